From an optimization exercise on the open Yosys and OpenROAD flow, aimed at small area, a short achievable clock period and few clock cycles per item; shortcuts taken in it are not production practice. Only simulation tests tie the RTL to the original design; equivalence was not proved. Runs are listed by start time; runs that overlapped did not see each other's results, and the first one shown may already differ from the original design. Not every run is shown, and edits may drop behaviour that the tests do not exercise. Power figures rest on the tool's default switching activity, not on a simulated workload.

<file path="run.sh">
#!/bin/bash
# synth_recipe.tcl (not shown) runs the flow's synth.tcl, then flattens the netlist and writes it again
# the make line also repeats each setting of config.mk as NAME=value (left out here)
make -C /OpenROAD-flow-scripts/flow DESIGN_CONFIG=/design/flow/config.mk WORK_HOME=/design/flow/orfs CLKGATE_MAP_FILE= SYNTH_SCRIPT=/design/flow/synth_recipe.tcl finish
</file>
<file path="config.mk">
export PLATFORM = sky130hd
export DESIGN_NAME = keyed_fifo_queue
export DESIGN_NICKNAME = keyed_fifo_queue
export VERILOG_FILES = /design/flow/design.v
export SDC_FILE = /design/flow/constraint.sdc
export NUM_CORES = 4
export LEC_CHECK = 0
export CAP_MARGIN = 20
export CORE_MARGIN = 2
export CORE_UTILIZATION = 40
export SLEW_MARGIN = 20
</file>
<file path="constraint.sdc">
create_clock -name core_clock -period 5.0 [get_ports {clk_i}]
set_input_delay 1.0000 -clock core_clock [delete_from_list [all_inputs] [get_ports {clk_i}]]
set_output_delay 1.0000 -clock core_clock [all_outputs]
set_load 0.01 [all_outputs]
</file>
<file path="design.v">
package kfq_pkg;
  localparam int unsigned DefaultDepth = 16;
  localparam int unsigned KeyW = 32;
  localparam int unsigned CmdW = 3;
  localparam int unsigned StatusW = 2;
  typedef enum logic [CmdW-1:0] {
    CMD_ENQUEUE = 3'd0,
    CMD_DEQUEUE = 3'd1,
    CMD_PEEK    = 3'd2,
    CMD_FIND    = 3'd3,
    CMD_REMOVE  = 3'd4
  } cmd_e;
  typedef enum logic [StatusW-1:0] {
    STAT_OK        = 2'd0,
    STAT_EMPTY     = 2'd1,
    STAT_NOT_FOUND = 2'd2,
    STAT_FULL      = 2'd3
  } status_e;
  typedef enum logic [1:0] {
    OP_HOLD   = 2'd0,
    OP_PUSH   = 2'd1,
    OP_POP    = 2'd2,
    OP_ROTATE = 2'd3
  } op_e;
  typedef enum logic {
    ST_IDLE   = 1'b0,
    ST_SEARCH = 1'b1
  } state_e;
  typedef struct packed {
    op_e                   op;
    logic signed [KeyW-1:0] key;
    logic signed [KeyW-1:0] value;
  } cell_ctl_t;
  typedef struct packed {
    status_e                status;
    logic signed [KeyW-1:0] key_out;
    logic signed [KeyW-1:0] value_out;
  } rsp_t;
endpackage
module kfq_cell (
  input  logic                            clk_i,
  input  logic                            rst_ni,
  input  kfq_pkg::cell_ctl_t              ctl_i,
  input  logic                            prev_occ_i,
  input  logic                            next_occ_i,
  input  logic signed [kfq_pkg::KeyW-1:0] next_key_i,
  input  logic signed [kfq_pkg::KeyW-1:0] next_value_i,
  output logic                            occ_o,
  output logic signed [kfq_pkg::KeyW-1:0] key_o,
  output logic signed [kfq_pkg::KeyW-1:0] value_o
);
  logic                   occ_q, occ_d;
  logic signed [kfq_pkg::KeyW-1:0] key_q, key_d;
  logic signed [kfq_pkg::KeyW-1:0] value_q, value_d;
  always_comb begin
    occ_d   = occ_q;
    key_d   = key_q;
    value_d = value_q;
    case (ctl_i.op)
      kfq_pkg::OP_PUSH: begin
        if (!occ_q && prev_occ_i) begin
          occ_d   = 1'b1;
          key_d   = ctl_i.key;
          value_d = ctl_i.value;
        end
      end
      kfq_pkg::OP_POP: begin
        occ_d   = next_occ_i;
        key_d   = next_key_i;
        value_d = next_value_i;
      end
      kfq_pkg::OP_ROTATE: begin
        if (occ_q && next_occ_i) begin
          key_d   = next_key_i;
          value_d = next_value_i;
        end else if (occ_q) begin
          key_d   = ctl_i.key;
          value_d = ctl_i.value;
        end
      end
      default: begin
        occ_d = occ_q;
      end
    endcase
  end
  always_ff @(posedge clk_i or negedge rst_ni) begin
    if (!rst_ni) begin
      occ_q <= 1'b0;
    end else begin
      occ_q <= occ_d;
    end
  end
  always_ff @(posedge clk_i) begin
    key_q   <= key_d;
    value_q <= value_d;
  end
  assign occ_o   = occ_q;
  assign key_o   = key_q;
  assign value_o = value_q;
endmodule
module kfq_out_buf (
  input  logic            clk_i,
  input  logic            rst_ni,
  input  logic            push_i,
  input  kfq_pkg::rsp_t   data_i,
  output logic            room_o,
  output logic            rsp_valid_o,
  input  logic            rsp_ready_i,
  output logic [1:0]      rsp_status_o,
  output logic [31:0]     rsp_key_o,
  output logic [31:0]     rsp_value_o
);
  kfq_pkg::rsp_t       slot0_q, slot0_d;
  kfq_pkg::rsp_t       slot1_q, slot1_d;
  logic [1:0] cnt_q, cnt_d;
  logic       pop;
  assign pop = rsp_valid_o && rsp_ready_i;
  always_comb begin
    slot0_d = slot0_q;
    slot1_d = slot1_q;
    cnt_d   = cnt_q;
    case ({push_i, pop})
      2'b10: begin
        if (cnt_q == 2'd0) begin
          slot0_d = data_i;
        end else begin
          slot1_d = data_i;
        end
        cnt_d = cnt_q + 2'd1;
      end
      2'b01: begin
        slot0_d = slot1_q;
        cnt_d   = cnt_q - 2'd1;
      end
      2'b11: begin
        if (cnt_q == 2'd1) begin
          slot0_d = data_i;
        end else begin
          slot0_d = slot1_q;
          slot1_d = data_i;
        end
      end
      default: begin
        cnt_d = cnt_q;
      end
    endcase
  end
  always_ff @(posedge clk_i or negedge rst_ni) begin
    if (!rst_ni) begin
      cnt_q <= 2'd0;
    end else begin
      cnt_q <= cnt_d;
    end
  end
  always_ff @(posedge clk_i) begin
    slot0_q <= slot0_d;
    slot1_q <= slot1_d;
  end
  assign room_o          = (cnt_q != 2'd2);
  assign rsp_valid_o     = (cnt_q != 2'd0);
  assign rsp_status_o    = slot0_q.status;
  assign rsp_key_o       = slot0_q.key_out;
  assign rsp_value_o     = slot0_q.value_out;
endmodule
module keyed_fifo_queue #(
  parameter int unsigned Depth = kfq_pkg::DefaultDepth
) (
  input  logic        clk_i,
  input  logic        rst_ni,
  input  logic        cmd_valid_i,
  output logic        cmd_ready_o,
  input  logic [2:0]  cmd_command_i,
  input  logic [31:0] cmd_key_i,
  input  logic [31:0] cmd_value_i,
  output logic        rsp_valid_o,
  input  logic        rsp_ready_i,
  output logic [1:0]  rsp_status_o,
  output logic [31:0] rsp_key_o,
  output logic [31:0] rsp_value_o
);
  localparam int unsigned CntW = $clog2(Depth + 1);
  localparam logic [CntW-1:0] CntFull = CntW'(Depth);
  localparam logic [CntW-1:0] CntOne = CntW'(1);
  kfq_pkg::state_e                 state_q, state_d;
  logic [CntW-1:0]        count_q, count_d;
  logic [CntW-1:0]        steps_q, steps_d;
  logic                   found_q, found_d;
  logic                   rm_q, rm_d;
  logic signed [kfq_pkg::KeyW-1:0] srch_key_q, srch_key_d;
  logic signed [kfq_pkg::KeyW-1:0] hit_key_q, hit_key_d;
  logic signed [kfq_pkg::KeyW-1:0] hit_val_q, hit_val_d;
  logic [Depth-1:0]       occ;
  logic signed [kfq_pkg::KeyW-1:0] cell_key [Depth];
  logic signed [kfq_pkg::KeyW-1:0] cell_val [Depth];
  kfq_pkg::cell_ctl_t              ctl;
  logic                   cmd_fire;
  logic                   in_ready;
  logic                   buf_room;
  logic                   res_push;
  kfq_pkg::rsp_t                   res;
  logic                   is_search;
  logic                   hit;
  assign cmd_fire    = cmd_valid_i && cmd_ready_o;
  assign in_ready    = (state_q == kfq_pkg::ST_IDLE) && buf_room;
  assign cmd_ready_o = in_ready;
  assign is_search   = (cmd_command_i == kfq_pkg::CMD_FIND) ||
                       (cmd_command_i == kfq_pkg::CMD_REMOVE);
  assign hit         = !found_q && (cell_key[0] == srch_key_q);
  for (genvar i = 0; i < Depth; i++) begin : g_cell
    logic                   prev_occ;
    logic                   next_occ;
    logic signed [kfq_pkg::KeyW-1:0] next_key;
    logic signed [kfq_pkg::KeyW-1:0] next_val;
    if (i == 0) begin : g_first
      assign prev_occ = 1'b1;
    end else begin : g_mid
      assign prev_occ = occ[i-1];
    end
    if (i == Depth - 1) begin : g_last
      assign next_occ = 1'b0;
      assign next_key = '0;
      assign next_val = '0;
    end else begin : g_inner
      assign next_occ = occ[i+1];
      assign next_key = cell_key[i+1];
      assign next_val = cell_val[i+1];
    end
    kfq_cell u_cell (
      .clk_i       (clk_i),
      .rst_ni      (rst_ni),
      .ctl_i       (ctl),
      .prev_occ_i  (prev_occ),
      .next_occ_i  (next_occ),
      .next_key_i  (next_key),
      .next_value_i(next_val),
      .occ_o       (occ[i]),
      .key_o       (cell_key[i]),
      .value_o     (cell_val[i])
    );
  end
  always_comb begin
    state_d = state_q;
    case (state_q)
      kfq_pkg::ST_IDLE: begin
        if (cmd_fire && is_search && (count_q != '0)) begin
          state_d = kfq_pkg::ST_SEARCH;
        end
      end
      kfq_pkg::ST_SEARCH: begin
        if (steps_q == CntOne) begin
          state_d = kfq_pkg::ST_IDLE;
        end
      end
      default: begin
        state_d = kfq_pkg::ST_IDLE;
      end
    endcase
  end
  always_comb begin
    ctl.op        = kfq_pkg::OP_HOLD;
    ctl.key       = cell_key[0];
    ctl.value     = cell_val[0];
    res_push      = 1'b0;
    res.status    = kfq_pkg::STAT_OK;
    res.key_out   = '0;
    res.value_out = '0;
    count_d       = count_q;
    steps_d       = steps_q;
    found_d       = found_q;
    rm_d          = rm_q;
    srch_key_d    = srch_key_q;
    hit_key_d     = hit_key_q;
    hit_val_d     = hit_val_q;
    case (state_q)
      kfq_pkg::ST_IDLE: begin
        if (cmd_fire) begin
          res_push = 1'b1;
          case (cmd_command_i)
            kfq_pkg::CMD_ENQUEUE: begin
              if (count_q == CntFull) begin
                res.status = kfq_pkg::STAT_FULL;
              end else begin
                ctl.op    = kfq_pkg::OP_PUSH;
                ctl.key   = cmd_key_i;
                ctl.value = cmd_value_i;
                count_d   = count_q + CntOne;
              end
            end
            kfq_pkg::CMD_DEQUEUE, kfq_pkg::CMD_PEEK: begin
              if (count_q == '0) begin
                res.status = kfq_pkg::STAT_EMPTY;
              end else begin
                res.key_out   = cell_key[0];
                res.value_out = cell_val[0];
                if (cmd_command_i == kfq_pkg::CMD_DEQUEUE) begin
                  ctl.op  = kfq_pkg::OP_POP;
                  count_d = count_q - CntOne;
                end
              end
            end
            kfq_pkg::CMD_FIND, kfq_pkg::CMD_REMOVE: begin
              if (count_q == '0) begin
                res.status = kfq_pkg::STAT_EMPTY;
              end else begin
                res_push   = 1'b0;
                steps_d    = count_q;
                found_d    = 1'b0;
                rm_d       = (cmd_command_i == kfq_pkg::CMD_REMOVE);
                srch_key_d = cmd_key_i;
                hit_key_d  = '0;
                hit_val_d  = '0;
              end
            end
            default: begin
              res.status = kfq_pkg::STAT_OK;
            end
          endcase
        end
      end
      kfq_pkg::ST_SEARCH: begin
        steps_d = steps_q - CntOne;
        if (hit) begin
          found_d   = 1'b1;
          hit_key_d = cell_key[0];
          hit_val_d = cell_val[0];
        end
        if (hit && rm_q) begin
          ctl.op  = kfq_pkg::OP_POP;
          count_d = count_q - CntOne;
        end else begin
          ctl.op = kfq_pkg::OP_ROTATE;
        end
        if (steps_q == CntOne) begin
          res_push      = 1'b1;
          res.status    = (found_q || hit) ? kfq_pkg::STAT_OK : kfq_pkg::STAT_NOT_FOUND;
          res.key_out   = hit ? cell_key[0] : hit_key_q;
          res.value_out = hit ? cell_val[0] : hit_val_q;
        end
      end
      default: begin
        ctl.op = kfq_pkg::OP_HOLD;
      end
    endcase
  end
  always_ff @(posedge clk_i or negedge rst_ni) begin
    if (!rst_ni) begin
      state_q <= kfq_pkg::ST_IDLE;
      count_q <= '0;
      steps_q <= '0;
      found_q <= 1'b0;
      rm_q    <= 1'b0;
    end else begin
      state_q <= state_d;
      count_q <= count_d;
      steps_q <= steps_d;
      found_q <= found_d;
      rm_q    <= rm_d;
    end
  end
  always_ff @(posedge clk_i) begin
    srch_key_q <= srch_key_d;
    hit_key_q  <= hit_key_d;
    hit_val_q  <= hit_val_d;
  end
  kfq_out_buf u_out_buf (
    .clk_i (clk_i),
    .rst_ni(rst_ni),
    .push_i(res_push),
    .data_i(res),
    .room_o(buf_room),
    .rsp_valid_o (rsp_valid_o),
    .rsp_ready_i (rsp_ready_i),
    .rsp_status_o(rsp_status_o),
    .rsp_key_o   (rsp_key_o),
    .rsp_value_o (rsp_value_o)
  );
endmodule
</file>
==> impl_metrics.yaml, run 1 <==
logic_synthesis:
  synth_top_area_share: 0.689
  synth_nets: 4412
  async_flop_share: 0.0242
  synthTopCellsByArea: "edfxtp_1 69%, o21ai_0 8.8%, nand2_1 6.8%"
  yosys_register_bits: 1283
  netlist_area_um2: 54600
  synth_top_area_cell: "edfxtp_1"
  ys_types: 49
  syn_inst: 4325
  ys_seq_area_frac: 0.703
  avgSynthCellArea_um2: 12.6
  synth_ff_type: "edfxtp_1"
  synth-edff-count: 1252
  synth-warning-count: 5
cts:
  clkTransAtPathRegs_ns: 0.06
  post_cts_buffers: 0
  clockRootBuffer: "clkbuf_16"
  cts_tree: "done"
  cts_sinks: 1283
  htreeDepth: 4
  hold_buffers: 0
  numCtsBuffers: 132
  cts_resized: 0
  clk_latency_ns: 0.75
  cts.path.max_buffers: 3
placement:
  io_buffers: 138
  place.gp.congestion: 0.785
  dp_hpwl_um: 76000
worst_setup_path:
  crit_arrival_ns: 4.84
  rr_worst_depth: 15
  crit_required_ns: 5.55
  reg2reg_from: "g_cell[0].u_cell.key_q[7]"
  worstSetupEndpointType: "flip-flop"
  startpoint_type: "flip-flop"
  rrSetupSlack_ns: 0.71
  path_class: "reg2reg"
  crit_path_max_fanout: 18
  r2r_end: "g_cell[1].u_cell.key_q[8]"
grt:
  grt_pass1_vias: 33471
  grt_max_degree: 71
  grt_usage: 0.180
  gr-total-overflow: 0
  antenna_found_initial: 0
  grt_pass1_wl_um: 199000
final_layout:
  insertedDiodeCount: 0
  utilization: 0.465
  syn_to_final_growth_pct: 15.5
  drive_gt1_frac: 0.0947
  num-nets-final: 4448
timing:
  slew_headroom: 0.313
  finalSetupViolCount: 0
  period_share: 0.858
  hold_viol_final: 0
  tightest_slew_ns: 1.03
  slew_viol_final: 0
  rsz0062_at_grt: "false"
  whs_ns: 0.488
  post-route-min-period_ns: 4.29
  skew_ns: 0.0260
  max_freq_ghz: 0.233
run:
  cap_violations: 0
floorplan:
  design.core.area_um2: 135000
  ios: 139
  die_h_um: 373
  start_util: 0.403
  rows: 135
  die_width_um: 373
  die_area_um2: 139000
worst_hold_path:
  hp-class: "reg2reg"
  hold_start: "rm_q"
  hold_path_depth: 2
  holdPathEnd: "rm_q"
route:
  vias_per_cell: 5.36
  drt-initial-drc-count: 2429
  drt-total-wl_um: 126000
  via_count: 33463
  drc: 0
  drtPass1Iterations: 7
  detail-route-antenna-nets: 0
  wl_per_cell_um: 20.2
outcome:
  status: "finished clean"
[cell usage after synthesis (all sizes together) (2+ instances only)]
master,instances
a221o,64
nor3b,2
a211oi,16
nand4,8
buf,150
a21o,14
inv,31
and2,66
o221a,3
a22o,67
o21ai,982
xor2,7
xnor2,37
nand2b,2
a31o,15
a21oi,59
edfxtp,1252
nor2b,5
nor4,4
nor4b,2
nor3,6
clkbuf,207
a41oi,2
ha,16
nor2,138
nand2,992
mux2i,131
dfrtp,31
nand3,5
[sequential cells by signal, summed over array words and instances, names as in the netlist]
name / count
hit_val_q: 32
found_q: 1
state_q: 1
u_out_buf.slot1_q: 66
g_cell.u_cell.value_q: 512
u_out_buf.cnt_q: 2
steps_q: 5
g_cell.u_cell.occ_q: 16
srch_key_q: 32
count_q: 5
u_out_buf.slot0_q: 66
g_cell.u_cell.key_q: 512
hit_key_q: 32
rm_q: 1
[logic make-up (layout without fill, tap and decap cells)]
| logic type | Yosys count | in the layout | share of synthesized area |
|---|---|---|---|
| xor+xnor | 44 | 44 | 0.00706 |
| compound gates | 1228 | 1228 | 0.127 |
| simple gates | 1235 | 1235 | 0.0903 |
| mux | 131 | 131 | 0.0373 |
| fa+ha+maj | 16 | 16 | 0.00367 |
| buf+inv | 388 | 520 | 0.0317 |
| flops | 1283 | 1283 | 0.703 |
[worst max path at each step]
stage | start | endpoint | cells after the start
after global placement | cmd_valid_i | g_cell[11].u_cell.value_q[23] | 11
final | g_cell[0].u_cell.key_q[7] | g_cell[1].u_cell.key_q[8] | 15
after floorplan | cmd_command_i[2] | g_cell[10].u_cell.key_q[0] | 10
after global routing | g_cell[0].u_cell.key_q[5] | g_cell[11].u_cell.value_q[13] | 11
after detailed placement | cmd_valid_i | g_cell[11].u_cell.value_q[6] | 11
after CTS | g_cell[0].u_cell.key_q[5] | g_cell[11].u_cell.value_q[13] | 11
[layout by cell type, fill, tap and decap left out, types with 30 or more instances in the layout]
cell type / count
a221o_1: 64
mux2i_4: 58
dfrtp_1: 31
buf_4: 56
mux2i_1: 73
xnor2_1: 37
buf_12: 65
inv_1: 30
clkbuf_16: 137
o21ai_0: 956
nand2_1: 990
clkdlybuf4s50_1: 138
a21oi_1: 43
and2_1: 66
edfxtp_1: 1252
nor2_1: 136
a22o_1: 67
[routing by layer]
metal | global-route usage | wire length (um)
met4 | 0.0459 | 2380
met5 | 0 | 0
met2 | 0.316 | 63300
met1 | 0.233 | 53400
met3 | 0.0282 | 6600
[through the flow]
stage | instance area, um^2 | setup TNS (ns) | setup slack [ns] | instances
after CTS | 63000 | 0 | 0.735 | 6238
after detailed placement | 58800 | 0 | 0.387 | 6008
after floorplan | 54600 | -950.38 | -0.952 | 4325
after global routing | 63000 | 0 | 0.454 | 6238
final | 63000 | 0 | 0.711 | 6238
after global placement | 58800 | 0 | 0.267 | 6008
[area by class of cell]
cell class                      count  area (um^2)
Tap cell                         1781         2230
Fill cell                       11840        72500
Clock buffer                      168         3570
Inverter                           31          116
Clock inverter                     62          628
Multi-Input combinational cell   2654        15000
Sequential cell                  1283        38400
Timing Repair Buffer              259         3100
[critical path: stages (launching register included)]
cell      delay (ns)
edfxtp_1        0.50
xnor2_1         0.29
nand4_1         0.20
nor4_2          0.43
nand3b_1        0.20
or2_2           0.30
a21boi_0        0.46
buf_4           0.23
ha_4            0.16
nor2_4          0.04
nor2b_1         0.11
buf_4           0.25
a31o_2          0.46
buf_4           0.30
nand2_1         0.07
o21ai_0         0.09
Testbench counts, summed over its fixed seeds: cycles 55,721, items 12,800.
Power of run 1 is not shown: the default activity estimate is doubtful for this run.
==> inputs of run 2 (changes only) <==
==> design.v (replaced) <==
package kfq_pkg;
  localparam int unsigned DefaultDepth = 16;
  localparam int unsigned KeyW = 32;
  localparam int unsigned CmdW = 3;
  localparam int unsigned StatusW = 2;
  typedef enum logic [CmdW-1:0] {
    CMD_ENQUEUE = 3'd0,
    CMD_DEQUEUE = 3'd1,
    CMD_PEEK    = 3'd2,
    CMD_FIND    = 3'd3,
    CMD_REMOVE  = 3'd4
  } cmd_e;
  typedef enum logic [StatusW-1:0] {
    STAT_OK        = 2'd0,
    STAT_EMPTY     = 2'd1,
    STAT_NOT_FOUND = 2'd2,
    STAT_FULL      = 2'd3
  } status_e;
  typedef enum logic [1:0] {
    OP_HOLD   = 2'd0,
    OP_PUSH   = 2'd1,
    OP_POP    = 2'd2,
    OP_ROTATE = 2'd3
  } op_e;
  typedef enum logic {
    ST_IDLE   = 1'b0,
    ST_SEARCH = 1'b1
  } state_e;
  typedef struct packed {
    op_e                   op;
    logic signed [KeyW-1:0] key;
    logic signed [KeyW-1:0] value;
  } cell_ctl_t;
  typedef struct packed {
    status_e                status;
    logic signed [KeyW-1:0] key_out;
    logic signed [KeyW-1:0] value_out;
  } rsp_t;
endpackage
module kfq_cell (
  input  logic        clk_i,
  input  logic        we_i,
  input  logic [31:0] key_i,
  input  logic [31:0] value_i,
  output logic [31:0] key_o,
  output logic [31:0] value_o
);
  logic [31:0] key_q, value_q;
  always_ff @(posedge clk_i) begin
    if (we_i) begin
      key_q   <= key_i;
      value_q <= value_i;
    end
  end
  assign key_o   = key_q;
  assign value_o = value_q;
endmodule
module kfq_out_buf #(
  parameter int unsigned Depth = 16
) (
  input  logic             clk_i,
  input  logic             rst_ni,
  input  logic             load_i,
  input  logic             valid_i,
  input  logic [1:0]       status_i,
  input  logic [Depth-1:0] sel_i,
  input  logic [Depth-1:0][31:0] slot_key_i,
  input  logic [Depth-1:0][31:0] slot_val_i,
  output logic             rsp_valid_o,
  output logic [1:0]       rsp_status_o,
  output logic [31:0]      rsp_key_o,
  output logic [31:0]      rsp_value_o
);
  logic [31:0] key_d, val_d;
  always_comb begin
    key_d = '0;
    val_d = '0;
    for (int i = 0; i < Depth; i++) begin
      key_d = key_d | (slot_key_i[i] & {32{sel_i[i]}});
      val_d = val_d | (slot_val_i[i] & {32{sel_i[i]}});
    end
  end
  always_ff @(posedge clk_i or negedge rst_ni) begin
    if (!rst_ni) begin
      rsp_valid_o <= 1'b0;
    end else if (load_i) begin
      rsp_valid_o <= valid_i;
    end
  end
  always_ff @(posedge clk_i) begin
    if (load_i) begin
      rsp_status_o <= status_i;
      rsp_key_o    <= key_d;
      rsp_value_o  <= val_d;
    end
  end
endmodule
module keyed_fifo_queue #(
  parameter int unsigned Depth = kfq_pkg::DefaultDepth
) (
  input  logic        clk_i,
  input  logic        rst_ni,
  input  logic        cmd_valid_i,
  output logic        cmd_ready_o,
  input  logic [2:0]  cmd_command_i,
  input  logic [31:0] cmd_key_i,
  input  logic [31:0] cmd_value_i,
  output logic        rsp_valid_o,
  input  logic        rsp_ready_i,
  output logic [1:0]  rsp_status_o,
  output logic [31:0] rsp_key_o,
  output logic [31:0] rsp_value_o
);
  logic        a_v_q;
  logic [2:0]  a_cmd_q;
  logic [31:0] a_key_q, a_val_q;
  logic             b_v_q;
  logic [1:0]       b_status_q;
  logic [Depth-1:0] b_sel_q;
  logic [Depth-1:0] valid_q;
  logic [Depth-1:0][Depth-1:0] age_q;   
  logic [Depth-1:0][31:0] slot_key;
  logic [Depth-1:0][31:0] slot_val;
  logic advance;
  logic cmd_fire;
  assign advance     = !rsp_valid_o || rsp_ready_i;
  assign cmd_ready_o = advance || !a_v_q;
  assign cmd_fire    = cmd_valid_i && cmd_ready_o;
  always_ff @(posedge clk_i or negedge rst_ni) begin
    if (!rst_ni) begin
      a_v_q <= 1'b0;
    end else if (cmd_ready_o) begin
      a_v_q <= cmd_valid_i;
    end
  end
  always_ff @(posedge clk_i) begin
    if (cmd_fire) begin
      a_cmd_q <= cmd_command_i;
      a_key_q <= cmd_key_i;
      a_val_q <= cmd_value_i;
    end
  end
  logic is_enq, is_deq, is_peek, is_find, is_rem, is_dp, is_fr;
  logic [Depth-1:0] match, cand, sel, alloc, remove;
  logic full, empty, any;
  logic [1:0] status;
  assign is_enq  = a_cmd_q == kfq_pkg::CMD_ENQUEUE;
  assign is_deq  = a_cmd_q == kfq_pkg::CMD_DEQUEUE;
  assign is_peek = a_cmd_q == kfq_pkg::CMD_PEEK;
  assign is_find = a_cmd_q == kfq_pkg::CMD_FIND;
  assign is_rem  = a_cmd_q == kfq_pkg::CMD_REMOVE;
  assign is_dp   = is_deq || is_peek;
  assign is_fr   = is_find || is_rem;
  assign full  = &valid_q;
  assign empty = ~|valid_q;
  for (genvar i = 0; i < Depth; i++) begin : g_slot
    logic [Depth-1:0] older;   
    logic             beaten;
    assign match[i] = slot_key[i] == a_key_q;
    assign cand[i]  = valid_q[i] && (is_dp || match[i]);
    for (genvar j = 0; j < Depth; j++) begin : g_age
      if (j < i) begin : g_lo
        assign older[j] = age_q[j][i];
      end else if (j > i) begin : g_hi
        assign older[j] = !age_q[i][j];
      end else begin : g_eq
        assign older[j] = 1'b0;
      end
    end
    assign beaten = |(cand & older);
    assign sel[i] = cand[i] && !beaten && (is_dp || is_fr);
    if (i == 0) begin : g_a0
      assign alloc[i] = is_enq && !valid_q[i];
    end else begin : g_an
      assign alloc[i] = is_enq && !valid_q[i] && (&valid_q[i-1:0]);
    end
    kfq_cell u_cell (
      .clk_i  (clk_i),
      .we_i   (advance && a_v_q && alloc[i]),
      .key_i  (a_key_q),
      .value_i(a_val_q),
      .key_o  (slot_key[i]),
      .value_o(slot_val[i])
    );
  end
  assign any    = |cand;
  assign remove = sel & {Depth{is_deq || is_rem}};
  always_comb begin
    status = kfq_pkg::STAT_OK;
    if (is_enq && full) status = kfq_pkg::STAT_FULL;
    if ((is_dp || is_fr) && empty) status = kfq_pkg::STAT_EMPTY;
    else if (is_fr && !any) status = kfq_pkg::STAT_NOT_FOUND;
  end
  always_ff @(posedge clk_i or negedge rst_ni) begin
    if (!rst_ni) begin
      valid_q <= '0;
      b_v_q   <= 1'b0;
    end else if (advance) begin
      b_v_q <= a_v_q;
      if (a_v_q) valid_q <= (valid_q & ~remove) | alloc;
    end
  end
  always_ff @(posedge clk_i) begin
    if (advance) begin
      b_status_q <= status;
      b_sel_q    <= sel;
    end
  end
  for (genvar i = 0; i < Depth; i++) begin : g_age_row
    for (genvar j = i + 1; j < Depth; j++) begin : g_age_col
      always_ff @(posedge clk_i) begin
        if (advance && a_v_q && (alloc[i] || alloc[j])) begin
          age_q[i][j] <= alloc[j];
        end
      end
    end
    for (genvar j = 0; j <= i; j++) begin : g_age_unused
      assign age_q[i][j] = 1'b0;
    end
  end
  kfq_out_buf #(.Depth(Depth)) u_out_buf (
    .clk_i       (clk_i),
    .rst_ni      (rst_ni),
    .load_i      (advance),
    .valid_i     (b_v_q),
    .status_i    (b_status_q),
    .sel_i       (b_sel_q),
    .slot_key_i  (slot_key),
    .slot_val_i  (slot_val),
    .rsp_valid_o (rsp_valid_o),
    .rsp_status_o(rsp_status_o),
    .rsp_key_o   (rsp_key_o),
    .rsp_value_o (rsp_value_o)
  );
endmodule
==> run 2 against run 1 <==
Critical path depth decreased by 6. Global-route usage increased by 7.3 points. Hold slack got worse by 0.080 ns. Critical path type unchanged. Still clean on timing, DRC and antenna.
==> impl_metrics.yaml, run 2 <==
outcome:
  status: "finished clean"
logic_synthesis:
  synthTopCellsByArea: "edfxtp_1 72%, xnor2_1 7.1%, a221oi_1 4.3%"
  yosysMostFrequentCell: "edfxtp_1"
  ys_top_cells_by_count: "1,295 x edfxtp_1, 439 x xnor2_1, 268 x a221oi_1"
  synth-warning-count: 139
  netlist_area_um2: 54400
  avgSynthCellArea_um2: 16.2
  synth_top_area_cell: "edfxtp_1"
  synth_nets: 3426
  ys_types: 67
  synth_xor_area_frac: 0.0840
  synth-edff-count: 1295
  async_flop_share: 0.0145
  synthAdderAreaFrac: 0
  ys_seq_area_frac: 0.724
  synth_top_area_share: 0.715
  synth_comb_area_leader: "compound AO/OA/AOI/OAI gates"
  yosys_register_bits: 1314
  synth-compound-area-share: 0.108
  synth-simple-area-share: 0.0550
  synth_ff_type: "edfxtp_1"
  syn_inst: 3355
  synth.area.mux_share: 0
final_layout:
  fin_area_um2: 62700
  final-seq-area_um2: 39400
  layout_common_cells: "1,295 x edfxtp_1, 439 x xnor2_1, 268 x a221oi_1"
  syn_to_final_growth_pct: 15.4
  nFillCells: 11608
  multiInputGateArea_um2: 13500
  num-nets-final: 3616
  mostFrequentLayoutCell: "edfxtp_1"
  insertedDiodeCount: 0
  reg.largest.list: "g_slot.u_cell.key_q (512), g_slot.u_cell.value_q (512), age_q (120)"
  drive_gt1_frac: 0.105
cts:
  cts_tree: "done"
  post_cts_buffers: 0
  clk_latency_ns: 0.80
  clkTransAtPathRegs_ns: 0.06
  cts_resized: 0
  hold_buffers: 0
  clockRootBuffer: "clkbuf_16"
  numCtsBuffers: 140
  cts.path.max_buffers: 3
  cts_sinks: 1314
  htreeDepth: 4
worst_setup_path:
  crit_required_ns: 5.60
  path_class: "reg2reg"
  crit_path_max_fanout: 19
  max_stage_delay_ns: 0.90
  worstSetupEndpointType: "flip-flop"
  path_cells: "buf_4, xnor2_1, nand4_1, nor4_1, a21oi_1, nand2b_1, a211oi_1, o211ai_1, nor3_1"
  crit_arrival_ns: 5.12
  startpoint_type: "flip-flop"
  crit_slowest_cell: "nor4_1"
route:
  drt-initial-drc-count: 4543
  drt-total-wl_um: 180000
  via_count: 33636
  wl_per_cell_um: 33.1
  drtPass1Iterations: 5
  vias_per_cell: 6.18
  drc: 0
  detail-route-antenna-nets: 0
grt:
  antenna_found_initial: 5
  gr-total-overflow: 0
  grt_pass1_wl_um: 251000
  grt_usage: 0.253
  grt_pass1_vias: 32739
  grt_max_degree: 65
placement:
  io_buffers: 138
  place_area_um2: 58100
  pre_cts_ws_ns: 0.759
  dp_hpwl_um: 109000
  place.gp.congestion: 0.981
timing:
  skew_ns: 0.0636
  max_freq_ghz: 0.222
  period_share: 0.903
  tightest_slew_ns: 1.21
  post-route-min-period_ns: 4.51
  fin_ws_ns: 0.487
  hold_viol_final: 0
  finalSetupViolCount: 0
  slew_headroom: 0.187
  fin_tns_setup_ns: 0
  slew_viol_final: 0
  rsz0062_at_grt: "false"
floorplan:
  die_h_um: 373
  rows: 135
  die_width_um: 373
  start_util: 0.402
  die_area_um2: 139000
  ios: 139
  design.core.area_um2: 135000
power_and_ir_drop:
  leakagePower_uw: 0.0203
  vdd_drop_max_v: 0.000258
  power_uw: 25700
  cellPowerDensity_nw_per_um2: 410
worst_hold_path:
  hp-class: "reg2reg"
run:
  cap_violations: 0
## run 2: area by class of cell
| type | instances | area share |
|---|---|---|
| Sequential cell | 1314 | 0.628 |
| Multi-Input combinational cell | 1768 | 0.215 |
| Clock buffer | 172 | 0.0581 |
| Timing Repair Buffer | 282 | 0.0450 |
| Tap cell | 1781 | 0.0355 |
| Clock inverter | 84 | 0.0156 |
| Inverter | 39 | 0.00303 |
## run 2: stage by stage
step	hold WS, ns	instances	util
after floorplan	0.400	3355	-
after global placement	0.408	5183	0.430
after detailed placement	0.410	5184	0.430
after CTS	0.406	5440	0.464
after global routing	0.438	5440	0.464
final	0.407	5440	0.464
## run 2: cells by family after synthesis
kind of cell,after synthesis
flops,1314
compound gates,694
simple gates,561
xor+xnor,513
buf+inv,273
## run 2: worst max-delay path: cells and delay by family, from the launching register on
family                    cells  cell delay [ns]
buffers and inverters         1             0.34
AOI/OAI and AO/OA             3             0.90
xor gates and xnor gates      1             0.14
DFF                           1             0.87
and+or+nand+nor               4             2.06
## run 2: worst paths after layout
kind	to	cells after the start	startpoint	slack, ns
min in group asynchronous	a_v_q	2	rst_ni	0.62
max	b_sel_q[13]	9	a_key_q[24]	0.49
min reg2reg	u_out_buf.rsp_status_o[0]	0	b_status_q[0]	0.41
min	u_out_buf.rsp_status_o[0]	0	b_status_q[0]	0.41
max reg2reg	b_sel_q[13]	9	a_key_q[24]	0.49
max in group asynchronous	valid_q[1]	2	rst_ni	4.06
## run 2: where the power goes
group | internal, uW | switching, uW | total (uW)
registers | 12400 | 321 | 12700
logic | 918 | 1640 | 2560
clock network | 5890 | 4520 | 10400
total | 19200 | 6480 | 25700
## run 2: layer usage
layer | vias up | global-route usage | part of all wire
li1 | 13887 | - | -
met1 | 17294 | 0.349 | 0.41
met4 | 2 | 0.0965 | 0.038
met5 | - | 0 | 0.000072
met2 | 2066 | 0.398 | 0.46
met3 | 387 | 0.0488 | 0.095
Testbench counts for the RTL of run 2, summed over its fixed seeds: cycles 12,824, items 12,800.
==> inputs of run 3 (changes only) <==
--- a/design.v
+++ b/design.v
@@ -112,7 +112,4 @@
   output logic [31:0] rsp_value_o
 );
-  logic        a_v_q;
-  logic [2:0]  a_cmd_q;
-  logic [31:0] a_key_q, a_val_q;
   logic             b_v_q;
   logic [1:0]       b_status_q;
@@ -125,29 +122,15 @@
   logic cmd_fire;
   assign advance     = !rsp_valid_o || rsp_ready_i;
-  assign cmd_ready_o = advance || !a_v_q;
-  assign cmd_fire    = cmd_valid_i && cmd_ready_o;
-  always_ff @(posedge clk_i or negedge rst_ni) begin
-    if (!rst_ni) begin
-      a_v_q <= 1'b0;
-    end else if (cmd_ready_o) begin
-      a_v_q <= cmd_valid_i;
-    end
-  end
-  always_ff @(posedge clk_i) begin
-    if (cmd_fire) begin
-      a_cmd_q <= cmd_command_i;
-      a_key_q <= cmd_key_i;
-      a_val_q <= cmd_value_i;
-    end
-  end
+  assign cmd_ready_o = advance;
+  assign cmd_fire    = cmd_valid_i && advance;
   logic is_enq, is_deq, is_peek, is_find, is_rem, is_dp, is_fr;
   logic [Depth-1:0] match, cand, sel, alloc, remove;
   logic full, empty, any;
   logic [1:0] status;
-  assign is_enq  = a_cmd_q == kfq_pkg::CMD_ENQUEUE;
-  assign is_deq  = a_cmd_q == kfq_pkg::CMD_DEQUEUE;
-  assign is_peek = a_cmd_q == kfq_pkg::CMD_PEEK;
-  assign is_find = a_cmd_q == kfq_pkg::CMD_FIND;
-  assign is_rem  = a_cmd_q == kfq_pkg::CMD_REMOVE;
+  assign is_enq  = cmd_command_i == kfq_pkg::CMD_ENQUEUE;
+  assign is_deq  = cmd_command_i == kfq_pkg::CMD_DEQUEUE;
+  assign is_peek = cmd_command_i == kfq_pkg::CMD_PEEK;
+  assign is_find = cmd_command_i == kfq_pkg::CMD_FIND;
+  assign is_rem  = cmd_command_i == kfq_pkg::CMD_REMOVE;
   assign is_dp   = is_deq || is_peek;
   assign is_fr   = is_find || is_rem;
@@ -157,5 +140,5 @@
     logic [Depth-1:0] older;   
     logic             beaten;
-    assign match[i] = slot_key[i] == a_key_q;
+    assign match[i] = slot_key[i] == cmd_key_i;
     assign cand[i]  = valid_q[i] && (is_dp || match[i]);
     for (genvar j = 0; j < Depth; j++) begin : g_age
@@ -177,7 +160,7 @@
     kfq_cell u_cell (
       .clk_i  (clk_i),
-      .we_i   (advance && a_v_q && alloc[i]),
-      .key_i  (a_key_q),
-      .value_i(a_val_q),
+      .we_i   (cmd_fire && alloc[i]),
+      .key_i  (cmd_key_i),
+      .value_i(cmd_value_i),
       .key_o  (slot_key[i]),
       .value_o(slot_val[i])
@@ -197,6 +180,6 @@
       b_v_q   <= 1'b0;
     end else if (advance) begin
-      b_v_q <= a_v_q;
-      if (a_v_q) valid_q <= (valid_q & ~remove) | alloc;
+      b_v_q <= cmd_valid_i;
+      if (cmd_valid_i) valid_q <= (valid_q & ~remove) | alloc;
     end
   end
@@ -210,5 +193,5 @@
     for (genvar j = i + 1; j < Depth; j++) begin : g_age_col
       always_ff @(posedge clk_i) begin
-        if (advance && a_v_q && (alloc[i] || alloc[j])) begin
+        if (cmd_fire && (alloc[i] || alloc[j])) begin
           age_q[i][j] <= alloc[j];
         end
--- a/config.mk
+++ b/config.mk
@@ -6,6 +6,8 @@
 export NUM_CORES = 4
 export LEC_CHECK = 0
+export ABC_CLOCK_PERIOD_IN_PS = 2500
 export CAP_MARGIN = 20
 export CORE_MARGIN = 2
 export CORE_UTILIZATION = 40
+export SETUP_SLACK_MARGIN = 2.4
 export SLEW_MARGIN = 20
==> run 3 against run 2 <==
Cell count grew 7.3%. Non-clock buffer count grew 447. Clock power is essentially flat. Global-route usage grew 5.1 points. Sequential power shrank 7%. Flip-flop and latch count shrank 68. Critical endpoint is now valid_q[3]. Highest routed layer unchanged.
==> impl_metrics.yaml, run 3 <==
route:
  detail-route-antenna-nets: 0
  via_count: 37144
  drc: 0
  wl_per_cell_um: 36.2
  drt-initial-drc-count: 5561
  drtPass1Iterations: 7
  vias_per_cell: 6.37
  drt-total-wl_um: 211000
timing:
  period_share: 0.584
  skew_ns: 0.0308
  fin_tns_setup_ns: 0
  slew_viol_final: 0
  slew_headroom: 0.202
  max_freq_ghz: 0.343
  fin_ws_ns: 2.08
  whs_ns: 0.321
  hold_viol_final: 0
  finalSetupViolCount: 0
  post-route-min-period_ns: 2.92
  rsz0062_at_grt: "true"
  tightest_slew_ns: 1.20
worst_setup_path:
  crit_path_max_fanout: 12
  crit_required_ns: 5.61
  worstSetupEndpointType: "flip-flop"
  startpoint_type: "input port"
  crit_arrival_ns: 3.53
  path_class: "in2reg"
placement:
  place_inst: 5248
  place.gp.congestion: 1.04
  io_buffers: 138
  pre_cts_ws_ns: 0.0468
  dp_hpwl_um: 116000
cts:
  clk_latency_ns: 0.79
  htreeDepth: 4
  hold_buffers: 0
  cts_tree: "done"
  numCtsBuffers: 136
  clockRootBuffer: "clkbuf_16"
  cts_sinks: 1246
  cts.path.max_buffers: 3
  clkTransAtPathRegs_ns: 0.06
logic_synthesis:
  synth-edff-count: 1228
  avgSynthCellArea_um2: 15.6
  synth_top_area_share: 0.702
  synth_top_area_cell: "edfxtp_1"
  synth-warning-count: 139
  synth_nets: 3427
  ys_seq_area_frac: 0.711
  async_flop_share: 0.0144
  ys_top_cells_by_count: "1,228 x edfxtp_1, 353 x xnor2_1, 286 x a221oi_1"
  synth_ff_type: "edfxtp_1"
  ys_types: 55
  yosys_register_bits: 1246
  synthTopCellsByArea: "edfxtp_1 70%, xnor2_1 5.9%, a221oi_1 4.8%"
  netlist_area_um2: 52500
  yosysMostFrequentCell: "edfxtp_1"
  syn_inst: 3356
power_and_ir_drop:
  leakagePower_uw: 0.0242
  combPwrFrac: 0.144
  vdd_drop_max_v: 0.000346
  switching_share: 0.262
  p_int_uw: 18900
  pwr-share-seq: 0.461
  cellPowerDensity_nw_per_um2: 365
  pwr-share-clk: 0.395
  net-switching-power_uw: 6730
floorplan:
  ios: 139
  die_width_um: 366
  design.core.area_um2: 130000
  start_util: 0.404
  die_area_um2: 134000
  rows: 132
  die_h_um: 366
final_layout:
  nFillCells: 10293
  syn_to_final_growth_pct: 33.9
  num-nets-final: 4057
  final_cells: 5835
  utilization: 0.541
  mostFrequentLayoutCell: "edfxtp_1"
  drive_gt1_frac: 0.286
  layout_common_cells: "1,228 x edfxtp_1, 317 x buf_4, 272 x xnor2_1, 272 x a221oi_1, 256 x a22o_1"
  reg.largest.list: "g_slot.u_cell.key_q (512), g_slot.u_cell.value_q (512), age_q (120)"
run:
  cap_violations: 0
grt:
  antenna_found_initial: 8
  grt_pass1_vias: 35875
  grt_usage: 0.304
  gr-total-overflow: 0
  grt_pass1_wl_um: 287000
  grt_max_degree: 65
worst_hold_path:
  hp-class: "in2async"
outcome:
  status: "finished clean"
## run 3: cell count changes after synthesis, moves of 14 or more
cell | before | now
a221oi_1 | 268 | 286
a22oi_1 | 30 | 4
edfxtp_1 | 1295 | 1228
inv_1 | 38 | 54
nand2_1 | 188 | 219
nand2b_1 | 21 | 40
nand4_1 | 194 | 169
nor4_1 | 54 | 86
o2111ai_1 | 18 | 4
o32ai_1 | 4 | 57
xnor2_1 | 439 | 353
xor2_1 | 64 | 161
## run 3: final timing paths
kind	end	start	slack [ns]	depth (start not counted)
min in group core_clock	u_out_buf.rsp_status_o[0]	b_status_q[0]	0.42	0
worst min-delay path	valid_q[14]	rst_ni	0.32	1
worst min register to register	u_out_buf.rsp_status_o[0]	b_status_q[0]	0.42	0
max in group asynchronous	valid_q[6]	rst_ni	4.11	1
worst max register to register	g_slot[14].u_cell.value_q[24]	valid_q[12]	2.11	12
worst max-delay path	valid_q[3]	cmd_key_i[8]	2.08	15
## run 3: repair_timing
item,4_1_cts,5_1_grt
cloned,69,14
setup buffers,210,49
pin swaps,176,69
gates resized for setup,781,148
hold endpoints to repair,0,0
endpoints found under the setup margin,1283,747
## run 3: layer usage
metal  vias to the layer above  part of all wire  GRT usage
met1                     18961              0.38      0.402
met3                       590              0.12     0.0783
met5                         -           0.00039          0
li1                      14845                 -          -
met2                      2742              0.45      0.462
met4                         6             0.061      0.160
## run 3: critical path, cell delays in order
cell and delay, ns:
buf_12 0.10, buf_12 0.12, buf_12 0.13, buf_12 0.12, buf_4 0.12, xnor2_1 0.11, nand4_1 0.17, nor4_2 0.05
buf_4 0.17, a21oi_4 0.32, nor2_1 0.09, buf_6 0.19, a221oi_1 0.41, and4_1 0.30, a22oi_1 0.08
## run 3: cells by family after synthesis
kind of cell / after synthesis / synth area share
compound gates: 710 / 0.115
xor+xnor: 514 / 0.0857
flops: 1246 / 0.711
buf+inv: 294 / 0.0294
simple gates: 592 / 0.0589
## run 3: power groups by stage
stage               clock, uW  combinational [uW]  sequential [uW]
detailed placement          0                2810            12100
floorplan                   0                1460            12000
global route            10600                3760            11800
global placement            0                2830            12100
CTS                     10200                3440            11800
finish                  10100                3690            11800
## run 3: layout make-up
| class | count | area [um^2] | share of cell area |
|---|---|---|---|
| Timing Repair Buffer | 729 | 9390 | 0.133 |
| Sequential cell | 1246 | 37300 | 0.531 |
| Tap cell | 1742 | 2180 | 0.0310 |
| Inverter | 57 | 289 | 0.00411 |
| Clock inverter | 73 | 837 | 0.0119 |
| Antenna cell | 2 | 5.00 | 0.0000712 |
| Multi-Input combinational cell | 1816 | 16700 | 0.237 |
| Clock buffer | 170 | 3580 | 0.0510 |
## run 3: through the flow
stage	total power (uW)	instance area, um^2
global placement	14900	57600
CTS	25500	68700
finish	25600	70300
global route	26200	70300
floorplan	13400	52800
detailed placement	14900	57600
Testbench counts for the RTL of run 3, summed over its fixed seeds: cycles 12,816, items 12,800.
==> inputs of run 4 (changes only) <==
--- a/design.v
+++ b/design.v
@@ -112,25 +112,53 @@
   output logic [31:0] rsp_value_o
 );
+  logic             a_v_q;
+  logic [2:0]       a_cmd_q;
+  logic [31:0]      a_key_q, a_val_q;
+  logic [Depth-1:0] a_match_q;
   logic             b_v_q;
   logic [1:0]       b_status_q;
   logic [Depth-1:0] b_sel_q;
-  logic [Depth-1:0] valid_q;
+  logic [Depth-1:0]            valid_q;
   logic [Depth-1:0][Depth-1:0] age_q;   
-  logic [Depth-1:0][31:0] slot_key;
-  logic [Depth-1:0][31:0] slot_val;
-  logic advance;
-  logic cmd_fire;
+  logic [Depth-1:0][31:0]      slot_key;
+  logic [Depth-1:0][31:0]      slot_val;
+  logic             advance;
+  logic             cmd_fire;
+  logic             b_fire;
+  logic [Depth-1:0] we;
   assign advance     = !rsp_valid_o || rsp_ready_i;
-  assign cmd_ready_o = advance;
-  assign cmd_fire    = cmd_valid_i && advance;
+  assign cmd_ready_o = advance || !a_v_q;
+  assign cmd_fire    = cmd_valid_i && cmd_ready_o;
+  assign b_fire      = advance && a_v_q;
+  logic             eq_wr;
+  logic [Depth-1:0] match_d;
+  assign eq_wr = cmd_key_i == a_key_q;
+  for (genvar i = 0; i < Depth; i++) begin : g_match
+    assign match_d[i] = we[i] ? eq_wr : (cmd_key_i == slot_key[i]);
+  end
+  always_ff @(posedge clk_i or negedge rst_ni) begin
+    if (!rst_ni) begin
+      a_v_q <= 1'b0;
+    end else if (cmd_ready_o) begin
+      a_v_q <= cmd_valid_i;
+    end
+  end
+  always_ff @(posedge clk_i) begin
+    if (cmd_fire) begin
+      a_cmd_q   <= cmd_command_i;
+      a_key_q   <= cmd_key_i;
+      a_val_q   <= cmd_value_i;
+      a_match_q <= match_d;
+    end
+  end
   logic is_enq, is_deq, is_peek, is_find, is_rem, is_dp, is_fr;
-  logic [Depth-1:0] match, cand, sel, alloc, remove;
+  logic [Depth-1:0] cand, sel, alloc, remove;
   logic full, empty, any;
   logic [1:0] status;
-  assign is_enq  = cmd_command_i == kfq_pkg::CMD_ENQUEUE;
-  assign is_deq  = cmd_command_i == kfq_pkg::CMD_DEQUEUE;
-  assign is_peek = cmd_command_i == kfq_pkg::CMD_PEEK;
-  assign is_find = cmd_command_i == kfq_pkg::CMD_FIND;
-  assign is_rem  = cmd_command_i == kfq_pkg::CMD_REMOVE;
+  assign is_enq  = a_cmd_q == kfq_pkg::CMD_ENQUEUE;
+  assign is_deq  = a_cmd_q == kfq_pkg::CMD_DEQUEUE;
+  assign is_peek = a_cmd_q == kfq_pkg::CMD_PEEK;
+  assign is_find = a_cmd_q == kfq_pkg::CMD_FIND;
+  assign is_rem  = a_cmd_q == kfq_pkg::CMD_REMOVE;
   assign is_dp   = is_deq || is_peek;
   assign is_fr   = is_find || is_rem;
@@ -140,6 +168,5 @@
     logic [Depth-1:0] older;   
     logic             beaten;
-    assign match[i] = slot_key[i] == cmd_key_i;
-    assign cand[i]  = valid_q[i] && (is_dp || match[i]);
+    assign cand[i] = valid_q[i] && (is_dp || a_match_q[i]);
     for (genvar j = 0; j < Depth; j++) begin : g_age
       if (j < i) begin : g_lo
@@ -158,9 +185,10 @@
       assign alloc[i] = is_enq && !valid_q[i] && (&valid_q[i-1:0]);
     end
+    assign we[i] = b_fire && alloc[i];
     kfq_cell u_cell (
       .clk_i  (clk_i),
-      .we_i   (cmd_fire && alloc[i]),
-      .key_i  (cmd_key_i),
-      .value_i(cmd_value_i),
+      .we_i   (we[i]),
+      .key_i  (a_key_q),
+      .value_i(a_val_q),
       .key_o  (slot_key[i]),
       .value_o(slot_val[i])
@@ -180,6 +208,6 @@
       b_v_q   <= 1'b0;
     end else if (advance) begin
-      b_v_q <= cmd_valid_i;
-      if (cmd_valid_i) valid_q <= (valid_q & ~remove) | alloc;
+      b_v_q <= a_v_q;
+      if (a_v_q) valid_q <= (valid_q & ~remove) | alloc;
     end
   end
@@ -193,5 +221,5 @@
     for (genvar j = i + 1; j < Depth; j++) begin : g_age_col
       always_ff @(posedge clk_i) begin
-        if (cmd_fire && (alloc[i] || alloc[j])) begin
+        if (b_fire && (alloc[i] || alloc[j])) begin
           age_q[i][j] <= alloc[j];
         end
--- a/config.mk
+++ b/config.mk
@@ -6,8 +6,7 @@
 export NUM_CORES = 4
 export LEC_CHECK = 0
-export ABC_CLOCK_PERIOD_IN_PS = 2500
 export CAP_MARGIN = 20
 export CORE_MARGIN = 2
 export CORE_UTILIZATION = 40
-export SETUP_SLACK_MARGIN = 2.4
+export SETUP_SLACK_MARGIN = 2.5
 export SLEW_MARGIN = 20
==> run 4 against run 3 <==
Area after synthesis grew 6.7%. Global-route usage grew 5.1 points. First-iteration DRC count grew 33%. Flip-flop and latch count grew 84. Die area grew 6.7%. Sequential power grew about 10%. Hold slack gained 0.098 ns. Cell area shrank 1.1%. Synthesized cell count grew 9.7%. Count of clock-buffer cells in the layout grew 8. Via count grew 10%. Highest routed layer unchanged. Critical path depth shrank 8.
==> impl_metrics.yaml, run 4 <==
placement:
  io_buffers: 138
  place_area_um2: 60900
  dp_hpwl_um: 163000
  place.gp.congestion: 1.09
cts:
  cts_tree: "done"
  clockRootBuffer: "clkbuf_16"
  clkTransAtPathRegs_ns: 0.06
  cts.path.max_buffers: 3
  htreeDepth: 4
  numCtsBuffers: 142
  cts_sinks: 1330
  clk_latency_ns: 0.81
outcome:
  status: "finished clean"
logic_synthesis:
  synth-warning-count: 139
  syn_inst: 3680
  synth_top_area_share: 0.702
  ys_top_cells_by_count: "1,311 x edfxtp_1, 418 x xnor2_1, 268 x a221oi_1"
  synth_top_area_cell: "edfxtp_1"
  synth_ff_type: "edfxtp_1"
  netlist_area_um2: 56100
  synth_nets: 3751
  yosys_register_bits: 1330
  async_flop_share: 0.0143
  avgSynthCellArea_um2: 15.2
  ys_seq_area_frac: 0.711
  yosysMostFrequentCell: "edfxtp_1"
  synth-edff-count: 1311
  synthTopCellsByArea: "edfxtp_1 70%, xnor2_1 6.5%, a221oi_1 4.2%"
  ys_types: 61
timing:
  period_share: 0.520
  skew_ns: 0.0436
  tightest_slew_ns: 1.11
  max_freq_ghz: 0.385
  hold_viol_final: 0
  whs_ns: 0.418
  post-route-min-period_ns: 2.60
  rsz0062_at_grt: "true"
  fin_tns_setup_ns: 0
  slew_viol_final: 0
  slew_headroom: 0.260
  finalSetupViolCount: 0
worst_setup_path:
  timing.critical_path.from: "cmd_key_i[7]"
  reg2reg_from: "a_cmd_q[1]"
  worstSetupEndpointType: "flip-flop"
  critical_path.endpoint: "a_match_q[5]"
  path_class: "in2reg"
  crit_required_ns: 5.65
  startpoint_type: "input port"
  crit_arrival_ns: 3.25
  rrSetupSlack_ns: 2.41
  rr_worst_depth: 10
  crit_path_max_fanout: 12
  r2r_end: "g_slot[14].u_cell.value_q[6]"
power_and_ir_drop:
  leakagePower_uw: 0.0232
  cellPowerDensity_nw_per_um2: 407
  vdd_drop_max_v: 0.000324
floorplan:
  rows: 137
  die_area_um2: 143000
  start_util: 0.402
  design.core.area_um2: 139000
  die_h_um: 378
  ios: 139
  die_width_um: 378
grt:
  grt_pass1_wl_um: 342000
  grt_pass1_vias: 37462
  antenna_found_initial: 26
  grt_busiest_layer: "met2"
  grt_usage: 0.356
  gr-total-overflow: 0
  grt_max_degree: 65
  use_met2: 0.512
  met1_usage: 0.491
  met3_usage: 0.113
route:
  via_count: 40915
  drt-total-wl_um: 260000
  vias_per_cell: 6.74
  drtPass1Iterations: 7
  detail-route-antenna-nets: 0
  drc: 0
  drt-initial-drc-count: 7397
  wl_per_cell_um: 42.9
final_layout:
  syn_to_final_growth_pct: 24.0
  num-nets-final: 4142
  drive_gt1_frac: 0.190
  fin_area_um2: 69500
  layout_common_cells: "1,311 x edfxtp_1, 353 x xnor2_1, 267 x a22o_1, 267 x a221oi_1, 239 x buf_4"
  reg.largest.list: "g_slot.u_cell.key_q (512), g_slot.u_cell.value_q (512), age_q (120)"
  mostFrequentLayoutCell: "edfxtp_1"
worst_hold_path:
  hp-class: "reg2reg"
  hold_path_depth: 0
run:
  cap_violations: 0
[run 4: cell types whose count changed after synthesis, sizes merged, moves of 43 or more]
cell	delta
edfxtp	+83
o32ai	-57
clkbuf	+97
xnor2	+65
o21ai	+51
buf	-70
o22ai	+43
[run 4: how the worst min path moves through the flow]
stage,to,slack (ns),from
after floorplan,u_out_buf.rsp_status_o[0],0.40,b_status_q[0]
after global placement,u_out_buf.rsp_status_o[0],0.40,b_status_q[0]
after detailed placement,u_out_buf.rsp_status_o[0],0.40,b_status_q[0]
after CTS,u_out_buf.rsp_status_o[0],0.42,b_status_q[0]
after global routing,u_out_buf.rsp_status_o[1],0.44,b_status_q[1]
final,u_out_buf.rsp_status_o[0],0.42,b_status_q[0]
[run 4: cell type report]
cell class	count	area (um^2)
Antenna cell	9	22.5
Clock buffer	178	3810
Clock inverter	79	995
Fill cell	11710	69800
Inverter	36	210
Multi-Input combinational cell	2050	16400
Sequential cell	1330	39900
Tap cell	1876	2350
Timing Repair Buffer	511	5850
[run 4: metal layers]
metal	up-vias	part of all wire
met4	23	0.057
li1	15645	-
met3	731	0.14
met5	-	0.00081
met1	21102	0.38
met2	3414	0.42
[run 4: kinds of logic (layout without fill, tap and decap cells)]
kind of cell | after synthesis | after routing | synth area share
mux | 12 | 12 | 0.00217
flops | 1330 | 1330 | 0.711
other cells | 0 | 9 | 0
simple gates | 657 | 657 | 0.0605
xor+xnor | 546 | 546 | 0.0853
compound gates | 835 | 835 | 0.121
buf+inv | 300 | 804 | 0.0204
[run 4: power by group]
| part | switching [uW] | internal, uW | leakage [uW] |
|---|---|---|---|
| clock network | 4590 | 6480 | 0.00234 |
| registers | 364 | 12600 | 0.0122 |
| logic | 2930 | 1360 | 0.00868 |
| total | 7880 | 20400 | 0.0232 |
[run 4: repair_timing]
item,in CTS,in global routing
hold buffers,0,0
resized for setup,377,136
endpoints found under the setup margin,1315,554
setup buffers,86,49
cloned,22,11
pin swaps,21,36
[run 4: per-stage QoR]
stage / setup slack (ns) / total power [uW] / utilization / instances
finish: 2.40 / 28300 / 0.499 / 6069
global route: 2.40 / 28900 / 0.499 / 6065
CTS: 2.42 / 28100 / 0.489 / 6000
detailed placement: 0.790 / 16900 / 0.437 / 5635
global placement: 0.696 / 17000 / 0.437 / 5635
floorplan: 1.12 / 14900 / - / 3680
[run 4: worst max-delay path, stage by stage]
cell             delay (ns)
clkdlybuf4s50_1        0.51
buf_12                 0.21
xnor2_2                0.53
nand4_1                0.35
nor4_4                 0.43
nand3_1                0.12
o21ai_0                0.09
Testbench counts for the RTL of run 4, summed over its fixed seeds: cycles 12,824, items 12,800.
==> inputs of run 5 (changes only) <==
--- a/config.mk
+++ b/config.mk
@@ -9,4 +9,4 @@
 export CORE_MARGIN = 2
 export CORE_UTILIZATION = 40
-export SETUP_SLACK_MARGIN = 2.5
+export SETUP_SLACK_MARGIN = 2.2
 export SLEW_MARGIN = 20
==> run 5 against run 4 <==
Synthesized cell count did not move. Critical path depth down 1. Critical endpoint is now b_sel_q[13]. Cell area fell by 3.7%. Still clean. Sequential power about the same. First-iteration DRC count is 3.7% higher. Total power is 0.95% lower. Clock power hardly changed. Setup slack lost 0.37 ns. Count of clock-buffer cells in the layout unchanged.
==> impl_metrics.yaml, run 5 <==
outcome:
  status: "finished clean"
logic_synthesis:
  yosys_register_bits: 1330
  ys_seq_area_frac: 0.711
  synth-edff-count: 1311
  synthTopCellsByArea: "edfxtp_1 70%, xnor2_1 6.5%, a221oi_1 4.2%"
  synth_top_area_cell: "edfxtp_1"
  async_flop_share: 0.0143
  synth_top_area_share: 0.702
  synth_nets: 3751
  yosysMostFrequentCell: "edfxtp_1"
  synth-warning-count: 139
  ys_top_cells_by_count: "1,311 x edfxtp_1, 418 x xnor2_1, 268 x a221oi_1"
  netlist_area_um2: 56100
  syn_inst: 3680
  ys_types: 61
  synth_ff_type: "edfxtp_1"
  avgSynthCellArea_um2: 15.2
timing:
  skew_ns: 0.0369
  hold_viol_final: 0
  post-route-min-period_ns: 2.97
  slew_viol_final: 0
  slew_headroom: 0.211
  rsz0062_at_grt: "true"
  max_freq_ghz: 0.337
  tightest_slew_ns: 1.18
  whs_ns: 0.420
  finalSetupViolCount: 0
  period_share: 0.593
  fin_tns_setup_ns: 0
worst_setup_path:
  crit_buf_inv: 1
  crit_arrival_ns: 3.42
  timing.critical_path.from: "a_match_q[14]"
  r2r_end: "b_sel_q[13]"
  worstSetupEndpointType: "flip-flop"
  path_depth: 6
  rrSetupSlack_ns: 2.03
  path_class: "reg2reg"
  crit_required_ns: 5.46
  startpoint_type: "flip-flop"
  cp_top_family: "simple AND/OR/NAND/NOR gates"
  rr_worst_depth: 6
  path_cells: "nand2_2, buf_4, nor2_1, a221oi_1, o2111ai_1, nor3_1"
  crit_path_max_fanout: 8
  critical_path.endpoint: "b_sel_q[13]"
  max_stage_delay_ns: 0.78
  reg2reg_from: "a_match_q[14]"
  crit_slowest_cell: "nor3_1"
final_layout:
  drive_gt1_frac: 0.139
  syn_to_final_growth_pct: 19.5
  fin_area_um2: 67000
  final-seq-area_um2: 39900
  multiInputGateArea_um2: 15500
  utilization: 0.481
  num-nets-final: 4027
  nFillCells: 11963
  mostFrequentLayoutCell: "edfxtp_1"
  reg.largest.list: "g_slot.u_cell.key_q (512), g_slot.u_cell.value_q (512), age_q (120)"
  layout_common_cells: "1,311 x edfxtp_1, 396 x xnor2_1, 268 x a221oi_1"
route:
  wl_per_cell_um: 42.4
  vias_per_cell: 6.71
  via_count: 39922
  drtPass1Iterations: 6
  drt-initial-drc-count: 7671
  detail-route-antenna-nets: 0
  drt-total-wl_um: 252000
  drc: 0
worst_hold_path:
  hp-class: "reg2reg"
  hold_start: "b_status_q[0]"
floorplan:
  die_width_um: 378
  ios: 139
  die_h_um: 378
  design.core.area_um2: 139000
  start_util: 0.402
  rows: 137
  die_area_um2: 143000
grt:
  gr-total-overflow: 0
  grt_pass1_wl_um: 334000
  grt_pass1_vias: 36876
  antenna_found_initial: 24
  grt_max_degree: 65
  grt_usage: 0.347
run:
  cap_violations: 0
cts:
  numCtsBuffers: 142
  cts.path.max_buffers: 3
  cts_sinks: 1330
  hold_buffers: 0
  clockRootBuffer: "clkbuf_16"
  cts_tree: "done"
  clk_latency_ns: 0.81
  htreeDepth: 4
  clkTransAtPathRegs_ns: 0.07
placement:
  dp_hpwl_um: 163000
  place.gp.congestion: 1.09
  place_area_um2: 60900
  io_buffers: 138
power_and_ir_drop:
  power_uw: 28100
  vdd_drop_max_v: 0.000339
  leakagePower_uw: 0.0219
  cellPowerDensity_nw_per_um2: 419
## run 5: cell counts after synthesis
No cell type changed its count.
## run 5: timing repair
action	in CTS	in global routing
pin swaps	5	4
setup endpoints to repair	1102	413
setup buffers	28	14
gates resized for setup	90	36
cloned	8	3
## run 5: how the worst min path moves through the flow
| stage | cells after the start | to |
|---|---|---|
| detailed placement | 0 | u_out_buf.rsp_status_o[0] |
| floorplan | 0 | u_out_buf.rsp_status_o[0] |
| CTS | 0 | u_out_buf.rsp_status_o[0] |
| global route | 0 | u_out_buf.rsp_status_o[1] |
| global placement | 0 | u_out_buf.rsp_status_o[0] |
| finish | 0 | u_out_buf.rsp_status_o[0] |
## run 5: cell families (layout without fill, tap and decap cells)
group / after synthesis / after routing / synth area share
XOR/XNOR: 546 / 546 / 0.0853
multiplexers: 12 / 12 / 0.00217
AND/OR/NAND/NOR: 657 / 657 / 0.0605
buffers and inverters: 300 / 689 / 0.0204
AO/OA/AOI/OAI: 835 / 835 / 0.121
flip-flops: 1330 / 1330 / 0.711
other: 0 / 6 / 0
## run 5: where the power goes
group | switching [uW] | internal (uW) | total (uW)
Combinational | 2700 | 1230 | 3930
Sequential | 465 | 12600 | 13100
Clock | 4580 | 6480 | 11100
Total | 7750 | 20300 | 28100
## run 5: cell type report
cell class                 count  area share
clock buffer                 178      0.0570
sequential                  1330       0.595
clock inverter                79      0.0149
multi-input combinational   2050       0.232
tap                         1876      0.0350
antenna                        6    0.000224
timing repair buffer         396      0.0628
inverter                      36     0.00303
## run 5: per-layer routing
metal  wire length, um  up-vias  part of all wire  track usage
li1                  -    15398                 -            -
met1             97400    20639              0.39        0.481
met2            107000     3191              0.43        0.498
met3             33800      666              0.13        0.109
met4             13500       28             0.054        0.156
met5               164        -           0.00065            0
## run 5: stage by stage
step / instances / worst slack [ns]
finish: 5951 / 2.03
global route: 5950 / 2.13
CTS: 5928 / 2.16
detailed placement: 5635 / 0.790
global placement: 5635 / 0.696
floorplan: 3680 / 1.12
==> inputs of run 6 (changes only) <==
--- a/config.mk
+++ b/config.mk
@@ -8,5 +8,8 @@
 export CAP_MARGIN = 20
 export CORE_MARGIN = 2
-export CORE_UTILIZATION = 40
-export SETUP_SLACK_MARGIN = 2.2
+export CORE_UTILIZATION = 55
+export CTS_CLUSTER_DIAMETER = 120
+export CTS_CLUSTER_SIZE = 24
+export PLACE_DENSITY = 0.65
+export SETUP_SLACK_MARGIN = 2.5
 export SLEW_MARGIN = 20
==> run 6 against run 5 <==
Still clean. Maximum frequency rose by 12%. Wire length rose by 3.1%. Count of clock-buffer cells in the layout fell by 92. Combinational power rose by 12%. Hold slack improved by 0.018 ns. Die area fell by 27%. Synthesized cell count did not move. Clock skew rose by 0.054 ns. Critical path type unchanged. Largest power group unchanged.
==> impl_metrics.yaml, run 6 <==
timing:
  tightest_slew_ns: 1.17
  max_freq_ghz: 0.378
  finalSetupViolCount: 0
  rsz0062_at_grt: "true"
  skew_ns: 0.0913
  hold_viol_final: 0
  period_share: 0.529
  fin_ws_ns: 2.36
  slew_viol_final: 0
  slew_headroom: 0.220
  post-route-min-period_ns: 2.64
  fin_tns_setup_ns: 0
  whs_ns: 0.438
worst_hold_path:
  hp-class: "reg2reg"
outcome:
  status: "finished clean"
cts:
  numCtsBuffers: 61
  hold_buffers: 0
  cts_tree: "done"
  cts_sinks: 1330
  cts.path.max_buffers: 3
  htreeDepth: 2
  clockRootBuffer: "clkbuf_16"
  clk_latency_ns: 0.80
  clkTransAtPathRegs_ns: 0.11
floorplan:
  ios: 139
  die_area_um2: 104000
  die_h_um: 323
  design.core.area_um2: 101000
  die_width_um: 323
  start_util: 0.553
  rows: 117
logic_synthesis:
  synth_top_area_cell: "edfxtp_1"
  avgSynthCellArea_um2: 15.2
  yosysMostFrequentCell: "edfxtp_1"
  synth_top_area_share: 0.702
  ys_seq_area_frac: 0.711
  ys_types: 61
  ys_top_cells_by_count: "1,311 x edfxtp_1, 418 x xnor2_1, 268 x a221oi_1"
  yosys_register_bits: 1330
  syn_inst: 3680
  synth_nets: 3751
  synth-warning-count: 139
  synth-edff-count: 1311
  async_flop_share: 0.0143
  synth_ff_type: "edfxtp_1"
  synthTopCellsByArea: "edfxtp_1 70%, xnor2_1 6.5%, a221oi_1 4.2%"
  netlist_area_um2: 56100
route:
  drc: 0
  detail-route-antenna-nets: 0
  drtPass1Iterations: 9
  drt-total-wl_um: 260000
  drt-initial-drc-count: 9687
  wl_per_cell_um: 47.5
  via_count: 42884
  vias_per_cell: 7.83
worst_setup_path:
  worstSetupEndpointType: "flip-flop"
  crit_required_ns: 5.27
  crit_arrival_ns: 2.91
  path_class: "reg2reg"
  startpoint_type: "flip-flop"
  crit_path_max_fanout: 14
final_layout:
  nFillCells: 6871
  reg.largest.list: "g_slot.u_cell.key_q (512), g_slot.u_cell.value_q (512), age_q (120)"
  drive_gt1_frac: 0.177
  num-nets-final: 4134
  layout_common_cells: "1,311 x edfxtp_1, 360 x xnor2_1, 293 x buf_4"
  utilization: 0.655
  syn_to_final_growth_pct: 18.6
  mostFrequentLayoutCell: "edfxtp_1"
  final-seq-area_um2: 39900
  multiInputGateArea_um2: 16300
power_and_ir_drop:
  leakagePower_uw: 0.0220
  cellPowerDensity_nw_per_um2: 350
  vdd_drop_max_v: 0.000456
  power_uw: 23300
run:
  cap_violations: 0
grt:
  grt_usage: 0.478
  gr-total-overflow: 0
  grt_max_degree: 65
  antenna_found_initial: 23
  grt_pass1_wl_um: 336000
  grt_pass1_vias: 38616
placement:
  io_buffers: 138
  pre_cts_ws_ns: 0.798
  place.gp.congestion: 1.12
  dp_hpwl_um: 164000
==> run 6: cell counts after synthesis <==
No cell type changed its count.
==> run 6: cell type report <==
class                      instances  share of cell area
antenna                           17            0.000640
tap                             1368              0.0258
timing repair buffer             584              0.0994
clock buffer                      86              0.0244
sequential                      1330               0.600
clock inverter                     4             0.00124
multi-input combinational       2050               0.246
inverter                          36             0.00311
==> run 6: through the flow <==
step,std cells,area [um^2]
detailed placement,5130,60300
global route,5466,66400
global placement,5130,60300
CTS,5344,64600
floorplan,3680,56300
finish,5475,66500
==> run 6: where the power goes <==
| part | total, uW | switching (uW) | internal [uW] |
|---|---|---|---|
| sequential | 13000 | 387 | 12600 |
| clock | 5900 | 3620 | 2290 |
| combinational | 4400 | 3020 | 1380 |
| total | 23300 | 7020 | 16300 |
==> run 6: worst paths after layout <==
| kind | from | to | slack (ns) | cells after the start |
|---|---|---|---|---|
| worst max-delay path | b_sel_q[8] | u_out_buf.rsp_key_o[27] | 2.36 | 4 |
| worst min-delay path | b_status_q[0] | u_out_buf.rsp_status_o[0] | 0.44 | 0 |
| worst max register to register | b_sel_q[8] | u_out_buf.rsp_key_o[27] | 2.36 | 4 |
| worst min register to register | b_status_q[0] | u_out_buf.rsp_status_o[0] | 0.44 | 0 |
| max in group asynchronous | rst_ni | valid_q[3] | 3.94 | 2 |
| min in group asynchronous | rst_ni | valid_q[11] | 0.66 | 2 |
==> run 6: repair_timing <==
action                                  4_1_cts  5_1_grt
cloned                                       14       26
setup buffers                               110       88
pin swaps                                    34       38
resized for setup                           370      129
endpoints found under the setup margin     1367      756
==> run 6: kinds of logic (layout without fill, tap and decap cells) <==
logic type,count (synthesis),after routing,share of synthesized area
other cells,0,17,0
flops,1330,1330,0.711
mux,12,12,0.00217
buf+inv,300,710,0.0204
xor+xnor,546,546,0.0853
simple gates,657,657,0.0605
compound gates,835,835,0.121
==> run 6: layer usage <==
layer	global-route usage	vias to the layer above	wire length (um)
met1	0.640	21013	86400
met2	0.669	5310	105000
met5	0.00139	-	126
met4	0.220	18	18100
met3	0.215	1034	50000
li1	-	15509	-
==> run 6: critical path, cell delays in order (launching register included) <==
cell	delay, ns
edfxtp_1	0.63
buf_4	0.33
a22o_1	0.24
a221oi_1	0.27
nand4_1	0.69
==> inputs of run 7 (changes only) <==
--- a/config.mk
+++ b/config.mk
@@ -9,6 +9,5 @@
 export CORE_MARGIN = 2
 export CORE_UTILIZATION = 55
-export CTS_CLUSTER_DIAMETER = 120
-export CTS_CLUSTER_SIZE = 24
+export CTS_BUF_LIST = sky130_fd_sc_hd__clkbuf_4 sky130_fd_sc_hd__clkbuf_8
 export PLACE_DENSITY = 0.65
 export SETUP_SLACK_MARGIN = 2.5
==> run 7 against run 6 <==
Sequential power is essentially flat. Area after synthesis is the same. Flip-flop and latch count is the same. Global-route usage grew 2.2 points. Non-clock buffer count shrank 43. Count of clock-buffer cells in the layout grew 168. Die area is the same. First-iteration DRC count grew 6.7%. Clock power grew 65%. Maximum frequency shrank 2.1%. Cell count grew 4.3%. Critical path type is now in2reg. Largest cell class unchanged. Highest routed layer unchanged.
==> impl_metrics.yaml, run 7 <==
power_and_ir_drop:
  switching_share: 0.310
  leakagePower_uw: 0.0230
  vdd_drop_max_v: 0.000545
  cellPowerDensity_nw_per_um2: 399
  combPwrFrac: 0.161
  pwr-share-seq: 0.480
  p_int_uw: 18700
  pwr-share-clk: 0.359
  net-switching-power_uw: 8410
worst_setup_path:
  path_class: "in2reg"
  crit_arrival_ns: 3.44
  rr_worst_depth: 4
  critical_path.endpoint: "a_match_q[5]"
  crit_path_max_fanout: 17
  reg2reg_from: "b_sel_q[12]"
  worstSetupEndpointType: "flip-flop"
  r2r_end: "u_out_buf.rsp_key_o[19]"
  startpoint_type: "input port"
  timing.critical_path.from: "cmd_key_i[8]"
  rrSetupSlack_ns: 2.37
  crit_required_ns: 5.74
logic_synthesis:
  syn_inst: 3680
  yosysMostFrequentCell: "edfxtp_1"
  synth-warning-count: 139
  ys_top_cells_by_count: "1,311 x edfxtp_1, 418 x xnor2_1, 268 x a221oi_1"
  synthTopCellsByArea: "edfxtp_1 70%, xnor2_1 6.5%, a221oi_1 4.2%"
  synth_ff_type: "edfxtp_1"
  avgSynthCellArea_um2: 15.2
  ys_types: 61
  ys_seq_area_frac: 0.711
  async_flop_share: 0.0143
  synth_top_area_share: 0.702
  synth_nets: 3751
  netlist_area_um2: 56100
  yosys_register_bits: 1330
  synth-edff-count: 1311
  synth_top_area_cell: "edfxtp_1"
floorplan:
  start_util: 0.553
  die_area_um2: 104000
  design.core.area_um2: 101000
  rows: 117
  die_width_um: 323
  ios: 139
  die_h_um: 323
timing:
  tightest_slew_ns: 1.34
  fin_tns_setup_ns: 0
  skew_ns: 0.0914
  finalSetupViolCount: 0
  slew_viol_final: 0
  period_share: 0.540
  rsz0062_at_grt: "true"
  post-route-min-period_ns: 2.70
  max_freq_ghz: 0.370
  hold_viol_final: 0
  slew_headroom: 0.104
route:
  detail-route-antenna-nets: 0
  drt-total-wl_um: 270000
  drtPass1Iterations: 7
  drt-initial-drc-count: 10340
  drc: 0
  wl_per_cell_um: 47.2
  vias_per_cell: 7.73
  via_count: 44187
cts:
  hold_buffers: 0
  cts_sinks: 1330
  cts_tree: "done"
  clkTransAtPathRegs_ns: 0.06
  cts.path.max_buffers: 3
  clk_latency_ns: 0.98
  numCtsBuffers: 205
  clockRootBuffer: "clkbuf_8"
  htreeDepth: 4
grt:
  grt_usage: 0.500
  grt_max_degree: 65
  antenna_found_initial: 17
  grt_pass1_wl_um: 350000
  grt_pass1_vias: 40675
  gr-total-overflow: 0
final_layout:
  drive_gt1_frac: 0.226
  fin_area_um2: 68000
  num-nets-final: 4235
  syn_to_final_growth_pct: 21.2
  mostFrequentLayoutCell: "edfxtp_1"
  reg.largest.list: "g_slot.u_cell.key_q (512), g_slot.u_cell.value_q (512), age_q (120)"
  layout_common_cells: "1,311 x edfxtp_1, 369 x xnor2_1, 274 x buf_4"
placement:
  place.gp.congestion: 1.12
  place_area_um2: 60300
  dp_hpwl_um: 164000
  io_buffers: 138
outcome:
  status: "finished clean"
worst_hold_path:
  hp-class: "reg2reg"
run:
  cap_violations: 0
-- run 7: cell counts after synthesis --
No cell type changed its count.
-- run 7: area by class of cell --
class	instances	area, um^2
multi-input cells	2050	16200
flip-flops and latches	1330	39900
clock buffers	254	3190
repair buffers	541	5740
fillers	6681	33500
well taps	1368	1710
inverters	36	210
clock inverters	121	1030
diodes	13	32.5
-- run 7: kinds of logic (layout without fill, tap and decap cells) --
| kind of cell | after synthesis | in the layout | share of synthesized area |
|---|---|---|---|
| xor gates and xnor gates | 546 | 546 | 0.0853 |
| and+or+nand+nor | 657 | 657 | 0.0605 |
| buffers and inverters | 300 | 952 | 0.0204 |
| AOI/OAI and AO/OA | 835 | 835 | 0.121 |
| muxes | 12 | 12 | 0.00217 |
| other | 0 | 13 | 0 |
| DFF | 1330 | 1330 | 0.711 |
-- run 7: worst min path at each step --
stage / start / to / slack [ns] / depth (start not counted)
final: b_v_q / u_out_buf.rsp_valid_o / 0.44 / 2
after global routing: b_status_q[1] / u_out_buf.rsp_status_o[1] / 0.45 / 0
after CTS: rst_ni / valid_q[9] / 0.44 / 2
after detailed placement: b_status_q[0] / u_out_buf.rsp_status_o[0] / 0.42 / 0
after global placement: b_status_q[1] / u_out_buf.rsp_status_o[1] / 0.40 / 0
after floorplan: b_status_q[0] / u_out_buf.rsp_status_o[0] / 0.40 / 0
-- run 7: power by group through the flow --
| stage | clock network, uW | registers [uW] | logic [uW] |
|---|---|---|---|
| floorplan | 0 | 13000 | 1850 |
| global placement | 0 | 13300 | 3540 |
| detailed placement | 0 | 13300 | 3530 |
| CTS | 9500 | 13000 | 3830 |
| global route | 10000 | 13000 | 4280 |
| finish | 9740 | 13000 | 4370 |
-- run 7: critical path, stage by stage --
cell,delay (ns)
clkdlybuf4s50_1,0.52
buf_8,0.24
xnor2_1,0.79
nand4_1,0.21
nor4_2,0.45
nand3_1,0.12
o21ai_0,0.10
-- run 7: metal layers --
| metal | share of wire | global-route usage |
|---|---|---|
| met4 | 0.079 | 0.257 |
| met2 | 0.40 | 0.697 |
| met1 | 0.32 | 0.652 |
| met5 | 0.0016 | 0.00880 |
| met3 | 0.19 | 0.235 |
-- run 7: timing repair --
action                                   CTS  global route
resized for setup                        489           120
pin swaps                                 17            25
cloned                                    18            15
endpoints found under the hold margin      0             0
setup buffers                            102            60
endpoints found under the setup margin  1346          1080
-- run 7: through the flow --
stage | worst slack, ns | utilization | hold slack [ns] | std cells | power [uW]
floorplan | 1.12 | - | 0.400 | 3680 | 14900
global placement | 0.334 | 0.594 | 0.403 | 5130 | 16900
detailed placement | 0.798 | 0.594 | 0.417 | 5130 | 16900
CTS | 2.34 | 0.656 | 0.440 | 5625 | 26400
global route | 2.37 | 0.670 | 0.450 | 5703 | 27400
finish | 2.30 | 0.670 | 0.441 | 5713 | 27100
==> inputs of run 8 (changes only) <==
--- a/design.v
+++ b/design.v
@@ -113,12 +113,16 @@
 );
   logic             a_v_q;
-  logic [2:0]       a_cmd_q;
+  logic             a_enq_q;    
+  logic             a_dp_q;     
+  logic             a_fr_q;     
+  logic             a_take_q;   
   logic [31:0]      a_key_q, a_val_q;
-  logic [Depth-1:0] a_match_q;
+  logic [Depth-1:0] a_cand_q;
   logic             b_v_q;
   logic [1:0]       b_status_q;
   logic [Depth-1:0] b_sel_q;
   logic [Depth-1:0]            valid_q;
-  logic [Depth-1:0][Depth-1:0] age_q;   
+  logic [Depth-1:0]            free_q;   
+  logic [Depth-1:0][Depth-1:0] age_q;    
   logic [Depth-1:0][31:0]      slot_key;
   logic [Depth-1:0][31:0]      slot_val;
@@ -131,9 +135,15 @@
   assign cmd_fire    = cmd_valid_i && cmd_ready_o;
   assign b_fire      = advance && a_v_q;
+  logic             in_enq, in_dp, in_fr, in_take;
   logic             eq_wr;
-  logic [Depth-1:0] match_d;
-  assign eq_wr = cmd_key_i == a_key_q;
+  logic [Depth-1:0] match_d, cand_d;
+  assign in_enq  = cmd_command_i == kfq_pkg::CMD_ENQUEUE;
+  assign in_dp   = (cmd_command_i == kfq_pkg::CMD_DEQUEUE) || (cmd_command_i == kfq_pkg::CMD_PEEK);
+  assign in_fr   = (cmd_command_i == kfq_pkg::CMD_FIND) || (cmd_command_i == kfq_pkg::CMD_REMOVE);
+  assign in_take = (cmd_command_i == kfq_pkg::CMD_DEQUEUE) || (cmd_command_i == kfq_pkg::CMD_REMOVE);
+  assign eq_wr   = cmd_key_i == a_key_q;
   for (genvar i = 0; i < Depth; i++) begin : g_match
     assign match_d[i] = we[i] ? eq_wr : (cmd_key_i == slot_key[i]);
+    assign cand_d[i]  = in_dp || (in_fr && match_d[i]);
   end
   always_ff @(posedge clk_i or negedge rst_ni) begin
@@ -146,27 +156,22 @@
   always_ff @(posedge clk_i) begin
     if (cmd_fire) begin
-      a_cmd_q   <= cmd_command_i;
-      a_key_q   <= cmd_key_i;
-      a_val_q   <= cmd_value_i;
-      a_match_q <= match_d;
-    end
-  end
-  logic is_enq, is_deq, is_peek, is_find, is_rem, is_dp, is_fr;
+      a_enq_q  <= in_enq;
+      a_dp_q   <= in_dp;
+      a_fr_q   <= in_fr;
+      a_take_q <= in_take;
+      a_key_q  <= cmd_key_i;
+      a_val_q  <= cmd_value_i;
+      a_cand_q <= cand_d;
+    end
+  end
   logic [Depth-1:0] cand, sel, alloc, remove;
   logic full, empty, any;
   logic [1:0] status;
-  assign is_enq  = a_cmd_q == kfq_pkg::CMD_ENQUEUE;
-  assign is_deq  = a_cmd_q == kfq_pkg::CMD_DEQUEUE;
-  assign is_peek = a_cmd_q == kfq_pkg::CMD_PEEK;
-  assign is_find = a_cmd_q == kfq_pkg::CMD_FIND;
-  assign is_rem  = a_cmd_q == kfq_pkg::CMD_REMOVE;
-  assign is_dp   = is_deq || is_peek;
-  assign is_fr   = is_find || is_rem;
-  assign full  = &valid_q;
+  assign full  = ~|free_q;
   assign empty = ~|valid_q;
   for (genvar i = 0; i < Depth; i++) begin : g_slot
     logic [Depth-1:0] older;   
     logic             beaten;
-    assign cand[i] = valid_q[i] && (is_dp || a_match_q[i]);
+    assign cand[i] = valid_q[i] && a_cand_q[i];
     for (genvar j = 0; j < Depth; j++) begin : g_age
       if (j < i) begin : g_lo
@@ -178,12 +183,8 @@
       end
     end
-    assign beaten = |(cand & older);
-    assign sel[i] = cand[i] && !beaten && (is_dp || is_fr);
-    if (i == 0) begin : g_a0
-      assign alloc[i] = is_enq && !valid_q[i];
-    end else begin : g_an
-      assign alloc[i] = is_enq && !valid_q[i] && (&valid_q[i-1:0]);
-    end
-    assign we[i] = b_fire && alloc[i];
+    assign beaten   = |(cand & older);
+    assign sel[i]   = cand[i] && !beaten;
+    assign alloc[i] = a_enq_q && free_q[i];
+    assign we[i]    = b_fire && alloc[i];
     kfq_cell u_cell (
       .clk_i  (clk_i),
@@ -196,10 +197,10 @@
   end
   assign any    = |cand;
-  assign remove = sel & {Depth{is_deq || is_rem}};
+  assign remove = sel & {Depth{a_take_q}};
   always_comb begin
     status = kfq_pkg::STAT_OK;
-    if (is_enq && full) status = kfq_pkg::STAT_FULL;
-    if ((is_dp || is_fr) && empty) status = kfq_pkg::STAT_EMPTY;
-    else if (is_fr && !any) status = kfq_pkg::STAT_NOT_FOUND;
+    if (a_enq_q && full) status = kfq_pkg::STAT_FULL;
+    if ((a_dp_q || a_fr_q) && empty) status = kfq_pkg::STAT_EMPTY;
+    else if (a_fr_q && !any) status = kfq_pkg::STAT_NOT_FOUND;
   end
   always_ff @(posedge clk_i or negedge rst_ni) begin
@@ -216,4 +217,21 @@
       b_status_q <= status;
       b_sel_q    <= sel;
+    end
+  end
+  logic [Depth-1:0] others, others_low, free_d;
+  assign others = ~valid_q & ~free_q;
+  for (genvar i = 0; i < Depth; i++) begin : g_low
+    if (i == 0) begin : g_l0
+      assign others_low[i] = others[i];
+    end else begin : g_ln
+      assign others_low[i] = others[i] && !(|others[i-1:0]);
+    end
+  end
+  assign free_d = ((a_enq_q && !full) ? others_low : free_q) | (remove & {Depth{full}});
+  always_ff @(posedge clk_i or negedge rst_ni) begin
+    if (!rst_ni) begin
+      free_q <= Depth'(1);
+    end else if (b_fire) begin
+      free_q <= free_d;
     end
   end
==> flow/run.sh (new file) <==
#!/bin/bash
# The standard layout, with faster port buffers and cell resizing not tied to
# the cell footprint. The make output goes to standard_flow.log; ORFS keeps
# each step's log under orfs/logs/.
set -o pipefail
bash standard.sh \
  BUFFER_PORTS_ARGS="-buffer_cell sky130_fd_sc_hd__buf_4" \
  MATCH_CELL_FOOTPRINT=0 \
  finish > standard_flow.log 2>&1
==> standard.sh (new file) <==
#!/bin/bash
# synth_recipe.tcl (not shown) runs the flow's synth.tcl, then flattens the netlist and writes it again
# the make line also repeats each setting of config.mk as NAME=value (left out here)
make -C /OpenROAD-flow-scripts/flow DESIGN_CONFIG=/design/flow/config.mk WORK_HOME=/design/flow/orfs CLKGATE_MAP_FILE= SYNTH_SCRIPT=/design/flow/synth_recipe.tcl "${@:-finish}"
--- a/config.mk
+++ b/config.mk
@@ -9,6 +9,7 @@
 export CORE_MARGIN = 2
 export CORE_UTILIZATION = 55
-export CTS_BUF_LIST = sky130_fd_sc_hd__clkbuf_4 sky130_fd_sc_hd__clkbuf_8
+export CTS_CLUSTER_DIAMETER = 120
+export CTS_CLUSTER_SIZE = 24
 export PLACE_DENSITY = 0.65
-export SETUP_SLACK_MARGIN = 2.5
+export SETUP_SLACK_MARGIN = 2.6
 export SLEW_MARGIN = 20
removed: run.sh
==> run 8 against run 7 <==
Flip-flop and latch count grew 17. First-iteration DRC count down 36%. Total power shrank 22%. Critical path depth down 1. Cell area is 8.3% lower. Die area is 0.63% lower. Via count fell by 15%. Combinational power is about 50% lower.
==> impl_metrics.yaml, run 8 <==
cts:
  hold_buffers: 0
  cts_tree: "done"
  htreeDepth: 3
  numCtsBuffers: 66
  clk_latency_ns: 0.72
  clockRootBuffer: "clkbuf_16"
  clkTransAtPathRegs_ns: 0.11
  cts_sinks: 1347
  cts.path.max_buffers: 3
route:
  drtPass1Iterations: 6
  drc: 0
  drt-initial-drc-count: 6600
  wl_per_cell_um: 42.3
  via_count: 37388
  vias_per_cell: 7.34
  detail-route-antenna-nets: 0
  drt-total-wl_um: 216000
worst_setup_path:
  path_cells: "buf_4, xnor2_1, nand4_1, nor4_1, nand4_1, o211ai_1"
  critical_path.endpoint: "a_cand_q[10]"
  timing.critical_path.from: "cmd_key_i[27]"
  startpoint_type: "input port"
  rr_worst_depth: 5
  path_class: "in2reg"
  crit_required_ns: 5.53
  rrSetupSlack_ns: 2.52
  crit_arrival_ns: 3.11
  crit_slowest_cell: "nor4_1"
  cpMostUsedCell: "nand4_1"
  reg2reg_from: "g_slot[10].u_cell.key_q[27]"
  crit_path_max_fanout: 18
  worstSetupEndpointType: "flip-flop"
  path_depth: 6
  max_stage_delay_ns: 0.81
  cp_top_family: "simple AND/OR/NAND/NOR gates"
  crit_buf_inv: 1
  r2r_end: "a_cand_q[10]"
final_layout:
  drive_gt1_frac: 0.137
  utilization: 0.621
  mostFrequentLayoutCell: "edfxtp_1"
  num-nets-final: 3781
  layout_common_cells: "1,312 x edfxtp_1, 525 x xnor2_1, 271 x buf_4"
  syn_to_final_growth_pct: 11.9
  reg.largest.list: "g_slot.u_cell.key_q (512), g_slot.u_cell.value_q (512), age_q (120)"
timing:
  period_share: 0.516
  max_freq_ghz: 0.387
  hold_viol_final: 0
  tightest_slew_ns: 1.09
  rsz0062_at_grt: "true"
  finalSetupViolCount: 0
  slew_viol_final: 0
  fin_tns_setup_ns: 0
  fin_ws_ns: 2.42
  post-route-min-period_ns: 2.58
  skew_ns: 0.0640
  slew_headroom: 0.270
grt:
  antenna_found_initial: 14
  grt_usage: 0.412
  grt_pass1_wl_um: 292000
  gr-total-overflow: 0
  grt_max_degree: 65
  grt_pass1_vias: 34293
logic_synthesis:
  yosysMostFrequentCell: "edfxtp_1"
  ys_top_cells_by_count: "1,312 x edfxtp_1, 540 x xnor2_1, 257 x a22o_1"
  synth_top_area_share: 0.707
  synth-edff-count: 1312
  yosys_register_bits: 1347
  synth_nets: 3629
  syn_inst: 3558
  ys_seq_area_frac: 0.723
  synth-warning-count: 139
  synth_top_area_cell: "edfxtp_1"
  avgSynthCellArea_um2: 15.7
  synthTopCellsByArea: "edfxtp_1 71%, xnor2_1 8.5%, a22o_1 4.0%"
  ys_types: 48
  async_flop_share: 0.0260
  netlist_area_um2: 55700
  synth_ff_type: "edfxtp_1"
placement:
  dp_hpwl_um: 135000
  io_buffers: 138
  place.gp.congestion: 1.09
  pre_cts_ws_ns: 0.623
outcome:
  status: "finished clean"
floorplan:
  start_util: 0.555
  die_area_um2: 104000
  die_h_um: 322
  rows: 116
  design.core.area_um2: 100000
  die_width_um: 322
  ios: 139
run:
  cap_violations: 0
power_and_ir_drop:
  leakagePower_uw: 0.0201
  vdd_drop_max_v: 0.000389
  cellPowerDensity_nw_per_um2: 338
worst_hold_path:
  hp-class: "in2async"
[run 8: cell types whose count changed in the layout (fill, tap and decap cells not counted), sizes merged, moves of 35 or more]
cell,change
o21ai,-54
o22ai,-59
nand3b,+71
a22oi,-35
clkbuf,-188
xor2,-123
nand4,+38
nand2,-36
clkinv,-100
clkdlybuf4s50,-53
o2111ai,+38
buf,-128
nand3,+85
xnor2,+122
[run 8: cell families after synthesis]
| logic type | Yosys count | synth area share |
|---|---|---|
| xor+xnor | 545 | 0.0857 |
| buf+inv | 277 | 0.0194 |
| flops | 1347 | 0.723 |
| compound gates | 635 | 0.0977 |
| mux | 1 | 0.000202 |
| simple gates | 753 | 0.0739 |
[run 8: layer usage]
metal  track usage  routed length (um)
met1         0.581               80000
met2         0.601               93200
met3         0.126               30800
met4         0.163               11300
met5             0                 144
[run 8: report_power, final]
part | internal (uW) | switching (uW) | total, uW
Sequential | 12600 | 200 | 12800
Clock | 2490 | 3640 | 6130
Combinational | 721 | 1470 | 2190
[run 8: worst register-to-register path: cells and delay by family, from the launching register on]
kind	cells	cell delay [ns]
xor+xnor	1	0.58
simple gates	3	1.15
flops	1	0.43
compound gates	1	0.13
[run 8: final cells by class]
type                    count  area (um^2)
repair buffers            336         3340
inverters                  20          135
well taps                1357         1700
flip-flops and latches   1347        40300
repair inverters            5         37.5
clock buffers              77         1690
fillers                  7416        38000
clock inverters             8          185
diodes                      9         22.5
multi-input cells        1934        14900
[run 8: repair_timing]
item | 4_1_cts | 5_1_grt
setup buffers | 39 | 60
gates cloned | 9 | 3
pin swaps | 3 | 5
gates resized for setup | 68 | 45
endpoints found under the setup margin | 1159 | 417
[run 8: how the worst min path moves through the flow]
stage | cells after the start | slack [ns] | to | from
after floorplan | 0 | 0.40 | u_out_buf.rsp_status_o[0] | b_status_q[0]
after global placement | 0 | 0.41 | u_out_buf.rsp_status_o[1] | b_status_q[1]
after detailed placement | 0 | 0.43 | u_out_buf.rsp_status_o[0] | b_status_q[0]
after CTS | 1 | 0.25 | b_v_q | rst_ni
after global routing | 1 | 0.28 | a_v_q | rst_ni
final | 1 | 0.27 | a_v_q | rst_ni
[run 8: per-stage QoR]
stage / power, uW / hold slack (ns) / instance area [um^2] / cells
2_1_floorplan: 14000 / 0.400 / 56000 / 3558
3_3_place_gp: 14900 / 0.406 / 58600 / 4887
3_5_place_dp: 15000 / 0.426 / 58700 / 4888
4_1_cts: 20900 / 0.254 / 61400 / 5021
5_1_grt: 21500 / 0.278 / 62300 / 5085
6_report: 21100 / 0.267 / 62300 / 5093
Testbench counts for the RTL of run 8, summed over its fixed seeds: cycles 12,824, items 12,800.
==> inputs of run 9 (changes only) <==
--- a/config.mk
+++ b/config.mk
@@ -12,4 +12,4 @@
 export CTS_CLUSTER_SIZE = 24
 export PLACE_DENSITY = 0.65
-export SETUP_SLACK_MARGIN = 2.6
+export SETUP_SLACK_MARGIN = 2.8
 export SLEW_MARGIN = 20
==> run 9 against run 8 <==
Combinational power grew 12%. First-iteration DRC count rose by 13%. Still clean. Largest power group unchanged. Flip-flop and latch count unchanged. Highest routed layer unchanged.
==> impl_metrics.yaml, run 9 <==
logic_synthesis:
  yosys_register_bits: 1347
  avgSynthCellArea_um2: 15.7
  yosysMostFrequentCell: "edfxtp_1"
  ys_seq_area_frac: 0.723
  synthTopCellsByArea: "edfxtp_1 71%, xnor2_1 8.5%, a22o_1 4.0%"
  synth_top_area_share: 0.707
  netlist_area_um2: 55700
  synth-warning-count: 139
  synth_ff_type: "edfxtp_1"
  synthAdderAreaFrac: 0
  ys_top_cells_by_count: "1,312 x edfxtp_1, 540 x xnor2_1, 257 x a22o_1"
  synth_comb_area_leader: "compound AO/OA/AOI/OAI gates"
  async_flop_share: 0.0260
  synth-compound-area-share: 0.0977
  syn_inst: 3558
  synth_nets: 3629
  synth_xor_area_frac: 0.0857
  synth_top_area_cell: "edfxtp_1"
  synth.area.mux_share: 0.000202
  synth-edff-count: 1312
  synth-simple-area-share: 0.0739
  ys_types: 48
final_layout:
  nFillCells: 7011
  syn_to_final_growth_pct: 18.9
  reg.largest.list: "g_slot.u_cell.key_q (512), g_slot.u_cell.value_q (512), age_q (120)"
  num-nets-final: 4009
  layout_common_cells: "1,312 x edfxtp_1, 497 x xnor2_1, 318 x buf_4"
  drive_gt1_frac: 0.198
  mostFrequentLayoutCell: "edfxtp_1"
grt:
  grt_max_degree: 65
  grt_pass1_wl_um: 300000
  grt_usage: 0.426
  antenna_found_initial: 19
  gr-total-overflow: 0
  grt_pass1_vias: 35034
worst_setup_path:
  worstSetupEndpointType: "primary output"
  startpoint_type: "input port"
  crit_path_max_fanout: 2
  crit_arrival_ns: 1.43
  crit_required_ns: 4.00
  path_class: "in2out"
worst_hold_path:
  hp-class: "in2async"
floorplan:
  die_h_um: 322
  design.core.area_um2: 100000
  die_area_um2: 104000
  start_util: 0.555
  die_width_um: 322
  ios: 139
  rows: 116
timing:
  tightest_slew_ns: 1.24
  hold_viol_final: 0
  finalSetupViolCount: 0
  slew_viol_final: 0
  max_freq_ghz: 0.412
  rsz0062_at_grt: "true"
  post-route-min-period_ns: 2.43
  skew_ns: 0.0588
  whs_ns: 0.249
  period_share: 0.485
  slew_headroom: 0.170
  fin_tns_setup_ns: 0
route:
  drt-total-wl_um: 234000
  wl_per_cell_um: 44.0
  vias_per_cell: 7.45
  drt-initial-drc-count: 7467
  via_count: 39652
  detail-route-antenna-nets: 0
  drc: 0
  drtPass1Iterations: 9
cts:
  htreeDepth: 3
  cts_tree: "done"
  clockRootBuffer: "clkbuf_16"
  clk_latency_ns: 0.73
  numCtsBuffers: 66
  clkTransAtPathRegs_ns: 0.11
  cts_sinks: 1347
  cts.path.max_buffers: 3
power_and_ir_drop:
  power_uw: 21300
  leakagePower_uw: 0.0220
  vdd_drop_max_v: 0.000392
  cellPowerDensity_nw_per_um2: 322
placement:
  place.gp.congestion: 1.09
  io_buffers: 138
  dp_hpwl_um: 135000
run:
  cap_violations: 0
outcome:
  status: "finished clean"
==> run 9: cell types whose count changed in the layout (fill, tap and decap cells not counted), moves of 23 or more <==
cell	previous run	this run
buf_12	42	65
xnor2_2	15	39
xnor2_1	525	497
clkbuf_16	73	113
buf_4	271	318
buf_6	6	99
==> run 9: final timing paths <==
check                           slack, ns                   from  cells after the start                            to
worst max-delay path                 2.57            rsp_ready_i                      3                   cmd_ready_o
worst min-delay path                 0.25                 rst_ni                      1                         a_v_q
worst max register to register       2.61  u_out_buf.rsp_valid_o                     10  g_slot[11].u_cell.value_q[1]
worst min register to register       0.44          b_status_q[0]                      0     u_out_buf.rsp_status_o[0]
max in group asynchronous            4.34                 rst_ni                      1                   valid_q[14]
min in group core_clock              0.44          b_status_q[0]                      0     u_out_buf.rsp_status_o[0]
==> run 9: stage by stage <==
stage               setup slack (ns)  instances  instance area (um^2)  utilization
finish                          2.57       5324                 66200        0.660
global route                    2.55       5315                 66200        0.660
CTS                             2.58       5093                 62900        0.627
detailed placement             0.623       4888                 58700        0.585
global placement               0.834       4887                 58600        0.585
floorplan                       1.62       3558                 56000            -
==> run 9: kinds of logic after synthesis <==
kind of cell | count (synthesis)
compound gates | 635
flops | 1347
xor+xnor | 545
simple gates | 753
mux | 1
buf+inv | 277
==> run 9: area by class of cell <==
class                      instances  area (um^2)  area share
multi-input combinational       1938        15500       0.234
antenna                           12         30.0    0.000454
timing repair buffer             560         6670       0.101
clock buffer                      77         1690      0.0256
inverter                          20          135     0.00204
clock inverter                     8          185     0.00280
tap                             1357         1700      0.0256
timing repair inverter             5         37.5    0.000567
sequential                      1347        40300       0.608
==> run 9: power breakdown <==
group          internal [uW]  total (uW)  switching (uW)  leakage [uW]
Clock                   2490        6170            3680      0.000903
Combinational            839        2460            1620       0.00851
Sequential             12600       12700             164        0.0126
==> run 9: worst max-delay path, cell delays in order <==
cell and delay (ns):
buf_6 0.09, nand3b_1 0.17, buf_4 0.16
==> run 9: what timing repair did <==
item / 4_1_cts / 5_1_grt
pin swaps: 7 / 14
setup endpoints to repair: 1343 / 1013
endpoints found under the hold margin: 0 / 0
hold buffers: 0 / 0
gates cloned: 29 / 47
gates resized for setup: 208 / 146
setup buffers: 91 / 172
==> run 9: layer usage <==
metal	routed length, um	global-route usage	share of wire
met5	516	0.0120	0.0022
met4	14900	0.178	0.064
met3	36500	0.136	0.16
met2	99700	0.619	0.43
met1	82800	0.594	0.35
==> inputs of run 10 (changes only) <==
--- a/design.v
+++ b/design.v
@@ -120,5 +120,7 @@
   logic [Depth-1:0] a_cand_q;
   logic             b_v_q;
-  logic [1:0]       b_status_q;
+  logic             b_full_q;    
+  logic             b_empty_q;   
+  logic             b_fr_q;      
   logic [Depth-1:0] b_sel_q;
   logic [Depth-1:0]            valid_q;
@@ -131,6 +133,7 @@
   logic             b_fire;
   logic [Depth-1:0] we;
+  logic             blk_q;   
   assign advance     = !rsp_valid_o || rsp_ready_i;
-  assign cmd_ready_o = advance || !a_v_q;
+  assign cmd_ready_o = !blk_q || rsp_ready_i;
   assign cmd_fire    = cmd_valid_i && cmd_ready_o;
   assign b_fire      = advance && a_v_q;
@@ -150,6 +153,8 @@
     if (!rst_ni) begin
       a_v_q <= 1'b0;
-    end else if (cmd_ready_o) begin
-      a_v_q <= cmd_valid_i;
+      blk_q <= 1'b0;
+    end else begin
+      if (cmd_ready_o) a_v_q <= cmd_valid_i;
+      blk_q <= (cmd_ready_o ? cmd_valid_i : a_v_q) && (advance ? b_v_q : rsp_valid_o);
     end
   end
@@ -166,6 +171,5 @@
   end
   logic [Depth-1:0] cand, sel, alloc, remove;
-  logic full, empty, any;
-  logic [1:0] status;
+  logic full, empty;
   assign full  = ~|free_q;
   assign empty = ~|valid_q;
@@ -196,12 +200,5 @@
     );
   end
-  assign any    = |cand;
   assign remove = sel & {Depth{a_take_q}};
-  always_comb begin
-    status = kfq_pkg::STAT_OK;
-    if (a_enq_q && full) status = kfq_pkg::STAT_FULL;
-    if ((a_dp_q || a_fr_q) && empty) status = kfq_pkg::STAT_EMPTY;
-    else if (a_fr_q && !any) status = kfq_pkg::STAT_NOT_FOUND;
-  end
   always_ff @(posedge clk_i or negedge rst_ni) begin
     if (!rst_ni) begin
@@ -215,5 +212,7 @@
   always_ff @(posedge clk_i) begin
     if (advance) begin
-      b_status_q <= status;
+      b_full_q   <= a_enq_q && full;
+      b_empty_q  <= (a_dp_q || a_fr_q) && empty;
+      b_fr_q     <= a_fr_q;
       b_sel_q    <= sel;
     end
@@ -248,4 +247,11 @@
     end
   end
+  logic [1:0] status;
+  always_comb begin
+    status = kfq_pkg::STAT_OK;
+    if (b_full_q) status = kfq_pkg::STAT_FULL;
+    if (b_empty_q) status = kfq_pkg::STAT_EMPTY;
+    else if (b_fr_q && !(|b_sel_q)) status = kfq_pkg::STAT_NOT_FOUND;
+  end
   kfq_out_buf #(.Depth(Depth)) u_out_buf (
     .clk_i       (clk_i),
@@ -253,5 +259,5 @@
     .load_i      (advance),
     .valid_i     (b_v_q),
-    .status_i    (b_status_q),
+    .status_i    (status),
     .sel_i       (b_sel_q),
     .slot_key_i  (slot_key),
--- a/config.mk
+++ b/config.mk
@@ -12,4 +12,4 @@
 export CTS_CLUSTER_SIZE = 24
 export PLACE_DENSITY = 0.65
-export SETUP_SLACK_MARGIN = 2.8
+export SETUP_SLACK_MARGIN = 2.6
 export SLEW_MARGIN = 20
==> run 10 against run 9 <==
Non-clock buffer count is 266 lower. Combinational power is 74% higher. Sequential share of layout area is 4.6 points higher. Still clean on timing, DRC and antenna. First-iteration DRC count is 5.1% lower. Sequential power is 7% higher. Clock skew is 0.0075 ns higher. Global-route usage is 2.7 points lower. Via count is 6.8% lower. Clock power hardly changed. Highest routed layer unchanged. Setup slack worse by 0.13 ns. Largest cell class unchanged. Flip-flop and latch count is 2 higher. Cell count is 5.3% lower.
==> impl_metrics.yaml, run 10 <==
route:
  via_count: 36947
  drc: 0
  wl_per_cell_um: 41.3
  drt-total-wl_um: 208000
  drt-initial-drc-count: 7086
  detail-route-antenna-nets: 0
  vias_per_cell: 7.33
  drtPass1Iterations: 7
final_layout:
  num-nets-final: 3738
  syn_to_final_growth_pct: 10.6
  drive_gt1_frac: 0.126
  mostFrequentLayoutCell: "edfxtp_1"
  layout_common_cells: "1,313 x edfxtp_1, 528 x xnor2_1, 257 x a22o_1"
  reg.largest.list: "g_slot.u_cell.key_q (512), g_slot.u_cell.value_q (512), age_q (120)"
  insertedDiodeCount: 0
  nFillCells: 7384
floorplan:
  ios: 139
  start_util: 0.556
  rows: 116
  design.core.area_um2: 100000
  die_area_um2: 104000
  die_width_um: 322
  die_h_um: 322
logic_synthesis:
  async_flop_share: 0.0267
  synth_nets: 3614
  ys_seq_area_frac: 0.724
  synthTopCellsByArea: "edfxtp_1 71%, xnor2_1 8.5%, a221oi_1 4.0%"
  avgSynthCellArea_um2: 15.7
  netlist_area_um2: 55700
  ys_top_cells_by_count: "1,313 x edfxtp_1, 540 x xnor2_1, 257 x a221oi_1, 257 x a22o_1, 231 x nand4_1"
  yosys_register_bits: 1349
  ys_types: 48
  syn_inst: 3543
  yosysMostFrequentCell: "edfxtp_1"
  synth-edff-count: 1313
  synth_ff_type: "edfxtp_1"
  synth_top_area_cell: "edfxtp_1"
  synth_top_area_share: 0.707
  synth-warning-count: 139
timing:
  fin_tns_setup_ns: 0
  slew_viol_final: 0
  max_freq_ghz: 0.391
  slew_headroom: 0.129
  finalSetupViolCount: 0
  whs_ns: 0.259
  post-route-min-period_ns: 2.56
  hold_viol_final: 0
  period_share: 0.512
  tightest_slew_ns: 1.30
  rsz0062_at_grt: "true"
  skew_ns: 0.0664
worst_setup_path:
  crit_required_ns: 5.54
  worstSetupEndpointType: "flip-flop"
  crit_arrival_ns: 3.10
  startpoint_type: "input port"
  path_class: "in2reg"
  crit_path_max_fanout: 18
cts:
  cts.path.max_buffers: 3
  cts_tree: "done"
  cts_sinks: 1349
  clkTransAtPathRegs_ns: 0.10
  numCtsBuffers: 66
  htreeDepth: 3
  clk_latency_ns: 0.73
  clockRootBuffer: "clkbuf_16"
grt:
  antenna_found_initial: 15
  grt_pass1_vias: 34342
  grt_pass1_wl_um: 284000
  gr-total-overflow: 0
  grt_usage: 0.399
  grt_max_degree: 66
power_and_ir_drop:
  vdd_drop_max_v: 0.000355
  leakagePower_uw: 0.0195
  cellPowerDensity_nw_per_um2: 390
outcome:
  status: "finished clean"
worst_hold_path:
  hp-class: "in2async"
placement:
  dp_hpwl_um: 130000
  io_buffers: 138
  place.gp.congestion: 1.09
run:
  cap_violations: 0
[run 10: cell types whose count changed in the layout (fill, tap and decap cells not counted), moves of 7 or more]
cell	before	now
nand2_8	17	10
buf_6	99	10
buf_4	318	251
nor3_1	12	23
diode_2	12	0
nand2_1	155	146
xnor2_1	497	528
buf_12	65	28
clkbuf_16	113	67
buf_16	19	1
xnor2_2	39	12
buf_8	10	2
[run 10: what timing repair did]
| item | CTS | global route |
|---|---|---|
| setup buffers | 40 | 22 |
| gates cloned | 6 | 1 |
| hold buffers | 0 | 0 |
| pin swaps | 3 | 4 |
| resized for setup | 44 | 26 |
| endpoints found under the setup margin | 1121 | 106 |
[run 10: final cells by class]
cell class / instances / area [um^2] / share of cell area
Sequential cell: 1349 / 40300 / 0.655
Multi-Input combinational cell: 1926 / 14900 / 0.241
Timing Repair Buffer: 294 / 2650 / 0.0431
Tap cell: 1357 / 1700 / 0.0276
Clock buffer: 78 / 1700 / 0.0275
Clock inverter: 8 / 188 / 0.00305
Inverter: 24 / 150 / 0.00244
Timing Repair inverter: 6 / 45.0 / 0.000731
[run 10: worst paths after layout]
kind	to	cells past startpoint	slack (ns)	from
worst max-delay path	a_cand_q[7]	6	2.44	cmd_key_i[28]
worst min-delay path	valid_q[5]	1	0.26	rst_ni
worst max register to register	a_cand_q[9]	5	2.55	g_slot[9].u_cell.key_q[31]
worst min register to register	u_out_buf.rsp_valid_o	2	0.48	b_v_q
max in group asynchronous	valid_q[8]	1	4.35	rst_ni
min in group core_clock	a_val_q[18]	1	0.46	cmd_value_i[18]
[run 10: per-stage QoR]
step / cells / setup WS (ns) / total power (uW) / instance area (um^2) / util
finish: 5042 / 2.44 / 24000 / 61600 / 0.614
global route: 5042 / 2.56 / 24500 / 61600 / 0.614
CTS: 5019 / 2.57 / 23800 / 61200 / 0.610
detailed placement: 4887 / 1.08 / 17800 / 58800 / 0.586
global placement: 4885 / 1.12 / 17800 / 58700 / 0.586
floorplan: 3543 / 1.31 / 15800 / 56000 / -
[run 10: cells by family after synthesis]
group	Yosys count	synth area share
compound gates	634	0.0975
flops	1349	0.724
simple gates	745	0.0737
buf+inv	268	0.0192
xor+xnor	545	0.0856
mux	2	0.000404
[run 10: metal layers]
layer / track usage / part of all wire
met5: 0 / 0.00083
met4: 0.158 / 0.052
met3: 0.122 / 0.14
met2: 0.584 / 0.44
met1: 0.561 / 0.37
[run 10: critical path: stages]
cell	delay, ns
buf_4	0.21
xnor2_1	1.03
nand4_1	0.41
nor2_1	0.19
nand4_1	0.12
o211ai_1	0.12
[run 10: where the power goes]
group | internal [uW] | leakage (uW) | switching, uW | total (uW)
Sequential | 13000 | 0.0124 | 562 | 13600
Clock | 2490 | 0.000903 | 3670 | 6160
Combinational | 1390 | 0.00618 | 2890 | 4280
Total | 16900 | 0.0195 | 7130 | 24000
Testbench counts for the RTL of run 10, summed over its fixed seeds: cycles 12,824, items 12,800.
==> inputs of run 11 (changes only) <==
--- a/config.mk
+++ b/config.mk
@@ -9,6 +9,6 @@
 export CORE_MARGIN = 2
 export CORE_UTILIZATION = 55
-export CTS_CLUSTER_DIAMETER = 120
-export CTS_CLUSTER_SIZE = 24
+export CTS_CLUSTER_DIAMETER = 100
+export CTS_CLUSTER_SIZE = 20
 export PLACE_DENSITY = 0.65
 export SETUP_SLACK_MARGIN = 2.6
==> run 11 against run 10 <==
Global-route usage is 0.065 points higher. Count of clock-buffer cells in the layout is 12 higher. Die area stayed put. Via count is 0.24% lower. Setup slack better by 0.063 ns. Clock power is 8.1% higher. Critical endpoint is now a_cand_q[11].
==> impl_metrics.yaml, run 11 <==
route:
  vias_per_cell: 7.26
  drc: 0
  wl_per_cell_um: 41.1
  drt-initial-drc-count: 6768
  detail-route-antenna-nets: 0
  via_count: 36857
  drtPass1Iterations: 6
  drt-total-wl_um: 209000
worst_setup_path:
  path_cells: "buf_4, xnor2_1, nand4_1, nor3_1, nand4_1, o211ai_1"
  path_class: "in2reg"
  max_stage_delay_ns: 0.65
  cp_top_family: "simple AND/OR/NAND/NOR gates"
  cpMostUsedCell: "nand4_1"
  crit_slowest_cell: "nor3_1"
  crit_buf_inv: 1
  crit_arrival_ns: 3.03
  crit_path_max_fanout: 18
  crit_required_ns: 5.54
  path_depth: 6
  worstSetupEndpointType: "flip-flop"
  rr_worst_depth: 3
  startpoint_type: "input port"
cts:
  numCtsBuffers: 77
  clkTransAtPathRegs_ns: 0.08
  clk_latency_ns: 0.73
  clockRootBuffer: "clkbuf_16"
  htreeDepth: 3
  cts.path.max_buffers: 3
  cts_tree: "done"
  hold_buffers: 0
  cts_sinks: 1349
logic_synthesis:
  synth_top_area_cell: "edfxtp_1"
  netlist_area_um2: 55700
  synth_top_area_share: 0.707
  ys_top_cells_by_count: "1,313 x edfxtp_1, 540 x xnor2_1, 257 x a221oi_1, 257 x a22o_1, 231 x nand4_1"
  avgSynthCellArea_um2: 15.7
  synth-edff-count: 1313
  synth-warning-count: 139
  async_flop_share: 0.0267
  synth_ff_type: "edfxtp_1"
  ys_types: 48
  ys_seq_area_frac: 0.724
  syn_inst: 3543
  synthTopCellsByArea: "edfxtp_1 71%, xnor2_1 8.5%, a221oi_1 4.0%"
  yosys_register_bits: 1349
  synth_nets: 3614
  yosysMostFrequentCell: "edfxtp_1"
timing:
  max_freq_ghz: 0.401
  period_share: 0.499
  slew_headroom: 0.287
  hold_viol_final: 0
  whs_ns: 0.251
  finalSetupViolCount: 0
  post-route-min-period_ns: 2.50
  slew_viol_final: 0
  rsz0062_at_grt: "true"
  fin_ws_ns: 2.50
  tightest_slew_ns: 1.06
  skew_ns: 0.0329
  fin_tns_setup_ns: 0
placement:
  dp_hpwl_um: 130000
  place.gp.congestion: 1.09
  pre_cts_ws_ns: 1.08
  io_buffers: 138
final_layout:
  layout_common_cells: "1,313 x edfxtp_1, 528 x xnor2_1, 269 x buf_4"
  drive_gt1_frac: 0.133
  mostFrequentLayoutCell: "edfxtp_1"
  reg.largest.list: "g_slot.u_cell.key_q (512), g_slot.u_cell.value_q (512), age_q (120)"
  nFillCells: 7340
  syn_to_final_growth_pct: 11.4
  num-nets-final: 3765
floorplan:
  die_area_um2: 104000
  ios: 139
  die_width_um: 322
  die_h_um: 322
  design.core.area_um2: 100000
  start_util: 0.556
  rows: 116
run:
  cap_violations: 0
power_and_ir_drop:
  cellPowerDensity_nw_per_um2: 396
  power_uw: 24600
  vdd_drop_max_v: 0.000358
  leakagePower_uw: 0.0197
grt:
  grt_pass1_wl_um: 285000
  antenna_found_initial: 16
  grt_max_degree: 66
  grt_pass1_vias: 34401
  grt_usage: 0.399
  gr-total-overflow: 0
worst_hold_path:
  hp-class: "in2async"
outcome:
  status: "finished clean"
run 11: changes by cell type in the layout (fill, tap and decap cells not counted), moves of 2 or more:
cell,previous run,this run
clkinv_16,5,3
nor4_2,9,12
buf_12,28,25
buf_4,251,269
nor3_2,0,2
nor4_1,26,23
clkbuf_16,67,79
clkinv_1,0,2
diode_2,0,7
buf_6,10,8
buf_16,1,3
run 11: cell type report:
type	instances	area (um^2)	area share
flip-flops and latches	1349	40300	0.650
multi-input cells	1926	14900	0.240
repair buffers	310	2790	0.0449
clock buffers	90	1980	0.0318
well taps	1357	1700	0.0274
clock inverters	11	190	0.00306
inverters	24	150	0.00242
repair inverters	6	42.5	0.000685
diodes	7	17.5	0.000282
run 11: worst reg2reg max path, stage by stage (launching register included):
cell	delay [ns]
edfxtp_1	0.72
buf_12	0.34
a221oi_1	0.58
nand4_1	0.43
run 11: cell families (layout without fill, tap and decap cells):
logic type	count (synthesis)	count (layout)	share of synthesized area
flops	1349	1349	0.724
simple gates	745	745	0.0737
compound gates	634	634	0.0975
xor+xnor	545	545	0.0856
buf+inv	268	441	0.0192
mux	2	2	0.000404
other cells	0	7	0
run 11: per-stage QoR:
step,instances,instance area (um^2),util
3_3_place_gp,4885,58700,0.586
6_report,5080,62100,0.619
5_1_grt,5074,62000,0.619
4_1_cts,5033,61500,0.613
2_1_floorplan,3543,56000,-
3_5_place_dp,4887,58800,0.586
run 11: repair_timing:
item	CTS	global route
setup buffers	39	38
gates cloned	6	2
setup endpoints to repair	1134	203
gates resized for setup	41	29
pin swaps	3	5
run 11: final timing paths:
| check | from | to | slack (ns) |
|---|---|---|---|
| setup / recovery | cmd_key_i[7] | a_cand_q[11] | 2.50 |
| setup reg to reg | b_sel_q[4] | u_out_buf.rsp_key_o[24] | 2.54 |
| min in group core_clock | cmd_value_i[20] | a_val_q[20] | 0.46 |
| max in group asynchronous | rst_ni | valid_q[8] | 4.37 |
| hold reg to reg | b_v_q | u_out_buf.rsp_valid_o | 0.47 |
| hold / removal | rst_ni | u_out_buf.rsp_valid_o | 0.25 |
run 11: report_power, final:
part,internal [uW],switching (uW)
Clock,2900,3750
Sequential,13000,543
Combinational,1400,2920
run 11: layer usage:
layer / global-route usage / share of wire / vias to the layer above
met5: 0.00185 / 0.00065 / -
met4: 0.159 / 0.050 / 20
met3: 0.120 / 0.14 / 507
met2: 0.586 / 0.44 / 2991
met1: 0.562 / 0.37 / 18920
li1: - / - / 14419
==> inputs of run 12 (changes only) <==
--- a/design.v
+++ b/design.v
@@ -219,10 +219,20 @@
   end
   logic [Depth-1:0] others, others_low, free_d;
+  localparam int unsigned NGrp = Depth / 4;
+  logic [NGrp-1:0] grp_any, grp_low;
   assign others = ~valid_q & ~free_q;
-  for (genvar i = 0; i < Depth; i++) begin : g_low
-    if (i == 0) begin : g_l0
-      assign others_low[i] = others[i];
-    end else begin : g_ln
-      assign others_low[i] = others[i] && !(|others[i-1:0]);
+  for (genvar g = 0; g < NGrp; g++) begin : g_grp
+    assign grp_any[g] = |others[4*g +: 4];
+    if (g == 0) begin : g_g0
+      assign grp_low[g] = grp_any[g];
+    end else begin : g_gn
+      assign grp_low[g] = grp_any[g] && !(|grp_any[g-1:0]);
+    end
+    for (genvar k = 0; k < 4; k++) begin : g_bit
+      if (k == 0) begin : g_k0
+        assign others_low[4*g+k] = grp_low[g] && others[4*g+k];
+      end else begin : g_kn
+        assign others_low[4*g+k] = grp_low[g] && others[4*g+k] && !(|others[4*g +: k]);
+      end
     end
   end
==> run 12 against run 11 <==
Still clean. Via count barely moved. First-iteration DRC count fell by 1.0%. Total power fell by 12%. Combinational power fell by 48%. Core utilization fell by 0.40 points.
==> impl_metrics.yaml, run 12 <==
outcome:
  status: "finished clean"
final_layout:
  fin_area_um2: 61600
  reg.largest.list: "g_slot.u_cell.key_q (512), g_slot.u_cell.value_q (512), age_q (120)"
  nFillCells: 7468
  num-nets-final: 3732
  syn_to_final_growth_pct: 10.6
  drive_gt1_frac: 0.123
  layout_common_cells: "1,313 x edfxtp_1, 536 x xnor2_1, 257 x a22o_1"
  mostFrequentLayoutCell: "edfxtp_1"
route:
  detail-route-antenna-nets: 0
  drt-initial-drc-count: 6698
  drt-total-wl_um: 205000
  drc: 0
  drtPass1Iterations: 9
  wl_per_cell_um: 41.1
  vias_per_cell: 7.39
  via_count: 36884
cts:
  cts.path.max_buffers: 3
  clkTransAtPathRegs_ns: 0.09
  cts_tree: "done"
  clk_latency_ns: 0.71
  numCtsBuffers: 77
  clockRootBuffer: "clkbuf_16"
  hold_buffers: 0
  cts_sinks: 1349
  htreeDepth: 3
logic_synthesis:
  synth-warning-count: 139
  ys_types: 45
  synth_top_area_cell: "edfxtp_1"
  synth_nets: 3605
  ys_seq_area_frac: 0.724
  yosysMostFrequentCell: "edfxtp_1"
  yosys_register_bits: 1349
  netlist_area_um2: 55700
  avgSynthCellArea_um2: 15.8
  ys_top_cells_by_count: "1,313 x edfxtp_1, 541 x xnor2_1, 257 x a22o_1"
  synth_top_area_share: 0.708
  async_flop_share: 0.0267
  synth_ff_type: "edfxtp_1"
  synthTopCellsByArea: "edfxtp_1 71%, xnor2_1 8.5%, a22o_1 4.0%"
  syn_inst: 3534
  synth-edff-count: 1313
worst_setup_path:
  path_class: "in2reg"
  startpoint_type: "input port"
  crit_arrival_ns: 3.04
  worstSetupEndpointType: "flip-flop"
  crit_required_ns: 5.55
  crit_path_max_fanout: 18
placement:
  io_buffers: 138
  place_area_um2: 58700
  dp_hpwl_um: 128000
  place.gp.congestion: 1.12
power_and_ir_drop:
  leakagePower_uw: 0.0198
  vdd_drop_max_v: 0.000315
  cellPowerDensity_nw_per_um2: 352
run:
  cap_violations: 0
timing:
  max_freq_ghz: 0.402
  post-route-min-period_ns: 2.49
  skew_ns: 0.0415
  slew_headroom: 0.318
  slew_viol_final: 0
  hold_viol_final: 0
  tightest_slew_ns: 1.02
  fin_tns_setup_ns: 0
  period_share: 0.497
  rsz0062_at_grt: "true"
  finalSetupViolCount: 0
grt:
  antenna_found_initial: 11
  grt_pass1_wl_um: 282000
  grt_usage: 0.394
  gr-total-overflow: 0
  grt_max_degree: 66
  grt_pass1_vias: 34531
worst_hold_path:
  hp-class: "in2async"
floorplan:
  die_area_um2: 104000
  die_width_um: 322
  die_h_um: 322
  ios: 139
  start_util: 0.556
  design.core.area_um2: 100000
  rows: 116
-- run 12: cell count changes after synthesis, sizes merged, moves of 4 or more --
cell / previous run / this run
a21oi: 10 / 2
nor3: 25 / 19
nand4b: 1 / 6
nand4: 231 / 212
o211ai: 16 / 0
inv: 24 / 20
clkbuf: 164 / 174
o21ai: 8 / 22
nand2: 167 / 176
a41oi: 0 / 16
buf: 80 / 72
-- run 12: cell families after synthesis --
family          count (synthesis)  synth area share
buf+inv                       266            0.0188
flops                        1349             0.724
mux                             2          0.000405
simple gates                  729            0.0716
xor+xnor                      545            0.0857
compound gates                643            0.0990
-- run 12: worst paths after layout --
path	start	end	slack, ns	depth (start not counted)
max	cmd_key_i[13]	a_cand_q[11]	2.51	6
min	rst_ni	u_out_buf.rsp_valid_o	0.25	1
max reg2reg	b_sel_q[4]	u_out_buf.rsp_key_o[3]	2.59	4
min reg2reg	b_v_q	u_out_buf.rsp_valid_o	0.47	2
max in group asynchronous	rst_ni	valid_q[1]	4.34	1
min in group core_clock	b_v_q	u_out_buf.rsp_valid_o	0.47	2
-- run 12: what timing repair did --
item	4_1_cts	5_1_grt
gates resized for setup	33	19
pin swaps	3	1
endpoints found under the setup margin	1093	150
setup buffers	25	17
gates cloned	6	0
-- run 12: routing by layer --
layer  track usage  up-vias  part of all wire
met5       0.00185        -           0.00038
met4         0.170       12             0.053
met3         0.121      548              0.14
met2         0.568     3088              0.43
met1         0.558    18900              0.38
li1              -    14336                 -
-- run 12: critical path, stage by stage --
cell	delay, ns
buf_4	0.22
xnor2_1	0.55
nand4_1	0.44
nor3_4	0.51
a41oi_1	0.19
o21ai_0	0.12
-- run 12: power by group --
group	internal [uW]	total (uW)	switching [uW]	leakage [uW]
registers	12600	12900	251	0.0127
logic	748	2250	1510	0.00614
clock network	2900	6580	3670	0.00103
-- run 12: through the flow --
| step | hold WS (ns) | utilization | power (uW) | cells | setup WS, ns |
|---|---|---|---|---|---|
| final | 0.253 | 0.615 | 21700 | 4988 | 2.51 |
| after global placement | 0.434 | 0.586 | 15200 | 4827 | 1.33 |
| after detailed placement | 0.448 | 0.587 | 15200 | 4831 | 1.26 |
| after CTS | 0.261 | 0.612 | 21600 | 4967 | 2.58 |
| after floorplan | 0.424 | - | 14100 | 3534 | 1.33 |
| after global routing | 0.288 | 0.615 | 22100 | 4986 | 2.53 |
-- run 12: area by class of cell --
| cell class | instances | area, um^2 | share of cell area |
|---|---|---|---|
| antenna | 3 | 7.51 | 0.000122 |
| clock buffer | 98 | 2050 | 0.0333 |
| clock inverter | 7 | 66.3 | 0.00108 |
| inverter | 20 | 135 | 0.00219 |
| multi-input combinational | 1919 | 14700 | 0.239 |
| sequential | 1349 | 40300 | 0.655 |
| tap | 1298 | 1620 | 0.0264 |
| timing repair buffer | 289 | 2620 | 0.0426 |
| timing repair inverter | 5 | 35.0 | 0.000569 |
Testbench counts for the RTL of run 12, summed over its fixed seeds: cycles 12,824, items 12,800.
==> inputs of run 13 (changes only) <==
--- a/config.mk
+++ b/config.mk
@@ -12,4 +12,4 @@
 export CTS_CLUSTER_SIZE = 20
 export PLACE_DENSITY = 0.65
-export SETUP_SLACK_MARGIN = 2.6
+export SETUP_SLACK_MARGIN = 2.7
 export SLEW_MARGIN = 20
==> run 13 against run 12 <==
Via count up 1.1%. Global-route usage up 0.13 points. Synthesized cell count unchanged. Cell area up 1.0%. Clock power about the same. Setup slack better by 0.036 ns. First-iteration DRC count up 1.3%. Count of clock-buffer cells in the layout unchanged. Critical path depth unchanged. Hold slack better by 0.013 ns. Die area unchanged. Clock skew down 0.0042 ns. Highest routed layer unchanged.
==> impl_metrics.yaml, run 13 <==
floorplan:
  die_width_um: 322
  ios: 139
  die_area_um2: 104000
  rows: 116
  start_util: 0.556
  design.core.area_um2: 100000
  die_h_um: 322
logic_synthesis:
  synth_top_area_cell: "edfxtp_1"
  synth_top_area_share: 0.708
  yosysMostFrequentCell: "edfxtp_1"
  ys_seq_area_frac: 0.724
  async_flop_share: 0.0267
  synth-edff-count: 1313
  syn_inst: 3534
  synth-warning-count: 139
  avgSynthCellArea_um2: 15.8
  ys_top_cells_by_count: "1,313 x edfxtp_1, 541 x xnor2_1, 257 x a22o_1"
  synth_nets: 3605
  synthTopCellsByArea: "edfxtp_1 71%, xnor2_1 8.5%, a22o_1 4.0%"
  yosys_register_bits: 1349
  synth_ff_type: "edfxtp_1"
  netlist_area_um2: 55700
  ys_types: 45
timing:
  skew_ns: 0.0373
  hold_viol_final: 0
  fin_tns_setup_ns: 0
  fin_ws_ns: 2.55
  slew_viol_final: 0
  rsz0062_at_grt: "true"
  max_freq_ghz: 0.408
  slew_headroom: 0.376
  period_share: 0.490
  finalSetupViolCount: 0
  post-route-min-period_ns: 2.45
  tightest_slew_ns: 0.936
cts:
  clkTransAtPathRegs_ns: 0.09
  cts_sinks: 1349
  cts.path.max_buffers: 3
  htreeDepth: 3
  numCtsBuffers: 77
  clk_latency_ns: 0.70
  cts_tree: "done"
  clockRootBuffer: "clkbuf_16"
  hold_buffers: 0
final_layout:
  drive_gt1_frac: 0.139
  syn_to_final_growth_pct: 11.8
  utilization: 0.621
  num-nets-final: 3781
  mostFrequentLayoutCell: "edfxtp_1"
  reg.largest.list: "g_slot.u_cell.key_q (512), g_slot.u_cell.value_q (512), age_q (120)"
  fin_area_um2: 62200
  layout_common_cells: "1,313 x edfxtp_1, 528 x xnor2_1, 279 x buf_4"
worst_hold_path:
  hp-class: "in2async"
worst_setup_path:
  rr_worst_depth: 5
  crit_required_ns: 5.54
  r2r_end: "valid_q[12]"
  worstSetupEndpointType: "flip-flop"
  startpoint_type: "input port"
  crit_path_max_fanout: 18
  path_class: "in2reg"
  crit_arrival_ns: 2.99
  rrSetupSlack_ns: 2.65
  reg2reg_from: "a_cand_q[15]"
placement:
  dp_hpwl_um: 128000
  place_area_um2: 58700
  io_buffers: 138
  pre_cts_ws_ns: 1.26
  place.gp.congestion: 1.12
route:
  wl_met3_um: 30900
  vias_per_cell: 7.40
  route.layer.met1.wl_um: 76500
  via_count: 37304
  drtPass1Iterations: 6
  drc: 0
  drt-initial-drc-count: 6787
  dr_wl_met2_um: 88100
  drt-total-wl_um: 207000
  detail-route-antenna-nets: 0
  top_layer_used: "met5"
  wl_per_cell_um: 41.1
grt:
  grt_max_degree: 66
  grt_pass1_vias: 34622
  grt_pass1_wl_um: 283000
  gr-total-overflow: 0
  grt_usage: 0.396
  antenna_found_initial: 14
power_and_ir_drop:
  cellPowerDensity_nw_per_um2: 349
  vdd_drop_max_v: 0.000316
  leakagePower_uw: 0.0202
  power_uw: 21700
run:
  cap_violations: 0
outcome:
  status: "finished clean"
## run 13: worst max path at each step
stage | from | endpoint | cells past startpoint
after floorplan | rsp_ready_i | g_slot[3].u_cell.key_q[0] | 6
after global placement | rsp_ready_i | g_slot[13].u_cell.value_q[11] | 6
after detailed placement | rsp_ready_i | g_slot[13].u_cell.value_q[21] | 6
after CTS | u_out_buf.rsp_key_o[21] | rsp_key_o[21] | 1
after global routing | u_out_buf.rsp_key_o[21] | rsp_key_o[21] | 1
final | cmd_key_i[31] | a_cand_q[6] | 6
## run 13: worst max-delay path, stage by stage
cell and delay (ns):
buf_4 0.21, xnor2_1 0.44, nand4_1 0.33, nor4_1 0.66, a41oi_1 0.21, o21ai_0 0.12
## run 13: area by class of cell
class,count,area [um^2]
clock buffer,98,2050
inverter,20,135
timing repair buffer,338,3120
multi-input combinational,1919,14800
clock inverter,7,66.3
sequential,1349,40300
antenna,4,10.0
tap,1298,1620
fill,7407,37900
timing repair inverter,5,35.0
## run 13: power breakdown
part | switching, uW | total, uW | internal [uW]
Clock | 3660 | 6560 | 2900
Combinational | 1550 | 2340 | 785
Sequential | 232 | 12800 | 12600
Total | 5440 | 21700 | 16300
## run 13: per-layer routing
| metal | global-route usage | up-vias |
|---|---|---|
| met4 | 0.169 | 18 |
| li1 | - | 14464 |
| met2 | 0.571 | 3258 |
| met3 | 0.121 | 588 |
| met1 | 0.559 | 18976 |
| met5 | 0.0134 | - |
## run 13: per-stage QoR
stage          std cells  hold slack, ns
2_1_floorplan       3534           0.424
3_3_place_gp        4827           0.434
3_5_place_dp        4831           0.448
4_1_cts             4997           0.261
5_1_grt             5036           0.300
6_report            5038           0.266
## run 13: kinds of logic after synthesis
group / after synthesis / share of synthesized area
flops: 1349 / 0.724
buf+inv: 266 / 0.0188
compound gates: 643 / 0.0990
xor+xnor: 545 / 0.0857
simple gates: 729 / 0.0716
mux: 2 / 0.000405
## run 13: repair_timing
item / 4_1_cts / 5_1_grt
setup buffers: 55 / 33
setup endpoints to repair: 1211 / 165
gates cloned: 6 / 3
resized for setup: 53 / 38
pin swaps: 4 / 4
==> inputs of run 14 (changes only) <==
--- a/config.mk
+++ b/config.mk
@@ -8,8 +8,8 @@
 export CAP_MARGIN = 20
 export CORE_MARGIN = 2
-export CORE_UTILIZATION = 55
+export CORE_UTILIZATION = 60
 export CTS_CLUSTER_DIAMETER = 100
 export CTS_CLUSTER_SIZE = 20
-export PLACE_DENSITY = 0.65
+export PLACE_DENSITY = 0.7
 export SETUP_SLACK_MARGIN = 2.7
 export SLEW_MARGIN = 20
==> run 14 against run 13 <==
Still clean on timing, DRC and antenna. Cell count is 0.44% lower. Core utilization grew 6.2 points. Wire length grew 2.2%. Sequential power is essentially flat. Setup slack lost 0.035 ns. Via count increased by 1.5%. Critical path depth did not move. Register-to-register slack got worse by 0.04 ns. Global-route usage rose by 4.7 points. Count of clock-buffer cells in the layout shrank 5. Clock power about the same. Die area shrank 8.2%. Critical path type unchanged. Largest cell class unchanged.
==> impl_metrics.yaml, run 14 <==
outcome:
  status: "finished clean"
route:
  wl_per_cell_um: 42.2
  detail-route-antenna-nets: 0
  drtPass1Iterations: 8
  vias_per_cell: 7.55
  via_count: 37881
  drc: 0
  drt-total-wl_um: 212000
  drt-initial-drc-count: 7736
cts:
  clockRootBuffer: "clkbuf_16"
  clkTransAtPathRegs_ns: 0.09
  hold_buffers: 0
  cts_tree: "done"
  clk_latency_ns: 0.73
  cts_sinks: 1349
  cts.path.max_buffers: 3
  numCtsBuffers: 77
  htreeDepth: 3
timing:
  fin_tns_setup_ns: 0
  hold_viol_final: 0
  skew_ns: 0.0397
  max_freq_ghz: 0.402
  period_share: 0.497
  tightest_slew_ns: 1.12
  post-route-min-period_ns: 2.49
  finalSetupViolCount: 0
  rsz0062_at_grt: "true"
  slew_viol_final: 0
  slew_headroom: 0.252
final_layout:
  reg.largest.list: "g_slot.u_cell.key_q (512), g_slot.u_cell.value_q (512), age_q (120)"
  layout_common_cells: "1,313 x edfxtp_1, 514 x xnor2_1, 308 x buf_4"
  utilization: 0.684
  mostFrequentLayoutCell: "edfxtp_1"
  syn_to_final_growth_pct: 12.7
  num-nets-final: 3819
  drive_gt1_frac: 0.154
logic_synthesis:
  synth_top_area_cell: "edfxtp_1"
  yosysMostFrequentCell: "edfxtp_1"
  ys_types: 45
  synth_nets: 3605
  synth-edff-count: 1313
  synthTopCellsByArea: "edfxtp_1 71%, xnor2_1 8.5%, a22o_1 4.0%"
  ys_seq_area_frac: 0.724
  synth_ff_type: "edfxtp_1"
  yosys_register_bits: 1349
  async_flop_share: 0.0267
  synth-warning-count: 139
  avgSynthCellArea_um2: 15.8
  syn_inst: 3534
  ys_top_cells_by_count: "1,313 x edfxtp_1, 541 x xnor2_1, 257 x a22o_1"
  netlist_area_um2: 55700
  synth_top_area_share: 0.708
worst_hold_path:
  hp-class: "in2async"
worst_setup_path:
  reg2reg_from: "g_slot[1].u_cell.key_q[28]"
  startpoint_type: "input port"
  crit_arrival_ns: 3.03
  rrSetupSlack_ns: 2.61
  worstSetupEndpointType: "flip-flop"
  r2r_end: "a_cand_q[1]"
  path_class: "in2reg"
  crit_required_ns: 5.55
  crit_path_max_fanout: 18
  rr_worst_depth: 5
grt:
  grt_max_degree: 66
  gr-total-overflow: 0
  antenna_found_initial: 10
  grt_pass1_wl_um: 287000
  grt_pass1_vias: 35137
  grt_usage: 0.442
power_and_ir_drop:
  leakagePower_uw: 0.0205
  p_int_uw: 16300
  vdd_drop_max_v: 0.000450
  pwr-share-clk: 0.301
  net-switching-power_uw: 5470
  power_uw: 21800
  combPwrFrac: 0.111
  switching_share: 0.251
  cellPowerDensity_nw_per_um2: 347
  pwr-share-seq: 0.589
floorplan:
  rows: 111
  die_width_um: 309
  design.core.area_um2: 91800
  die_h_um: 309
  ios: 139
  die_area_um2: 95200
  start_util: 0.606
placement:
  place.gp.congestion: 1.09
  dp_hpwl_um: 132000
  io_buffers: 138
run:
  cap_violations: 0
run 14: cell types whose count changed in the layout (fill, tap and decap cells not counted), sizes merged:
cell      previous run  this run
diode                4         3
clkinvlp            22        25
buf                334       369
clkinv               4         5
clkbuf             102        97
run 14: cell type report:
type	instances	area [um^2]
flip-flops and latches	1349	40300
fillers	6076	29000
multi-input cells	1919	15000
repair buffers	373	3480
clock buffers	93	2010
well taps	1243	1560
inverters	20	135
clock inverters	8	119
repair inverters	8	57.6
diodes	3	7.51
run 14: worst max path at each step:
stage / startpoint / endpoint / slack [ns] / cells after the start
floorplan: rsp_ready_i / g_slot[3].u_cell.key_q[0] / 1.33 / 6
global placement: rsp_ready_i / g_slot[15].u_cell.value_q[26] / 1.14 / 6
detailed placement: rsp_ready_i / g_slot[15].u_cell.value_q[13] / 1.13 / 6
CTS: u_out_buf.rsp_key_o[1] / rsp_key_o[1] / 2.61 / 1
global route: u_out_buf.rsp_key_o[1] / rsp_key_o[1] / 2.62 / 1
finish: cmd_key_i[28] / a_cand_q[1] / 2.51 / 6
run 14: critical path, cell delays in order:
cell     delay (ns)
buf_4          0.22
xnor2_1        0.63
nand4_1        0.20
nor3_2         0.64
a41oi_1        0.21
o21ai_0        0.12
run 14: kinds of logic (layout without fill, tap and decap cells):
family                    count (synthesis)  count (layout)  share of synthesized area
muxes                                     2               2                   0.000405
and+or+nand+nor                         729             729                     0.0716
buffers and inverters                   266             502                     0.0188
AOI/OAI and AO/OA                       643             643                     0.0990
other                                     0               3                          0
DFF                                    1349            1349                      0.724
xor gates and xnor gates                545             545                     0.0857
run 14: power groups by stage:
stage                     Combinational, uW  Clock (uW)  Sequential, uW
after floorplan                        1090           0           13000
after global placement                 1980           0           13200
after detailed placement               2000           0           13200
after CTS                              2180        6490           12900
after global routing                   2410        6820           12800
final                                  2410        6550           12800
run 14: per-layer routing:
metal / up-vias / global-route usage / share of wire
met5: - / 0 / 0.00030
met4: 10 / 0.176 / 0.051
met3: 580 / 0.146 / 0.17
met2: 3808 / 0.637 / 0.43
met1: 18962 / 0.628 / 0.35
li1: 14521 / - / -
run 14: through the flow:
stage | cells | instance area [um^2] | setup WS [ns] | hold WS [ns]
detailed placement | 4761 | 58500 | 1.13 | 0.459
CTS | 4950 | 61800 | 2.61 | 0.254
global route | 5015 | 62800 | 2.62 | 0.278
global placement | 4760 | 58500 | 1.14 | 0.435
finish | 5016 | 62800 | 2.51 | 0.255
floorplan | 3534 | 55900 | 1.33 | 0.424
run 14: repair_timing:
item / 4_1_cts / 5_1_grt
resized for setup: 86 / 41
gates cloned: 9 / 2
setup buffers: 79 / 61
endpoints found under the setup margin: 1174 / 186
pin swaps: 5 / 6

## re-timing with driven ports
No port has a modelled driver above. Below, the same layouts with a new extraction and two added sets of constraints. Step 1 assumes that a clkbuf_16 drives the clock port and a buf_2 every other input. Step 2 moves the port delays by t, midway between the first and last clock arrival at a register: inputs arrive t later, outputs are due t later. That takes back most of the time a late clock gives input paths. Three values: ideal ports, drivers, drivers and shift; two values: the first two.
run	t, ns	slack for setup (ns)	worst hold slack (ns)	worst setup path at the end	worst register clock-pin slew, ns
run 1	0.813	0.711 / 0.711 / 0.286	0.488 / 0.488 / 0.488	input to register	0.06 / 0.06
run 2	0.842	0.487 / 0.487 / 0.487	0.407 / 0.407 / 0.407	register to register	0.07 / 0.07
run 3	0.848	2.081 / 2.107 / 1.259	0.321 / 0.270 / 0.417	input to register	0.07 / 0.07
run 4	0.872	2.400 / 2.381 / 1.518	0.418 / 0.418 / 0.418	input to register	0.07 / 0.07
run 5	0.871	2.033 / 2.033 / 1.226	0.420 / 0.420 / 0.420	input to register	0.07 / 0.07
run 6	0.828	2.356 / 2.351 / 1.523	0.438 / 0.438 / 0.438	input to register	0.12 / 0.12
run 7	1.012	2.299 / 2.282 / 1.270	0.441 / 0.439 / 0.441	input to register	0.09 / 0.09
run 8	0.771	2.419 / 2.475 / 1.704	0.267 / 0.241 / 0.436	input to register	0.12 / 0.12
run 9	0.766	2.575 / 2.531 / 1.858	0.249 / 0.232 / 0.443	input to register	0.12 / 0.12
run 10	0.776	2.442 / 2.483 / 1.706	0.259 / 0.226 / 0.476	input to register	0.11 / 0.11
run 11	0.788	2.504 / 2.515 / 1.745	0.251 / 0.222 / 0.472	input to register	0.10 / 0.10
run 12	0.770	2.513 / 2.516 / 1.747	0.253 / 0.211 / 0.467	input to register	0.10 / 0.10
run 13	0.758	2.550 / 2.548 / 1.822	0.266 / 0.223 / 0.469	input to register	0.10 / 0.10
run 14	0.786	2.514 / 2.541 / 1.783	0.255 / 0.212 / 0.466	input to register	0.10 / 0.10
After both steps setup and hold are still met in every run listed. For run 7, which loses most, drivers alone change the setup slack by -0.017 ns; drivers and shift together by -1.029 ns.
